Source: an optimization exercise on an open RTL-to-GDS flow (aim: a short achievable clock period and few clock cycles per item). Production flows keep margins and buffers that such runs may drop. Where RTL was checked, it was by simulation tests only, not by an equivalence proof against the original. The runs stand in the order in which they began. Some may have run side by side, so a run need not build on the results above it, and the first need not be the original design. The series may have gaps, and a smaller design here may also do less where the tests do not look. Only the layout flow was run in runs 1 and 2; the RTL was not checked for function there.

**config.mk**
```make
export PLATFORM = sky130hd
export DESIGN_NAME = multDivUnit
export DESIGN_NICKNAME = multDivUnit
export VERILOG_FILES = /design/flow/design.v
export SDC_FILE = /design/flow/constraint.sdc
export NUM_CORES = 4
export LEC_CHECK = 0
export CAP_MARGIN = 20
export CORE_MARGIN = 2
export CORE_UTILIZATION = 40
export SETUP_SLACK_MARGIN = 2.0
export SLEW_MARGIN = 20
```
**constraint.sdc**
```tcl
create_clock -name core_clock -period 6.0 [get_ports {clk}]
set_input_delay 1.2000 -clock core_clock [delete_from_list [all_inputs] [get_ports {clk}]]
set_output_delay 1.2000 -clock core_clock [all_outputs]
set_load 0.01 [all_outputs]
```
**design.v**
```verilog
`timescale 1ns/1ns
`default_nettype none
package mdPkg;
  localparam int XLen           = 32;
  localparam int CountWidth     = 6;
  localparam int MaxRespCredits = 2;
  localparam int ReqCredits     = 1;
  typedef enum logic [2:0] {
    opMul    = 3'b000,
    opMulh   = 3'b001,
    opMulhsu = 3'b010,
    opMulhu  = 3'b011,
    opDiv    = 3'b100,
    opDivu   = 3'b101,
    opRem    = 3'b110,
    opRemu   = 3'b111
  } mdOp_t;
  typedef struct packed {
    mdOp_t           op;
    logic [XLen-1:0] lOp;
    logic [XLen-1:0] rOp;
  } mdReq_t;
  typedef struct packed {
    mdOp_t           op;
    logic [XLen-1:0] magL;
    logic [XLen-1:0] magR;
    logic            negResult;
    logic            negRem;
    logic            divByZero;
    logic            divOverflow;
  } mdOperands_t;
  typedef struct packed {
    logic [XLen-1:0] result;
    logic            divByZero;
    logic            divOverflow;
  } mdResp_t;
endpackage
`default_nettype wire
`timescale 1ns/1ns
`default_nettype none
module multDivUnit (
  input  logic        clk,
  input  logic        reset,
  input  logic [2:0]  reqOp,
  input  logic [31:0] reqLOp,
  input  logic [31:0] reqROp,
  input  logic        reqValid,
  output logic        reqCredit,
  output logic [31:0] respResult,
  output logic        respDivByZero,
  output logic        respDivOverflow,
  output logic        respValid,
  input  logic        respCredit
);
  localparam int RB  = 4;              
  localparam int NS  = 2;              
  localparam int BPC = RB * NS;        
  localparam int LBPC = $clog2(BPC);
  localparam int NM  = (1 << RB) - 1;  
  localparam int MW  = 32 + RB;        
  localparam logic [2:0] sIdle  = 3'd0;
  localparam logic [2:0] sMul   = 3'd1;
  localparam logic [2:0] sDiv1  = 3'd2;
  localparam logic [2:0] sDivIt = 3'd3;
  localparam logic [2:0] sResp  = 3'd4;
  localparam logic [1:0] oMul  = 2'd0;
  localparam logic [1:0] oFast = 2'd1;
  localparam logic [1:0] oDiv  = 2'd2;
  logic [2:0] state;
  logic [1:0] outSel;
  logic [1:0] respCredits;
  logic       creditHeld;
  logic       accept;
  logic       fastR;
  logic       fire;
  assign accept = (state == sIdle) && reqValid;
  assign fire      = ((state == sDiv1) && fastR) || (state == sResp);
  assign respValid = fire && (respCredits != 2'd0);
  logic [3:0] itCnt;
  always_ff @(posedge clk) begin
    if (reset) begin
      state       <= sIdle;
      reqCredit   <= 1'b0;
      creditHeld  <= 1'b0;
      respCredits <= 2'd0;
    end else begin
      reqCredit <= respValid ||
                   ((state == sIdle) && !creditHeld && !reqCredit);
      if (reqCredit) creditHeld <= 1'b1;
      else if (accept) creditHeld <= 1'b0;
      if (respCredit && !respValid) respCredits <= respCredits + 2'd1;
      else if (!respCredit && respValid) respCredits <= respCredits - 2'd1;
      case (state)
        sIdle: if (reqValid) state <= reqOp[2] ? sDiv1 : sMul;
        sMul: state <= sResp;
        sDiv1: begin
          if (fastR) state <= respValid ? sIdle : sResp;
          else       state <= sDivIt;
        end
        sDivIt: if (itCnt == 4'd1) state <= sResp;
        sResp: if (respValid) state <= sIdle;
        default: state <= sIdle;
      endcase
    end
  end
  always_ff @(posedge clk) begin
    if (accept) outSel <= reqOp[2] ? oFast : oMul;
    else if ((state == sDiv1) && !fastR) outSel <= oDiv;
  end
  logic [31:0] L;
  logic [31:0] R;
  assign L = reqLOp;
  assign R = reqROp;
  logic        dSigned;
  logic        negL;
  logic        negR;
  logic [31:0] magL0;
  logic [31:0] magR0;
  logic        dbz0;
  logic        ovf0;
  logic        less0;
  logic [31:0] fast0;
  assign dSigned = reqOp[2] && !reqOp[0];
  assign negL    = dSigned && L[31];
  assign negR    = dSigned && R[31];
  assign magL0   = negL ? -L : L;
  assign magR0   = negR ? -R : R;
  assign dbz0    = (L == 32'd0);
  assign ovf0    = dSigned && (L == 32'hffff_ffff) && (R == 32'h8000_0000);
  logic [33:0] sR;
  logic [33:0] sL;
  logic [33:0] aRmL;
  logic [33:0] aLmR;
  logic [33:0] aRpL;
  logic [33:0] aNRNL;
  assign sR    = {{2{negR}}, R};
  assign sL    = {{2{negL}}, L};
  assign aRmL  = sR - sL;
  assign aLmR  = sL - sR;
  assign aRpL  = sR + sL;
  assign aNRNL = ~sR + ~sL + 34'd2;
  always_comb begin
    case ({negR, negL})
      2'b00:   less0 = aRmL[33];
      2'b11:   less0 = aLmR[33];
      2'b01:   less0 = aRpL[33];
      default: less0 = aNRNL[33];
    endcase
  end
  always_comb begin
    if (reqOp[1]) fast0 = ovf0 ? 32'd0 : R;
    else if (dbz0) fast0 = 32'hffff_ffff;
    else if (ovf0) fast0 = 32'h8000_0000;
    else fast0 = 32'd0;
  end
  logic        mSL;
  logic        mSR;
  logic [63:0] A64;
  logic [33:0] B34;
  assign mSL = (reqOp == 3'd1) || (reqOp == 3'd2);
  assign mSR = (reqOp == 3'd1);
  assign A64 = {{32{mSL && L[31]}}, L};
  assign B34 = {{2{mSR && R[31]}}, R};
  logic [17:0][63:0] pp;
  for (genvar i = 0; i < 17; i++) begin : g_booth
    logic b1, b0, bm;
    logic one, two, neg;
    logic [63:0] mag;
    assign b1  = B34[2*i+1];
    assign b0  = B34[2*i];
    if (i == 0) begin : g_first
      assign bm = 1'b0;
    end else begin : g_rest
      assign bm = B34[2*i-1];
    end
    assign one = b0 ^ bm;
    assign two = (b1 && !b0 && !bm) || (!b1 && b0 && bm);
    assign neg = b1;
    assign mag = one ? A64 : (two ? {A64[62:0], 1'b0} : 64'd0);
    assign pp[i] = ({64{neg}} ^ mag) << (2 * i);
  end
  always_comb begin
    pp[17] = 64'd0;
    for (int i = 0; i < 17; i++) pp[17][2*i] = B34[2*i+1];
  end
  logic [11:0][63:0] t1;
  logic [7:0][63:0]  t2;
  for (genvar k = 0; k < 6; k++) begin : g_l1
    assign t1[2*k]   = pp[3*k] ^ pp[3*k+1] ^ pp[3*k+2];
    assign t1[2*k+1] = ((pp[3*k] & pp[3*k+1]) | (pp[3*k] & pp[3*k+2]) |
                        (pp[3*k+1] & pp[3*k+2])) << 1;
  end
  for (genvar k = 0; k < 4; k++) begin : g_l2
    assign t2[2*k]   = t1[3*k] ^ t1[3*k+1] ^ t1[3*k+2];
    assign t2[2*k+1] = ((t1[3*k] & t1[3*k+1]) | (t1[3*k] & t1[3*k+2]) |
                        (t1[3*k+1] & t1[3*k+2])) << 1;
  end
  logic [2:0]        opR;
  logic [31:0]       magL;
  logic [31:0]       magR;
  logic              negQR;
  logic              negRemR;
  logic              dbzR;
  logic              ovfR;
  logic [31:0]       fastRes;
  logic [7:0][63:0]  mRows;
  always_ff @(posedge clk) begin
    if (accept) begin
      opR     <= reqOp;
      magL    <= magL0;
      magR    <= magR0;
      negQR   <= negL ^ negR;
      negRemR <= negR;
      dbzR    <= reqOp[2] && dbz0;
      ovfR    <= reqOp[2] && ovf0;
      fastRes <= fast0;
      fastR   <= dbz0 || ovf0 || less0;
      mRows   <= t2;
    end
  end
  logic [5:0][63:0] t3;
  logic [3:0][63:0] t4;
  logic [2:0][63:0] t5;
  logic [1:0][63:0] t6;
  for (genvar k = 0; k < 2; k++) begin : g_l3
    assign t3[2*k]   = mRows[3*k] ^ mRows[3*k+1] ^ mRows[3*k+2];
    assign t3[2*k+1] = ((mRows[3*k] & mRows[3*k+1]) | (mRows[3*k] & mRows[3*k+2]) |
                        (mRows[3*k+1] & mRows[3*k+2])) << 1;
  end
  assign t3[4] = mRows[6];
  assign t3[5] = mRows[7];
  for (genvar k = 0; k < 2; k++) begin : g_l4
    assign t4[2*k]   = t3[3*k] ^ t3[3*k+1] ^ t3[3*k+2];
    assign t4[2*k+1] = ((t3[3*k] & t3[3*k+1]) | (t3[3*k] & t3[3*k+2]) |
                        (t3[3*k+1] & t3[3*k+2])) << 1;
  end
  assign t5[0] = t4[0] ^ t4[1] ^ t4[2];
  assign t5[1] = ((t4[0] & t4[1]) | (t4[0] & t4[2]) | (t4[1] & t4[2])) << 1;
  assign t5[2] = t4[3];
  assign t6[0] = t5[0] ^ t5[1] ^ t5[2];
  assign t6[1] = ((t5[0] & t5[1]) | (t5[0] & t5[2]) | (t5[1] & t5[2])) << 1;
  logic [63:0] product;
  logic [31:0] mulRes;
  assign product = t6[0] + t6[1];
  always_ff @(posedge clk) begin
    if (state == sMul) mulRes <= (opR[1:0] == 2'd0) ? product[31:0] : product[63:32];
  end
  function automatic logic [5:0] clz32(input logic [31:0] v);
    clz32 = 6'd32;
    for (int i = 0; i < 32; i++) if (v[i]) clz32 = 6'(31 - i);
  endfunction
  logic [5:0]  clzL;
  logic [5:0]  clzR;
  logic [6:0]  nBits;
  logic [6:0]  nUp;
  logic [3:0]  iters;
  logic [5:0]  shAmt;
  logic [63:0] aligned;
  assign clzL    = clz32(magL);
  assign clzR    = clz32(magR);
  assign nBits   = {1'b0, clzL} - {1'b0, clzR} + 7'd1;    
  assign nUp     = nBits + 7'(BPC - 1);
  assign iters   = 4'(nUp >> LBPC);
  assign shAmt   = 6'(iters) << LBPC;
  assign aligned = {magR, 32'd0} >> shAmt;
  logic [NM:1][MW-1:0] mult0;
  always_comb begin
    for (int j = 1; j <= NM; j++) mult0[j] = MW'(magL) * MW'(j);
  end
  logic [NM:1][MW-1:0] mult;
  logic [31:0] prReg;
  logic [31:0] prmReg;
  logic [31:0] dReg;
  logic [31:0] qReg;
  logic [31:0] qmReg;
  logic [NS:0][31:0] stPr;
  logic [NS:0][31:0] stPrm;
  logic [NS:0][31:0] stD;
  logic [NS:0][31:0] stQ;
  logic [NS:0][31:0] stQm;
  assign stPr[0] = prReg;
  assign stPrm[0] = prmReg;
  assign stD[0]  = dReg;
  assign stQ[0]  = qReg;
  assign stQm[0] = qmReg;
  for (genvar s = 0; s < NS; s++) begin : g_step
    logic [MW-1:0]       x;
    logic [MW-1:0]       xm;
    logic [NM+1:1]       ge;
    logic [32*NM-1:0]    diff;
    logic [32*NM-1:0]    diffm;
    logic [NM:0]         sel;
    logic [RB-1:0]       digit;
    logic [RB-1:0]       digitm;
    logic [31:0]         npr;
    logic [31:0]         nprm;
    assign x  = {stPr[s], stD[s][31:32-RB]};
    assign xm = x - MW'(1);
    for (genvar j = 1; j <= NM; j++) begin : g_mul
      logic [MW:0] d;
      logic [MW:0] dm;
      assign d     = {1'b0, x} - {1'b0, mult[j]};
      assign dm    = {1'b0, x} + {1'b1, ~mult[j]};
      assign ge[j] = !d[MW];
      assign diff[32*(j-1) +: 32]  = d[31:0];
      assign diffm[32*(j-1) +: 32] = dm[31:0];
    end
    assign ge[NM+1] = 1'b0;
    assign sel[0] = !ge[1];
    for (genvar j = 1; j <= NM; j++) begin : g_sel
      assign sel[j] = ge[j] && !ge[j+1];
    end
    always_comb begin
      npr    = sel[0] ? x[31:0] : 32'd0;
      nprm   = sel[0] ? xm[31:0] : 32'd0;
      digit  = '0;
      for (int j = 1; j <= NM; j++) begin
        npr   = npr  | (sel[j] ? diff[32*(j-1) +: 32] : 32'd0);
        nprm  = nprm | (sel[j] ? diffm[32*(j-1) +: 32] : 32'd0);
        digit = digit | (sel[j] ? RB'(j) : RB'(0));
      end
    end
    assign digitm = digit - RB'(1);
    assign stPr[s+1]  = npr;
    assign stPrm[s+1] = nprm;
    assign stD[s+1]   = stD[s] << RB;
    assign stQ[s+1]   = {stQ[s][31-RB:0], digit};
    assign stQm[s+1]  = sel[0] ? {stQm[s][31-RB:0], {RB{1'b1}}}
                               : {stQ[s][31-RB:0], digitm};
  end
  always_ff @(posedge clk) begin
    if (state == sDiv1) begin
      mult   <= mult0;
      prReg  <= aligned[63:32];
      dReg   <= aligned[31:0];
      qReg   <= 32'd0;
      qmReg  <= 32'hffff_ffff;
      itCnt  <= iters;
    end else if (state == sDivIt) begin
      prReg  <= stPr[NS];
      prmReg <= stPrm[NS];
      dReg   <= stD[NS];
      qReg   <= stQ[NS];
      qmReg  <= stQm[NS];
      itCnt  <= itCnt - 4'd1;
    end
  end
  logic [31:0] divRes;
  always_comb begin
    if (opR[1]) divRes = negRemR ? ~prmReg : prReg;
    else        divRes = negQR ? ~qmReg : qReg;
  end
  always_comb begin
    case (outSel)
      oMul:    respResult = mulRes;
      oFast:   respResult = fastRes;
      default: respResult = divRes;
    endcase
  end
  assign respDivByZero   = dbzR;
  assign respDivOverflow = ovfR;
endmodule
`default_nettype wire
```
**run.sh**
```bash
#!/bin/bash
# synth_recipe.tcl (not shown) runs the flow's synth.tcl, then flattens the netlist and writes it again
# the make line also repeats each setting of config.mk as NAME=value (left out here)
make -C /OpenROAD-flow-scripts/flow DESIGN_CONFIG=/design/flow/config.mk WORK_HOME=/design/flow/orfs CLKGATE_MAP_FILE= SYNTH_SCRIPT=/design/flow/synth_recipe.tcl finish
```
==> impl_metrics.py, run 1 <==
metrics = {
    "logic_synthesis": {
        "synth_nets": 21000,
        "synth-seq-cells": 907,
        "synth.most_common_cell": "a21oi_1",
        "syn-cell-area_sq_mm": 0.151,
        "synth_top_area_share_pct": 16.6,
        "synth_area_leaders": "edfxtp_1, ha_1, fa_1",
        "synth_cells": 18600,
        "synth_mux_area_share_pct": 3.71,
        "synthFlopType": "edfxtp_1",
        "synth_enable_flop_cells": 836,
        "synth_cell_type_count": 112,
        "synth-compound-area-share_pct": 22.8,
        "async_flop_share_pct": 0,
        "yosysSeqAreaShare_pct": 17.5,
        "synth_comb_area_leader": "adder cells",
        "yosysWarningCount": 1,
        "synth_simple_gate_area_share_pct": 14.1,
        "yosys.area.top_type": "edfxtp_1",
        "synth_xor_area_share_pct": 12.5,
        "avgSynthCellArea_sq_um": 8.13,
        "synth_fa_ha_area_share_pct": 23.0,
        "synth_common_cells": "a21oi_1, nor2_1, xnor2_1, ha_1, inv_1",
    },
    "cts": {
        "clockRootBuffer": "clkbuf_16",
        "htree_levels": 3,
        "cts_buffers": 124,
        "ctsHoldBuffers": 0,
        "clockBufferDepth": 4,
        "cts_sinks": 907,
    },
    "run_status": {
        "error_line": "[ERROR GRT-0116] Global routing finished with congestion. Check the congestion regions in the DRC Viewer.",
        "haltStage": "5_1_grt",
        "status": "aborted with a tool error",
    },
    "global_route": {
        "grt_usage_pct": 68.7,
        "grt_pass1_vias": 200000,
        "grt_max_degree": 127,
        "grt.overflow.total": 13,
        "grt_pass1_wl_um": 1770000,
    },
    "placed_design": {
        "hpwl_um": 1020000,
        "dp_cells": 29700,
        "pre_cts_ws_ns": -5.19,
        "place.gp.congestion": 1.34,
        "port_buffers": 106,
    },
    "floorplan": {
        "rows": 225,
        "die_w_um": 619,
        "start_util_pct": 40.2,
        "boundaryPins": 107,
        "die_y_um": 619,
    },
}
==> repair_timing <==
item                                    in CTS
resized for setup                         1878
endpoints found under the setup margin     526
gates cloned                                14
setup buffers                              407
hold endpoints to repair                     0
pin swaps                                  612
==> worst max-delay path by stage <==
| stage | to | slack (ns) |
|---|---|---|
| 4_1_cts | prReg[17]$_DFFE_PP_ | -2.92 |
| 3_5_place_dp | prReg[12]$_DFFE_PP_ | -5.19 |
| 3_3_place_gp | prReg[12]$_DFFE_PP_ | -5.60 |
| 2_1_floorplan | dbzR$_DFFE_PP_ | -2.24 |
==> logic make-up after synthesis <==
kind of cell / after synthesis
DFF: 907
adders and majority gates: 2341
AOI/OAI and AO/OA: 5424
xor gates and xnor gates: 2152
buffers and inverters: 2556
and+or+nand+nor: 4656
muxes: 560
==> stage by stage <==
stage	instance area [sq um]	setup TNS, ns	util, %	hold WS [ns]
3_5_place_dp	213000	-469.54	56.7	0.424
4_1_cts	230000	-255.79	61.2	0.436
3_3_place_gp	213000	-506.16	56.7	0.420
2_1_floorplan	153000	-1144.52	-	0.410
==> layer usage <==
layer / track usage [%] / GRT overflow
met2: 85.7 / 8
met4: 67.2 / 5
met5: 26.5 / 0
met1: 69.8 / 0
met3: 51.1 / 0
==> run 2: changes to the inputs <==
==> design.v (replaced) <==
`timescale 1ns/1ns
`default_nettype none
package mdPkg;
  localparam int XLen           = 32;
  localparam int CountWidth     = 6;
  localparam int MaxRespCredits = 2;
  localparam int ReqCredits     = 1;
  typedef enum logic [2:0] {
    opMul    = 3'b000,
    opMulh   = 3'b001,
    opMulhsu = 3'b010,
    opMulhu  = 3'b011,
    opDiv    = 3'b100,
    opDivu   = 3'b101,
    opRem    = 3'b110,
    opRemu   = 3'b111
  } mdOp_t;
  typedef struct packed {
    mdOp_t           op;
    logic [XLen-1:0] lOp;
    logic [XLen-1:0] rOp;
  } mdReq_t;
  typedef struct packed {
    mdOp_t           op;
    logic [XLen-1:0] magL;
    logic [XLen-1:0] magR;
    logic            negResult;
    logic            negRem;
    logic            divByZero;
    logic            divOverflow;
  } mdOperands_t;
  typedef struct packed {
    logic [XLen-1:0] result;
    logic            divByZero;
    logic            divOverflow;
  } mdResp_t;
endpackage
`default_nettype wire
`timescale 1ns/1ns
`default_nettype none
module multDivUnit (
  input  logic        clk,
  input  logic        reset,
  input  logic [2:0]  reqOp,
  input  logic [31:0] reqLOp,
  input  logic [31:0] reqROp,
  input  logic        reqValid,
  output logic        reqCredit,
  output logic [31:0] respResult,
  output logic        respDivByZero,
  output logic        respDivOverflow,
  output logic        respValid,
  input  logic        respCredit
);
  localparam int RB  = 4;              
  localparam int NM  = (1 << RB) - 1;  
  localparam int MW  = 32 + RB;        
  localparam logic [1:0] sIdle  = 2'd0;
  localparam logic [1:0] sDivIt = 2'd1;
  localparam logic [1:0] sOut   = 2'd2;
  localparam logic [1:0] sMul   = 2'd3;
  localparam logic [1:0] oMul  = 2'd0;
  localparam logic [1:0] oFast = 2'd1;
  localparam logic [1:0] oDiv  = 2'd2;
  logic [31:0] L;
  logic [31:0] R;
  assign L = reqLOp;
  assign R = reqROp;
  logic        dSigned;
  logic        negL;
  logic        negR;
  logic [31:0] tL;
  logic [31:0] tR;
  logic [31:0] magL0;
  logic [31:0] magR0;
  logic        dbz0;
  logic        ovf0;
  logic        less0;
  logic        fast0;
  logic [31:0] fastRes0;
  assign dSigned = reqOp[2] && !reqOp[0];
  assign negL    = dSigned && L[31];
  assign negR    = dSigned && R[31];
  assign tL      = L ^ {32{negL}};
  assign tR      = R ^ {32{negR}};
  assign magL0   = tL + {31'd0, negL};
  assign magR0   = tR + {31'd0, negR};
  assign dbz0    = (L == 32'd0);
  assign ovf0    = dSigned && (L == 32'hffff_ffff) && (R == 32'h8000_0000);
  logic [33:0] sR;
  logic [33:0] sL;
  logic [33:0] aRmL;
  logic [33:0] aLmR;
  logic [33:0] aRpL;
  logic [33:0] aNRNL;
  assign sR    = {{2{negR}}, R};
  assign sL    = {{2{negL}}, L};
  assign aRmL  = sR - sL;
  assign aLmR  = sL - sR;
  assign aRpL  = sR + sL;
  assign aNRNL = ~sR + ~sL + 34'd2;
  always_comb begin
    case ({negR, negL})
      2'b00:   less0 = aRmL[33];
      2'b11:   less0 = aLmR[33];
      2'b01:   less0 = aRpL[33];
      default: less0 = aNRNL[33];
    endcase
  end
  assign fast0 = dbz0 || ovf0 || less0;
  always_comb begin
    if (reqOp[1]) fastRes0 = ovf0 ? 32'd0 : R;
    else if (dbz0) fastRes0 = 32'hffff_ffff;
    else if (ovf0) fastRes0 = 32'h8000_0000;
    else fastRes0 = 32'd0;
  end
  logic [33:0] zL;
  logic [33:0] zT;
  logic [33:0] zR;
  logic [32:0] eR;
  logic [9:1]  geI;
  logic [8:1]  iters0;
  logic [63:0] aligned0;
  always_comb begin
    zL[0] = 1'b1;
    zT[0] = 1'b1;
    for (int k = 1; k <= 32; k++) begin
      zL[k] = zL[k-1] && !tL[32-k];
      zT[k] = zT[k-1] && !tR[32-k];
    end
    zL[33] = 1'b0;
    zT[33] = 1'b0;
  end
  assign zR = negR ? {1'b0, zT[33:1]} : zT;
  for (genvar k = 0; k <= 32; k++) begin : g_eR
    assign eR[k] = zR[k] && !zR[k+1];
  end
  always_comb begin
    geI[1] = 1'b1;
    for (int i = 2; i <= 8; i++) begin
      geI[i] = 1'b0;
      for (int k = 0; k + 4*i - 4 <= 32; k++) geI[i] = geI[i] || (eR[k] && zL[k+4*i-4]);
    end
    geI[9] = 1'b0;
  end
  assign iters0 = geI[8:1];
  always_comb begin
    aligned0 = '0;
    for (int i = 1; i <= 8; i++)
      aligned0 = aligned0 | ((geI[i] && !geI[i+1]) ? ({magR0, 32'd0} >> (4*i)) : 64'd0);
  end
  function automatic logic [MW-1:0] multRow(input int j, input int k,
                                            input logic [MW-1:0] t);
    int p;
    case (j)
      1:  p = (k == 0) ? 1 : 0;
      2:  p = (k == 0) ? 2 : 0;
      3:  p = (k == 0) ? 1 : (k == 1) ? 2 : 0;
      4:  p = (k == 0) ? 4 : 0;
      5:  p = (k == 0) ? 1 : (k == 1) ? 4 : 0;
      6:  p = (k == 0) ? 2 : (k == 1) ? 4 : 0;
      7:  p = (k == 0) ? -1 : (k == 1) ? 8 : 0;
      8:  p = (k == 0) ? 8 : 0;
      9:  p = (k == 0) ? 1 : (k == 1) ? 8 : 0;
      10: p = (k == 0) ? 2 : (k == 1) ? 8 : 0;
      11: p = (k == 0) ? 1 : (k == 1) ? 2 : 8;
      12: p = (k == 0) ? 4 : (k == 1) ? 8 : 0;
      13: p = (k == 0) ? 1 : (k == 1) ? 4 : 8;
      14: p = (k == 0) ? -2 : (k == 1) ? 16 : 0;
      default: p = (k == 0) ? -1 : (k == 1) ? 16 : 0;
    endcase
    case (p)
      1:  multRow = t;
      2:  multRow = t << 1;
      4:  multRow = t << 2;
      8:  multRow = t << 3;
      16: multRow = t << 4;
      -1: multRow = ~t;
      -2: multRow = ~(t << 1);
      default: multRow = '0;
    endcase
  endfunction
  function automatic logic [MW-1:0] multConst(input int j, input logic n);
    multConst = (n ? MW'(j) : '0) + ((j == 7 || j == 14 || j == 15) ? MW'(1) : '0);
  endfunction
  logic [NM:1][MW-1:0] mult0;
  for (genvar j = 1; j <= NM; j++) begin : g_mult
    logic [MW-1:0] r0, r1, r2, r3;
    logic [MW-1:0] s1, c1, s2, c2;
    assign r0 = multRow(j, 0, MW'(tL));
    assign r1 = multRow(j, 1, MW'(tL));
    assign r2 = multRow(j, 2, MW'(tL));
    assign r3 = multConst(j, negL);
    assign s1 = r0 ^ r1 ^ r2;
    assign c1 = ((r0 & r1) | (r0 & r2) | (r1 & r2)) << 1;
    assign s2 = s1 ^ c1 ^ r3;
    assign c2 = ((s1 & c1) | (s1 & r3) | (c1 & r3)) << 1;
    assign mult0[j] = s2 + c2;
  end
  logic        mSL;
  logic        mSR;
  logic [63:0] A64;
  logic [33:0] B34;
  assign mSL = (reqOp == 3'd1) || (reqOp == 3'd2);
  assign mSR = (reqOp == 3'd1);
  assign A64 = {{32{mSL && L[31]}}, L};
  assign B34 = {{2{mSR && R[31]}}, R};
  logic [17:0][63:0] pp;
  for (genvar i = 0; i < 17; i++) begin : g_booth
    logic b1, b0, bm;
    logic one, two, neg;
    logic [63:0] mag;
    assign b1  = B34[2*i+1];
    assign b0  = B34[2*i];
    if (i == 0) begin : g_first
      assign bm = 1'b0;
    end else begin : g_rest
      assign bm = B34[2*i-1];
    end
    assign one = b0 ^ bm;
    assign two = (b1 && !b0 && !bm) || (!b1 && b0 && bm);
    assign neg = b1;
    assign mag = one ? A64 : (two ? {A64[62:0], 1'b0} : 64'd0);
    assign pp[i] = ({64{neg}} ^ mag) << (2 * i);
  end
  always_comb begin
    pp[17] = 64'd0;
    for (int i = 0; i < 17; i++) pp[17][2*i] = B34[2*i+1];
  end
  logic [11:0][63:0] t1;
  logic [7:0][63:0]  t2;
  logic [5:0][63:0]  t3;
  logic [3:0][63:0]  t4;
  logic [2:0][63:0]  t5;
  for (genvar k = 0; k < 6; k++) begin : g_l1
    assign t1[2*k]   = pp[3*k] ^ pp[3*k+1] ^ pp[3*k+2];
    assign t1[2*k+1] = ((pp[3*k] & pp[3*k+1]) | (pp[3*k] & pp[3*k+2]) |
                        (pp[3*k+1] & pp[3*k+2])) << 1;
  end
  for (genvar k = 0; k < 4; k++) begin : g_l2
    assign t2[2*k]   = t1[3*k] ^ t1[3*k+1] ^ t1[3*k+2];
    assign t2[2*k+1] = ((t1[3*k] & t1[3*k+1]) | (t1[3*k] & t1[3*k+2]) |
                        (t1[3*k+1] & t1[3*k+2])) << 1;
  end
  for (genvar k = 0; k < 2; k++) begin : g_l3
    assign t3[2*k]   = t2[3*k] ^ t2[3*k+1] ^ t2[3*k+2];
    assign t3[2*k+1] = ((t2[3*k] & t2[3*k+1]) | (t2[3*k] & t2[3*k+2]) |
                        (t2[3*k+1] & t2[3*k+2])) << 1;
  end
  assign t3[4] = t2[6];
  assign t3[5] = t2[7];
  for (genvar k = 0; k < 2; k++) begin : g_l4
    assign t4[2*k]   = t3[3*k] ^ t3[3*k+1] ^ t3[3*k+2];
    assign t4[2*k+1] = ((t3[3*k] & t3[3*k+1]) | (t3[3*k] & t3[3*k+2]) |
                        (t3[3*k+1] & t3[3*k+2])) << 1;
  end
  assign t5[0] = t4[0] ^ t4[1] ^ t4[2];
  assign t5[1] = ((t4[0] & t4[1]) | (t4[0] & t4[2]) | (t4[1] & t4[2])) << 1;
  assign t5[2] = t4[3];
  logic [1:0] state;
  logic [1:0] outSel;
  logic [1:0] respCredits;
  logic       creditHeld;
  logic       accept;
  logic [8:1] itCnt;
  assign accept    = (state == sIdle) && reqValid;
  assign respValid = (state == sOut) && (respCredits != 2'd0);
  always_ff @(posedge clk) begin
    if (reset) begin
      state       <= sIdle;
      reqCredit   <= 1'b0;
      creditHeld  <= 1'b0;
      respCredits <= 2'd0;
    end else begin
      reqCredit <= respValid ||
                   ((state == sIdle) && !creditHeld && !reqCredit);
      if (reqCredit) creditHeld <= 1'b1;
      else if (accept) creditHeld <= 1'b0;
      if (respCredit && !respValid) respCredits <= respCredits + 2'd1;
      else if (!respCredit && respValid) respCredits <= respCredits - 2'd1;
      case (state)
        sIdle:   if (reqValid) state <= !reqOp[2] ? sMul : (fast0 ? sOut : sDivIt);
        sMul:    state <= sOut;
        sDivIt:  if (!itCnt[2]) state <= sOut;
        sOut:    if (respValid) state <= sIdle;
        default: state <= sIdle;
      endcase
    end
  end
  logic [1:0]          opR;
  logic                negQR;
  logic                negRemR;
  logic                dbzR;
  logic                ovfR;
  logic [31:0]         fastRes;
  logic [2:0][63:0]    prodRows;
  logic [NM:1][MW-1:0] mult;
  always_ff @(posedge clk) begin
    if (accept) begin
      opR      <= reqOp[1:0];
      outSel   <= !reqOp[2] ? oMul : (fast0 ? oFast : oDiv);
      negQR    <= negL ^ negR;
      negRemR  <= negR;
      dbzR     <= reqOp[2] && dbz0;
      ovfR     <= reqOp[2] && ovf0;
      fastRes  <= fastRes0;
      prodRows <= t5;
      mult     <= mult0;
    end
  end
  logic [31:0] prReg;
  logic [31:0] prmReg;
  logic [31:0] dReg;
  logic [31:0] qReg;
  logic [31:0] qmReg;
  logic [MW-1:0]    x;
  logic [MW-1:0]    xm;
  logic [NM+1:1]    ge;
  logic [32*NM-1:0] diff;
  logic [32*NM-1:0] diffm;
  logic [NM:0]      sel;
  logic [RB-1:0]    digit;
  logic [RB-1:0]    digitm;
  logic [31:0]      npr;
  logic [31:0]      nprm;
  assign x  = {prReg, dReg[31:32-RB]};
  assign xm = x - MW'(1);
  for (genvar j = 1; j <= NM; j++) begin : g_sub
    logic [MW:0] d;
    logic [MW:0] dm;
    assign d     = {1'b0, x} - {1'b0, mult[j]};
    assign dm    = {1'b0, x} + {1'b1, ~mult[j]};
    assign ge[j] = !d[MW];
    assign diff[32*(j-1) +: 32]  = d[31:0];
    assign diffm[32*(j-1) +: 32] = dm[31:0];
  end
  assign ge[NM+1] = 1'b0;
  assign sel[0] = !ge[1];
  for (genvar j = 1; j <= NM; j++) begin : g_sel
    assign sel[j] = ge[j] && !ge[j+1];
  end
  always_comb begin
    npr   = sel[0] ? x[31:0] : 32'd0;
    nprm  = sel[0] ? xm[31:0] : 32'd0;
    digit = '0;
    for (int j = 1; j <= NM; j++) begin
      npr   = npr  | (sel[j] ? diff[32*(j-1) +: 32] : 32'd0);
      nprm  = nprm | (sel[j] ? diffm[32*(j-1) +: 32] : 32'd0);
      digit = digit | (sel[j] ? RB'(j) : RB'(0));
    end
  end
  assign digitm = digit - RB'(1);
  always_ff @(posedge clk) begin
    if (accept) begin
      prReg <= aligned0[63:32];
      dReg  <= aligned0[31:0];
      qReg  <= 32'd0;
      qmReg <= 32'hffff_ffff;
      itCnt <= iters0;
    end else if (state == sDivIt) begin
      prReg  <= npr;
      prmReg <= nprm;
      dReg   <= dReg << RB;
      qReg   <= {qReg[31-RB:0], digit};
      qmReg  <= sel[0] ? {qmReg[31-RB:0], {RB{1'b1}}} : {qReg[31-RB:0], digitm};
      itCnt  <= itCnt >> 1;
    end
  end
  logic [1:0][63:0] t6;
  logic [63:0]      product;
  logic [31:0]      mulRes;
  logic [31:0]      divRes;
  assign t6[0] = prodRows[0] ^ prodRows[1] ^ prodRows[2];
  assign t6[1] = ((prodRows[0] & prodRows[1]) | (prodRows[0] & prodRows[2]) |
                  (prodRows[1] & prodRows[2])) << 1;
  assign product = t6[0] + t6[1];
  always_ff @(posedge clk) begin
    if (state == sMul) mulRes <= (opR == 2'd0) ? product[31:0] : product[63:32];
  end
  always_comb begin
    if (opR[1]) divRes = negRemR ? ~prmReg : prReg;
    else        divRes = negQR ? ~qmReg : qReg;
  end
  always_comb begin
    case (outSel)
      oMul:    respResult = mulRes;
      oFast:   respResult = fastRes;
      default: respResult = divRes;
    endcase
  end
  assign respDivByZero   = dbzR;
  assign respDivOverflow = ovfR;
endmodule
`default_nettype wire
--- a/config.mk
+++ b/config.mk
@@ -8,5 +8,5 @@
 export CAP_MARGIN = 20
 export CORE_MARGIN = 2
-export CORE_UTILIZATION = 40
-export SETUP_SLACK_MARGIN = 2.0
+export CORE_UTILIZATION = 30
+export SETUP_SLACK_MARGIN = 1.3
 export SLEW_MARGIN = 20
==> run 2 against run 1 <==
Net effect: now clean on timing, DRC and antenna; area after synthesis fell by 17%; synthesized cell count decreased by 16%.
==> impl_metrics.py, run 2 <==
metrics = {
    "logic_synthesis": {
        "syn-cell-area_sq_mm": 0.125,
        "synth-compound-area-share_pct": 23.3,
        "synth-seq-cells": 711,
        "synth_simple_gate_area_share_pct": 14.1,
        "yosysWarningCount": 1,
        "synth_cells": 15700,
        "synth_cell_type_count": 118,
        "yosysSeqAreaShare_pct": 16.5,
        "synth_nets": 17600,
        "async_flop_share_pct": 0,
        "synth.most_common_cell": "xnor2_1",
        "synth_xor_area_share_pct": 14.5,
        "synth_area_leaders": "edfxtp_1, ha_1, xnor2_1",
        "synth_common_cells": "xnor2_1, a21oi_1, ha_1, nor2_1, nand2_1",
        "synthFlopType": "edfxtp_1",
        "synth_comb_area_leader": "compound AO/OA/AOI/OAI gates",
        "synth_enable_flop_cells": 641,
        "synth_top_area_share_pct": 15.4,
        "synth_mux_area_share_pct": 2.27,
        "synth_fa_ha_area_share_pct": 22.4,
        "avgSynthCellArea_sq_um": 7.98,
        "yosys.area.top_type": "edfxtp_1",
    },
    "route": {
        "wl_per_cell_um": 38.9,
        "wl_met1_um": 373000,
        "wl_um": 945000,
        "first_pass_iters": 7,
        "vias": 148000,
        "vias_per_cell": 6.09,
        "drt-initial-drc-count": 22500,
        "ant_nets": 0,
        "routed.top_layer": "met5",
        "dr_wl_met3_um": 121000,
        "drc": 0,
        "wl_met2_um": 366000,
    },
    "cts": {
        "cts_sinks": 711,
        "clockRootBuffer": "clkbuf_16",
        "clk_pin_slew_worst_paths_ns": 0.06,
        "htree_levels": 3,
        "cts_buffers": 103,
        "clock_latency_ns": 0.95,
        "cts_tree": "built",
        "clockBufferDepth": 4,
        "ctsHoldBuffers": 0,
    },
    "floorplan": {
        "boundaryPins": 107,
        "die_w_um": 649,
        "start_util_pct": 30.2,
        "die_area_sq_mm": 0.422,
        "die_y_um": 649,
        "rows": 236,
        "core_sq_mm": 0.414,
    },
    "final_layout": {
        "fin_area_sq_mm": 0.177,
        "final_common_cell": "buf_4",
        "synthToLayoutAreaGrowth_pct": 42.0,
        "fillCellCount": 41800,
        "largestRegisters": "mult x302, prodRows x164",
        "design.final.nets": 20500,
        "final_cells": 24300,
        "mostFrequentLayoutCells": "buf_4, xnor2_1, a21oi_1",
        "regMostFlops": "mult",
        "drive_above_1_share_pct": 30.4,
        "largest_reg_flops": 302,
    },
    "sta": {
        "maxSlewViolCount": 0,
        "finalClockSkew_ns": 0.119,
        "finalSetupViolCount": 0,
        "timing.hold.ws_ns": 0.452,
        "min_period_over_period_pct": 88.8,
        "slew_headroom_pct": 7.88,
        "worstMarginPinSlew_ns": 1.37,
        "fmax_mhz": 188,
        "min_period_ns": 5.33,
        "final_hold_viol_count": 0,
        "rsz0062_at_grt": "true",
        "fin_ws_ns": 0.670,
    },
    "hold_path": {
        "hold_class": "reg -> reg",
    },
    "job": {
        "cap_viol_max_count": 0,
    },
    "critical_path": {
        "endpoint_kind": "flop",
        "crit_fanout": 4,
        "cp_num_buf_inv": 9,
        "crit_arrival_ns": 5.98,
        "start_kind": "primary input",
        "crit_family": "adder cells",
        "cpMaxStageDelayCell": "fa_2",
        "slowest_delay_ns": 0.63,
        "cp.required_ns": 6.65,
        "path_cells": "buf_8 -> buf_12 -> xor2_4 -> and2_4 -> nand2_4 -> buf_6 -> buf_6 -> buf_8 -> nor2_4 -> xnor2_2 -> inv_1 -> fa_2 -> fa_2 -> buf_6 -> fa_2 -> clkinvlp_4 -> buf_6 -> fa_2 -> xnor2_2 -> xnor2_1 -> xnor2_1 -> xnor2_1",
        "crit_type": "in -> reg",
    },
    "global_route": {
        "grt_max_degree": 144,
        "grt_usage_pct": 42.1,
        "grt_pass1_vias": 134000,
        "grt_pass1_wl_um": 1210000,
        "antenna_found_initial": 153,
        "grt.overflow.total": 0,
    },
    "placed_design": {
        "dp_cells": 23400,
        "place_area_sq_mm": 0.157,
        "port_buffers": 106,
        "hpwl_um": 777000,
        "pre_cts_ws_ns": -0.809,
        "place.gp.congestion": 1.17,
    },
    "run_status": {
        "status": "finished clean",
    },
}
-- run 2: cell count changes after synthesis, sizes merged, moves of 195 or more --
cell	previous run	this run
inv	1585	1146
nor2	1618	1283
ha	1601	1296
mux2i	558	274
a21oi	1654	1380
a22oi	99	369
a21o	531	316
edfxtp	836	641
-- run 2: cell type report --
type	count	area [sq um]	area share (%)
well taps	5474	6850	3.86
flip-flops and latches	711	20600	11.6
clock inverters	69	788	0.444
inverters	1160	4560	2.57
repair buffers	3905	36000	20.3
multi-input cells	12700	105000	59.4
diodes	157	393	0.221
clock buffers	119	2690	1.52
-- run 2: worst paths after layout --
kind,slack (ns),to,start,cells past startpoint
hold / removal,0.45,qReg[29]$_SDFFE_PP0P_,qReg[29]$_SDFFE_PP0P_,2
setup / recovery,0.67,prodRows[63]$_DFFE_PP_,reqOp[0],22
setup reg to reg,0.71,prmReg[19]$_DFFE_PP_,dReg[28]$_DFFE_PP_,25
hold reg to reg,0.45,qReg[29]$_SDFFE_PP0P_,qReg[29]$_SDFFE_PP0P_,2
-- run 2: cells by family after synthesis --
group,after synthesis
XOR/XNOR,2064
flip-flops,711
buffers and inverters,2253
multiplexers,281
AND/OR/NAND/NOR,3868
adder cells (fa/ha/maj),1882
AO/OA/AOI/OAI,4598
-- run 2: routing by layer --
metal  vias to the layer above  track usage, %
met5                         -               0
met4                        56            30.0
met3                      2488            13.6
met2                     10500            57.9
met1                     73000            55.0
li1                      61700               -
-- run 2: tightest hold or removal path: stages (launching register included) --
cell	delay, ns
dfxtp_1	0.31
nand3_1	0.06
nand2_1	0.04
-- run 2: timing repair --
item,4_1_cts,5_1_grt
resized for setup,626,1827
cloned,16,27
pin swaps,167,730
endpoints found under the hold margin,0,0
setup buffers,150,370
endpoints found under the setup margin,399,399
-- run 2: stage by stage --
stage                     setup TNS, ns  util (%)
final                                 0      42.8
after global routing                  0      42.8
after CTS                             0      39.9
after detailed placement         -70.94      37.9
after global placement           -68.14      37.9
after floorplan                  -0.196         -
Power of run 2 is not shown: the default activity estimate is doubtful for this run.
==> run 3: changes to the inputs <==
--- a/design.v
+++ b/design.v
@@ -56,11 +56,13 @@
   localparam int NM  = (1 << RB) - 1;  
   localparam int MW  = 32 + RB;        
-  localparam logic [1:0] sIdle  = 2'd0;
-  localparam logic [1:0] sDivIt = 2'd1;
-  localparam logic [1:0] sOut   = 2'd2;
-  localparam logic [1:0] sMul   = 2'd3;
+  localparam logic [2:0] sIdle  = 3'd0;
+  localparam logic [2:0] sDivIt = 3'd1;
+  localparam logic [2:0] sOut   = 3'd2;
+  localparam logic [2:0] sMul   = 3'd3;
+  localparam logic [2:0] sPow   = 3'd4;
   localparam logic [1:0] oMul  = 2'd0;
   localparam logic [1:0] oFast = 2'd1;
   localparam logic [1:0] oDiv  = 2'd2;
+  localparam logic [1:0] oPow  = 2'd3;
   logic [31:0] L;
   logic [31:0] R;
@@ -88,4 +90,26 @@
   assign dbz0    = (L == 32'd0);
   assign ovf0    = dSigned && (L == 32'hffff_ffff) && (R == 32'h8000_0000);
+  logic [32:0] low;
+  logic        multi;
+  logic        contig;
+  logic        pow0;
+  logic [31:0] kOne;
+  logic [4:0]  kBin0;
+  logic [31:0] mask0;
+  always_comb begin
+    low[0] = 1'b0;
+    for (int i = 1; i <= 32; i++) low[i] = low[i-1] || L[i-1];
+    multi  = 1'b0;
+    contig = 1'b1;
+    for (int i = 0; i < 32; i++) begin
+      kOne[i]  = L[i] && !low[i];
+      mask0[i] = !low[i+1];
+      multi    = multi || (L[i] && low[i]);
+    end
+    for (int i = 0; i < 31; i++) contig = contig && !(L[i] && !L[i+1]);
+    kBin0 = '0;
+    for (int i = 0; i < 32; i++) kBin0 = kBin0 | (kOne[i] ? 5'(i) : 5'd0);
+  end
+  assign pow0 = negL ? contig : (low[32] && !multi);
   logic [33:0] sR;
   logic [33:0] sL;
@@ -258,5 +282,5 @@
   assign t5[1] = ((t4[0] & t4[1]) | (t4[0] & t4[2]) | (t4[1] & t4[2])) << 1;
   assign t5[2] = t4[3];
-  logic [1:0] state;
+  logic [2:0] state;
   logic [1:0] outSel;
   logic [1:0] respCredits;
@@ -280,5 +304,7 @@
       else if (!respCredit && respValid) respCredits <= respCredits - 2'd1;
       case (state)
-        sIdle:   if (reqValid) state <= !reqOp[2] ? sMul : (fast0 ? sOut : sDivIt);
+        sIdle:   if (reqValid) state <= !reqOp[2] ? sMul :
+                                        fast0 ? sOut : pow0 ? sPow : sDivIt;
+        sPow:    state <= sOut;
         sMul:    state <= sOut;
         sDivIt:  if (!itCnt[2]) state <= sOut;
@@ -289,4 +315,7 @@
   end
   logic [1:0]          opR;
+  logic [31:0]         magR;
+  logic [4:0]          kBin;
+  logic [31:0]         mask;
   logic                negQR;
   logic                negRemR;
@@ -299,5 +328,8 @@
     if (accept) begin
       opR      <= reqOp[1:0];
-      outSel   <= !reqOp[2] ? oMul : (fast0 ? oFast : oDiv);
+      outSel   <= !reqOp[2] ? oMul : fast0 ? oFast : pow0 ? oPow : oDiv;
+      magR     <= magR0;
+      kBin     <= kBin0;
+      mask     <= mask0;
       negQR    <= negL ^ negR;
       negRemR  <= negR;
@@ -382,8 +414,21 @@
     else        divRes = negQR ? ~qmReg : qReg;
   end
+  logic [31:0] powQ;
+  logic [31:0] powR;
+  logic [31:0] qMag;
+  logic [31:0] rMag;
+  assign qMag = magR >> kBin;
+  assign rMag = magR & mask;
+  always_ff @(posedge clk) begin
+    if (state == sPow) begin
+      powQ <= negQR ? -qMag : qMag;
+      powR <= negRemR ? -rMag : rMag;
+    end
+  end
   always_comb begin
     case (outSel)
       oMul:    respResult = mulRes;
       oFast:   respResult = fastRes;
+      oPow:    respResult = opR[1] ? powR : powQ;
       default: respResult = divRes;
     endcase
==> run 3 against run 2 <==
Net effect: maximum frequency fell by 2.8%; sequential cell count up 134; synthesized cell count grew 6.0%; the layout now fails its checks (max-capacitance violations); critical path type unchanged.
==> impl_metrics.py, run 3 <==
metrics = {
    "sta": {
        "fmax_mhz": 182,
        "maxSlewViolCount": 0,
        "worstMarginPinSlew_ns": 1.48,
        "min_period_over_period_pct": 91.4,
        "min_period_ns": 5.48,
        "setup_tns_ns": 0,
        "rsz0062_at_grt": "true",
        "finalSetupViolCount": 0,
        "final_hold_viol_count": 0,
        "slew_headroom_pct": 0.664,
        "finalClockSkew_ns": 0.109,
    },
    "cts": {
        "clk_pin_slew_worst_paths_ns": 0.07,
        "clock_latency_ns": 0.83,
        "clockBufferDepth": 3,
        "ctsHoldBuffers": 0,
        "cts_buffers": 103,
        "clockRootBuffer": "clkbuf_16",
        "cts_tree": "built",
        "cts_sinks": 845,
        "htree_levels": 3,
    },
    "route": {
        "drt-initial-drc-count": 20400,
        "first_pass_iters": 9,
        "wl_um": 1010000,
        "wl_per_cell_um": 39.3,
        "vias": 155000,
        "vias_per_cell": 6.04,
        "drc": 0,
        "ant_nets": 0,
    },
    "final_layout": {
        "synthToLayoutAreaGrowth_pct": 40.9,
        "fin_util_pct": 42.4,
        "final_common_cell": "buf_4",
        "largest_reg_flops": 302,
        "design.final.nets": 21600,
        "fillCellCount": 44800,
        "largestRegisters": "mult x302, prodRows x164",
        "regMostFlops": "mult",
        "drive_above_1_share_pct": 30.4,
        "mostFrequentLayoutCells": "buf_4, xnor2_1, nand2_1",
    },
    "global_route": {
        "grt_max_degree": 170,
        "grt_pass1_vias": 143000,
        "grt_pass1_wl_um": 1300000,
        "antenna_found_initial": 136,
        "grt_usage_pct": 42.4,
        "grt.overflow.total": 0,
    },
    "floorplan": {
        "rows": 245,
        "die_area_sq_mm": 0.451,
        "core_sq_mm": 0.445,
        "start_util_pct": 30.1,
        "die_y_um": 672,
        "boundaryPins": 107,
        "die_w_um": 672,
    },
    "critical_path": {
        "critical_path.startpoint": "reqLOp[0]",
        "cp.required_ns": 6.49,
        "r2r_setup_slack_ns": 0.68,
        "r2r_start": "mult[409]$_DFFE_PP_",
        "worstReg2RegEnd": "prReg[27]$_DFFE_PP_",
        "endpoint_kind": "flop",
        "start_kind": "primary input",
        "r2r_cells": 15,
        "crit_fanout": 3,
        "crit_type": "in -> reg",
        "crit_arrival_ns": 5.97,
    },
    "logic_synthesis": {
        "async_flop_share_pct": 0,
        "synth_cells": 16600,
        "synth_top_area_share_pct": 17.4,
        "yosysSeqAreaShare_pct": 18.4,
        "synth_enable_flop_cells": 774,
        "synth.most_common_cell": "xnor2_1",
        "synth_cell_type_count": 112,
        "syn-cell-area_sq_mm": 0.134,
        "synth_common_cells": "xnor2_1, a21oi_1, nand2_1, ha_1, inv_1",
        "synth-seq-cells": 845,
        "synth_nets": 18600,
        "synthFlopType": "edfxtp_1",
        "synth_area_leaders": "edfxtp_1, ha_1, xnor2_1",
        "avgSynthCellArea_sq_um": 8.06,
        "yosysWarningCount": 1,
        "yosys.area.top_type": "edfxtp_1",
    },
    "hold_path": {
        "hold_class": "reg -> reg",
        "whs_path_depth": 2,
        "hold_path_startpoint": "qReg[30]$_SDFFE_PP0N_",
        "holdPathEnd": "qReg[30]$_SDFFE_PP0N_",
    },
    "placed_design": {
        "hpwl_um": 839000,
        "place.gp.congestion": 1.14,
        "port_buffers": 106,
    },
    "run_status": {
        "so_faults": "max-capacitance violations",
        "status": "complete, but fails checks",
    },
    "job": {
        "cap_viol_max_count": 1,
    },
}
## run 3: cell types whose count changed after synthesis, sizes merged, moves of 31 or more
cell,previous run,this run
a22oi,369,571
mux2i,274,123
nand2,1219,1355
edfxtp,641,774
o21ai,999,1123
inv,1146,1232
clkbuf,864,933
nor2,1283,1217
a21oi,1380,1438
nand4,234,285
nor2b,73,122
mux4,0,36
a221o,45,14
ha,1296,1327
## run 3: cell families (layout without fill, tap and decap cells)
group                    after synthesis  in the layout  share of synthesized area (%)
AO/OA/AOI/OAI                       5088           5088                           24.1
XOR/XNOR                            2089           2089                           13.7
flip-flops                           845            845                           18.4
adder cells (fa/ha/maj)             1920           1920                           21.2
AND/OR/NAND/NOR                     4079           4079                           14.0
buffers and inverters               2397           5523                           6.82
multiplexers                         183            183                           1.77
other                                  0             74                              0
## run 3: worst max-delay path, stage by stage
cell        delay, ns
buf_2            0.15
clkinvlp_4       0.27
ha_1             0.47
ha_1             0.33
ha_1             0.24
fa_2             0.43
a211o_4          0.38
a2111oi_4        0.39
o211ai_1         0.19
a2111o_1         0.49
o211ai_1         0.23
buf_4            0.17
a21boi_4         0.07
nor3_4           0.16
nor3_2           0.06
a2111oi_2        0.29
o21bai_1         0.18
a31o_2           0.26
## run 3: repair_timing
item / 4_1_cts / 5_1_grt
setup buffers: 120 / 483
pin swaps: 218 / 824
gates cloned: 6 / 35
resized for setup: 580 / 2235
endpoints found under the setup margin: 518 / 433
## run 3: layer usage
metal	vias up	routed length, um	global-route usage (%)
li1	65600	-	-
met1	77300	391000	52.6
met3	2695	97100	9.53
met5	-	425	0
met2	9735	420000	63.3
met4	62	104000	33.8
## run 3: final cells by class
type	instances	area (sq um)	share of cell area, %
multi-input combinational	13400	111000	58.6
timing repair buffer	4074	37200	19.7
sequential	845	24700	13.1
tap	5928	7420	3.93
inverter	1255	4910	2.60
clock buffer	115	2670	1.41
clock inverter	79	1040	0.551
antenna	74	185	0.0982
## run 3: worst max-delay path by stage
stage / endpoint / depth (start not counted)
after CTS: mult[395]$_DFFE_PP_ / 22
after global routing: mult[395]$_DFFE_PP_ / 21
after floorplan: mult[395]$_DFFE_PP_ / 28
after global placement: prodRows[60]$_DFFE_PP_ / 16
final: mult[395]$_DFFE_PP_ / 18
after detailed placement: prodRows[58]$_DFFE_PP_ / 16
## run 3: per-stage QoR
stage                     std cells  setup slack, ns  instance area [sq um]  hold slack [ns]
after floorplan               16600           -0.587                 135000            0.429
after global placement        24800            -1.07                 166000            0.440
after detailed placement      24800           -0.898                 166000            0.452
after CTS                     25100            0.475                 174000            0.461
after global routing          25700            0.442                 188000            0.486
final                         25700            0.516                 189000            0.459
Testbench counts for the RTL of run 3, summed over its fixed seeds: cycles 13,513, ops 3,200.
Power of run 3 is not shown: the default activity estimate is doubtful for this run.
==> run 4: changes to the inputs <==
--- a/design.v
+++ b/design.v
@@ -61,8 +61,9 @@
   localparam logic [2:0] sMul   = 3'd3;
   localparam logic [2:0] sPow   = 3'd4;
-  localparam logic [1:0] oMul  = 2'd0;
-  localparam logic [1:0] oFast = 2'd1;
-  localparam logic [1:0] oDiv  = 2'd2;
-  localparam logic [1:0] oPow  = 2'd3;
+  localparam int oMul  = 0;
+  localparam int oFast = 1;
+  localparam int oDiv  = 2;
+  localparam int oPow  = 3;
+  localparam int oMulS = 4;
   logic [31:0] L;
   logic [31:0] R;
@@ -208,18 +209,51 @@
     multConst = (n ? MW'(j) : '0) + ((j == 7 || j == 14 || j == 15) ? MW'(1) : '0);
   endfunction
+  logic [31:0]         notL;
   logic [NM:1][MW-1:0] mult0;
+  assign notL = ~L;
   for (genvar j = 1; j <= NM; j++) begin : g_mult
     logic [MW-1:0] r0, r1, r2, r3;
     logic [MW-1:0] s1, c1, s2, c2;
-    assign r0 = multRow(j, 0, MW'(tL));
-    assign r1 = multRow(j, 1, MW'(tL));
-    assign r2 = multRow(j, 2, MW'(tL));
-    assign r3 = multConst(j, negL);
+    logic [MW-1:0] n0, n1, n2, n3;
+    logic [MW-1:0] ns1, nc1, ns2, nc2;
+    logic [MW-1:0] mPos, mNeg;
+    assign r0 = multRow(j, 0, MW'(L));
+    assign r1 = multRow(j, 1, MW'(L));
+    assign r2 = multRow(j, 2, MW'(L));
+    assign r3 = multConst(j, 1'b0);
     assign s1 = r0 ^ r1 ^ r2;
     assign c1 = ((r0 & r1) | (r0 & r2) | (r1 & r2)) << 1;
     assign s2 = s1 ^ c1 ^ r3;
     assign c2 = ((s1 & c1) | (s1 & r3) | (c1 & r3)) << 1;
-    assign mult0[j] = s2 + c2;
-  end
+    assign mPos = s2 + c2;
+    assign n0 = multRow(j, 0, MW'(notL));
+    assign n1 = multRow(j, 1, MW'(notL));
+    assign n2 = multRow(j, 2, MW'(notL));
+    assign n3 = multConst(j, 1'b1);
+    assign ns1 = n0 ^ n1 ^ n2;
+    assign nc1 = ((n0 & n1) | (n0 & n2) | (n1 & n2)) << 1;
+    assign ns2 = ns1 ^ nc1 ^ n3;
+    assign nc2 = ((ns1 & nc1) | (ns1 & n3) | (nc1 & n3)) << 1;
+    assign mNeg = ns2 + nc2;
+    assign mult0[j] = negL ? mNeg : mPos;
+  end
+  logic        sLs;
+  logic        sRs;
+  logic        smallL;
+  logic        smallR;
+  logic        smallMul0;
+  logic [63:0] aL;
+  logic [63:0] aR;
+  logic [63:0] sA0, sA1, sB0, sB1;
+  logic [15:0] gA, pA, gB, pB;
+  assign sLs    = (reqOp[1:0] != 2'd3);
+  assign sRs    = !reqOp[1];
+  assign aL     = {{32{sLs && L[31]}}, L};
+  assign aR     = {{32{sRs && R[31]}}, R};
+  assign smallL = (L[31:9] == {23{sLs && L[31]}});
+  assign smallR = (R[31:9] == {23{sRs && R[31]}});
+  assign smallMul0 = smallL || smallR;
+  smallMul i_smallR (.a(aL), .b(R[9:0]), .sum0(sA0), .sum1(sA1), .blkG(gA), .blkP(pA));
+  smallMul i_smallL (.a(aR), .b(L[9:0]), .sum0(sB0), .sum1(sB1), .blkG(gB), .blkP(pB));
   logic        mSL;
   logic        mSR;
@@ -256,5 +290,4 @@
   logic [5:0][63:0]  t3;
   logic [3:0][63:0]  t4;
-  logic [2:0][63:0]  t5;
   for (genvar k = 0; k < 6; k++) begin : g_l1
     assign t1[2*k]   = pp[3*k] ^ pp[3*k+1] ^ pp[3*k+2];
@@ -279,9 +312,6 @@
                         (t3[3*k+1] & t3[3*k+2])) << 1;
   end
-  assign t5[0] = t4[0] ^ t4[1] ^ t4[2];
-  assign t5[1] = ((t4[0] & t4[1]) | (t4[0] & t4[2]) | (t4[1] & t4[2])) << 1;
-  assign t5[2] = t4[3];
   logic [2:0] state;
-  logic [1:0] outSel;
+  logic [4:0] outSel;
   logic [1:0] respCredits;
   logic       creditHeld;
@@ -304,5 +334,5 @@
       else if (!respCredit && respValid) respCredits <= respCredits - 2'd1;
       case (state)
-        sIdle:   if (reqValid) state <= !reqOp[2] ? sMul :
+        sIdle:   if (reqValid) state <= !reqOp[2] ? (smallMul0 ? sOut : sMul) :
                                         fast0 ? sOut : pow0 ? sPow : sDivIt;
         sPow:    state <= sOut;
@@ -315,4 +345,8 @@
   end
   logic [1:0]          opR;
+  logic [63:0]         sSum0;
+  logic [63:0]         sSum1;
+  logic [15:0]         sG;
+  logic [15:0]         sP;
   logic [31:0]         magR;
   logic [4:0]          kBin;
@@ -323,10 +357,16 @@
   logic                ovfR;
   logic [31:0]         fastRes;
-  logic [2:0][63:0]    prodRows;
+  logic [3:0][63:0]    prodRows;
   logic [NM:1][MW-1:0] mult;
   always_ff @(posedge clk) begin
     if (accept) begin
       opR      <= reqOp[1:0];
-      outSel   <= !reqOp[2] ? oMul : fast0 ? oFast : pow0 ? oPow : oDiv;
+      outSel   <= '0;
+      if (!reqOp[2]) outSel[smallMul0 ? oMulS : oMul] <= 1'b1;
+      else outSel[fast0 ? oFast : pow0 ? oPow : oDiv] <= 1'b1;
+      sSum0    <= smallR ? sA0 : sB0;
+      sSum1    <= smallR ? sA1 : sB1;
+      sG       <= smallR ? gA : gB;
+      sP       <= smallR ? pA : pB;
       magR     <= magR0;
       kBin     <= kBin0;
@@ -337,5 +377,5 @@
       ovfR     <= reqOp[2] && ovf0;
       fastRes  <= fastRes0;
-      prodRows <= t5;
+      prodRows <= t4;
       mult     <= mult0;
     end
@@ -399,11 +439,15 @@
     end
   end
+  logic [2:0][63:0] t5;
   logic [1:0][63:0] t6;
   logic [63:0]      product;
   logic [31:0]      mulRes;
   logic [31:0]      divRes;
-  assign t6[0] = prodRows[0] ^ prodRows[1] ^ prodRows[2];
-  assign t6[1] = ((prodRows[0] & prodRows[1]) | (prodRows[0] & prodRows[2]) |
+  assign t5[0] = prodRows[0] ^ prodRows[1] ^ prodRows[2];
+  assign t5[1] = ((prodRows[0] & prodRows[1]) | (prodRows[0] & prodRows[2]) |
                   (prodRows[1] & prodRows[2])) << 1;
+  assign t5[2] = prodRows[3];
+  assign t6[0] = t5[0] ^ t5[1] ^ t5[2];
+  assign t6[1] = ((t5[0] & t5[1]) | (t5[0] & t5[2]) | (t5[1] & t5[2])) << 1;
   assign product = t6[0] + t6[1];
   always_ff @(posedge clk) begin
@@ -426,14 +470,87 @@
     end
   end
+  logic [15:0] pg0, pp0, pg1, pp1, pg2, pp2, pg3, pp3;
+  logic [15:0] blkC;
+  logic [63:0] sProd;
+  logic [31:0] mulSRes;
   always_comb begin
-    case (outSel)
-      oMul:    respResult = mulRes;
-      oFast:   respResult = fastRes;
-      oPow:    respResult = opR[1] ? powR : powQ;
-      default: respResult = divRes;
-    endcase
-  end
+    for (int b = 0; b < 16; b++) begin
+      pg0[b] = sG[b];
+      pp0[b] = sP[b];
+    end
+    for (int b = 0; b < 16; b++) begin
+      pg1[b] = (b >= 1) ? (pg0[b] || (pp0[b] && pg0[b-1])) : pg0[b];
+      pp1[b] = (b >= 1) ? (pp0[b] && pp0[b-1]) : pp0[b];
+    end
+    for (int b = 0; b < 16; b++) begin
+      pg2[b] = (b >= 2) ? (pg1[b] || (pp1[b] && pg1[b-2])) : pg1[b];
+      pp2[b] = (b >= 2) ? (pp1[b] && pp1[b-2]) : pp1[b];
+    end
+    for (int b = 0; b < 16; b++) begin
+      pg3[b] = (b >= 4) ? (pg2[b] || (pp2[b] && pg2[b-4])) : pg2[b];
+      pp3[b] = (b >= 4) ? (pp2[b] && pp2[b-4]) : pp2[b];
+    end
+    for (int b = 0; b < 16; b++) blkC[b] = (b >= 8) ? (pg3[b] || (pp3[b] && pg3[b-8])) : pg3[b];
+    sProd[3:0] = sSum0[3:0];
+    for (int b = 1; b < 16; b++) sProd[4*b +: 4] = blkC[b-1] ? sSum1[4*b +: 4] : sSum0[4*b +: 4];
+  end
+  assign mulSRes = (opR == 2'd0) ? sProd[31:0] : sProd[63:32];
+  assign respResult = ({32{outSel[oMul]}}  & mulRes) |
+                      ({32{outSel[oMulS]}} & mulSRes) |
+                      ({32{outSel[oFast]}} & fastRes) |
+                      ({32{outSel[oPow]}}  & (opR[1] ? powR : powQ)) |
+                      ({32{outSel[oDiv]}}  & divRes);
   assign respDivByZero   = dbzR;
   assign respDivOverflow = ovfR;
 endmodule
+module smallMul (
+  input  logic [63:0] a,
+  input  logic [9:0]  b,
+  output logic [63:0] sum0,
+  output logic [63:0] sum1,
+  output logic [15:0] blkG,
+  output logic [15:0] blkP
+);
+  logic [5:0][63:0] pp;
+  for (genvar i = 0; i < 5; i++) begin : g_booth
+    logic b1, b0, bm;
+    logic one, two, neg;
+    logic [63:0] mag;
+    assign b1 = b[2*i+1];
+    assign b0 = b[2*i];
+    if (i == 0) begin : g_first
+      assign bm = 1'b0;
+    end else begin : g_rest
+      assign bm = b[2*i-1];
+    end
+    assign one = b0 ^ bm;
+    assign two = (b1 && !b0 && !bm) || (!b1 && b0 && bm);
+    assign neg = b1;
+    assign mag = one ? a : (two ? {a[62:0], 1'b0} : 64'd0);
+    assign pp[i] = ({64{neg}} ^ mag) << (2 * i);
+  end
+  always_comb begin
+    pp[5] = 64'd0;
+    for (int i = 0; i < 5; i++) pp[5][2*i] = b[2*i+1];
+  end
+  logic [63:0] s1, c1, s2, c2, s3, c3, s4, c4;
+  assign s1 = pp[0] ^ pp[1] ^ pp[2];
+  assign c1 = ((pp[0] & pp[1]) | (pp[0] & pp[2]) | (pp[1] & pp[2])) << 1;
+  assign s2 = pp[3] ^ pp[4] ^ pp[5];
+  assign c2 = ((pp[3] & pp[4]) | (pp[3] & pp[5]) | (pp[4] & pp[5])) << 1;
+  assign s3 = s1 ^ c1 ^ s2;
+  assign c3 = ((s1 & c1) | (s1 & s2) | (c1 & s2)) << 1;
+  assign s4 = s3 ^ c3 ^ c2;
+  assign c4 = ((s3 & c3) | (s3 & c2) | (c3 & c2)) << 1;
+  for (genvar k = 0; k < 16; k++) begin : g_blk
+    logic [4:0] t0;
+    logic [4:0] t1;
+    assign t0 = {1'b0, s4[4*k +: 4]} + {1'b0, c4[4*k +: 4]};
+    assign t1 = {1'b0, s4[4*k +: 4]} + {1'b0, c4[4*k +: 4]} + 5'd1;
+    assign sum0[4*k +: 4] = t0[3:0];
+    assign sum1[4*k +: 4] = t1[3:0];
+    assign blkG[k] = t0[4];
+    assign blkP[k] = t1[4];
+  end
+endmodule
 `default_nettype wire
--- a/config.mk
+++ b/config.mk
@@ -6,7 +6,7 @@
 export NUM_CORES = 4
 export LEC_CHECK = 0
-export CAP_MARGIN = 20
+export CAP_MARGIN = 40
 export CORE_MARGIN = 2
-export CORE_UTILIZATION = 30
+export CORE_UTILIZATION = 35
 export SETUP_SLACK_MARGIN = 1.3
-export SLEW_MARGIN = 20
+export SLEW_MARGIN = 30
==> run 4 against run 3 <==
Net effect: sequential share of layout area increased by 0.053 points; critical path depth decreased by 2; maximum frequency decreased by 2.8%; clock skew decreased by 0.0094 ns; the run now finishes clean; final cell count increased by 17%; via count increased by 21%.
==> impl_metrics.py, run 4 <==
metrics = {
    "route": {
        "drt-initial-drc-count": 24500,
        "ant_nets": 0,
        "wl_um": 1150000,
        "vias_per_cell": 6.21,
        "first_pass_iters": 7,
        "vias": 187000,
        "drc": 0,
        "wl_per_cell_um": 38.0,
    },
    "critical_path": {
        "r2r_start": "mult[399]$_DFFE_PP_",
        "start_kind": "flop",
        "crit_fanout": 5,
        "crit_type": "reg -> reg",
        "crit_top_cell": "buf_4",
        "crit_end": "prReg[27]$_DFFE_PP_",
        "r2r_setup_slack_ns": 0.36,
        "endpoint_kind": "flop",
        "r2r_cells": 16,
        "path_cells": "inv_1 -> buf_4 -> ha_1 -> a21oi_1 -> o21bai_2 -> buf_4 -> a221oi_1 -> o21ai_0 -> a21oi_1 -> xnor2_1 -> a222oi_1 -> o211ai_1 -> nor4_2 -> buf_4 -> a22oi_2 -> buf_4",
        "critical_path.startpoint": "mult[399]$_DFFE_PP_",
        "cp.required_ns": 6.68,
        "crit_family": "compound AO/OA/AOI/OAI gates",
        "cp_num_buf_inv": 5,
        "slowest_delay_ns": 0.84,
        "crit_cells": 16,
        "cpMaxStageDelayCell": "a221oi_1",
        "crit_arrival_ns": 6.32,
        "worstReg2RegEnd": "prReg[27]$_DFFE_PP_",
    },
    "final_layout": {
        "drive_above_1_share_pct": 25.5,
        "fin_area_sq_mm": 0.226,
        "largest_reg_flops": 301,
        "final_common_cell": "buf_4",
        "fillCellCount": 47700,
        "design.final.nets": 26700,
        "regMostFlops": "mult",
        "largestRegisters": "mult x301, prodRows x216, sSum0 x46",
        "mostFrequentLayoutCells": "buf_4, ha_1, nand2_1",
        "synthToLayoutAreaGrowth_pct": 32.8,
    },
    "logic_synthesis": {
        "yosys.area.top_type": "edfxtp_1",
        "synth-seq-cells": 1012,
        "synth_nets": 23800,
        "synth_enable_flop_cells": 941,
        "yosysWarningCount": 2,
        "avgSynthCellArea_sq_um": 8.25,
        "synth_common_cells": "ha_1, nand2_1, a21oi_1, xnor2_1, inv_1",
        "syn-cell-area_sq_mm": 0.170,
        "synth_area_leaders": "edfxtp_1, ha_1, fa_1",
        "synth_mux_area_share_pct": 1.59,
        "synth_cell_type_count": 104,
        "synth_fa_ha_area_share_pct": 26.2,
        "synth-compound-area-share_pct": 23.4,
        "synth.most_common_cell": "ha_1",
        "synth_comb_area_leader": "adder cells",
        "async_flop_share_pct": 0,
        "synth_xor_area_share_pct": 12.0,
        "synthFlopType": "edfxtp_1",
        "yosysSeqAreaShare_pct": 17.4,
        "synth_simple_gate_area_share_pct": 12.8,
        "synth_top_area_share_pct": 16.6,
        "synth_cells": 20600,
    },
    "run_status": {
        "status": "finished clean",
    },
    "global_route": {
        "grt_usage_pct": 44.2,
        "antenna_found_initial": 139,
        "grt_pass1_wl_um": 1490000,
        "grt.overflow.total": 0,
        "grt_max_degree": 128,
        "grt_pass1_vias": 176000,
    },
    "floorplan": {
        "die_area_sq_mm": 0.492,
        "rows": 256,
        "die_w_um": 701,
        "core_sq_mm": 0.485,
        "start_util_pct": 35.1,
        "boundaryPins": 107,
        "die_y_um": 701,
    },
    "hold_path": {
        "hold_class": "reg -> reg",
        "whs_path_depth": 2,
    },
    "sta": {
        "slew_headroom_pct": 21.4,
        "min_period_ns": 5.64,
        "worstMarginPinSlew_ns": 1.18,
        "fin_ws_ns": 0.358,
        "finalSetupViolCount": 0,
        "final_hold_viol_count": 0,
        "min_period_over_period_pct": 94.0,
        "fmax_mhz": 177,
        "maxSlewViolCount": 0,
        "finalClockSkew_ns": 0.0993,
        "setup_tns_ns": 0,
        "rsz0062_at_grt": "true",
    },
    "cts": {
        "cts_sinks": 1012,
        "clockBufferDepth": 4,
        "htree_levels": 4,
        "clk_pin_slew_worst_paths_ns": 0.06,
        "clock_latency_ns": 0.97,
        "cts_buffers": 140,
        "clockRootBuffer": "clkbuf_16",
        "cts_tree": "built",
    },
    "placed_design": {
        "place_area_sq_mm": 0.204,
        "pre_cts_ws_ns": -0.707,
        "port_buffers": 106,
        "hpwl_um": 939000,
        "place.gp.congestion": 1.17,
    },
    "job": {
        "cap_viol_max_count": 0,
    },
}
## run 4: cell types whose count changed after synthesis, sizes merged, moves of 49 or more
cell    delta
a21o     +317
a21oi    +345
and3      +49
clkbuf   +131
edfxtp   +167
fa       +264
ha       +875
inv      +458
nand2    +477
nor2      -60
o21ai    +344
o21bai    +78
xnor2    +148
xor2      +90
## run 4: what timing repair did
item	in CTS	in global routing
hold endpoints to repair	0	0
resized for setup	616	2157
hold buffers	0	0
setup endpoints to repair	561	638
pin swaps	164	922
cloned	4	27
setup buffers	130	295
## run 4: cell type report
cell class              count  area [sq um]  area share, %
inverters                1711          6620           2.93
flip-flops and latches   1012         29700           13.1
well taps                6450          8070           3.57
clock inverters            86           930          0.411
clock buffers             161          3640           1.61
multi-input cells       16700        140000           61.9
diodes                     79           198         0.0874
repair buffers           4017         37000           16.4
## run 4: worst min-delay path by stage
stage	from	to	slack (ns)
final	qReg[30]$_SDFFE_PP0N_	qReg[30]$_SDFFE_PP0N_	0.45
after global routing	qReg[31]$_SDFFE_PP0N_	qReg[31]$_SDFFE_PP0N_	0.48
after CTS	qReg[30]$_SDFFE_PP0N_	qReg[30]$_SDFFE_PP0N_	0.45
after detailed placement	qReg[30]$_SDFFE_PP0N_	qReg[30]$_SDFFE_PP0N_	0.44
after global placement	qReg[30]$_SDFFE_PP0N_	qReg[30]$_SDFFE_PP0N_	0.44
after floorplan	qReg[31]$_SDFFE_PP0N_	qReg[31]$_SDFFE_PP0N_	0.43
## run 4: cells by family (layout without fill, tap and decap cells)
| kind of cell | count (synthesis) | in the layout |
|---|---|---|
| XOR/XNOR | 2327 | 2327 |
| buffers and inverters | 2971 | 5975 |
| multiplexers | 221 | 222 |
| other | 0 | 79 |
| AO/OA/AOI/OAI | 6299 | 6299 |
| adder cells (fa/ha/maj) | 3055 | 3055 |
| flip-flops | 1012 | 1012 |
| AND/OR/NAND/NOR | 4750 | 4751 |
## run 4: layer usage
metal	track usage, %	part of all wire [%]	vias to the layer above
met5	0.00980	0.034	-
met4	40.9	12	42
met3	12.2	11	3611
li1	-	-	79500
met1	53.3	37	92300
met2	63.5	40	11900
## run 4: stage by stage
stage | hold WS [ns] | util, % | cells
finish | 0.451 | 46.6 | 30200
global route | 0.480 | 46.6 | 30100
CTS | 0.451 | 43.9 | 29700
detailed placement | 0.442 | 42.1 | 29400
global placement | 0.440 | 42.1 | 29300
floorplan | 0.430 | - | 20600
## run 4: worst reg2reg max path: stages (launching register included)
cell	delay (ns)
edfxtp_1	0.69
inv_1	0.32
buf_4	0.29
ha_1	0.52
a21oi_1	0.23
o21bai_2	0.07
buf_4	0.21
a221oi_1	0.84
o21ai_0	0.26
a21oi_1	0.23
xnor2_1	0.21
a222oi_1	0.59
o211ai_1	0.27
nor4_2	0.20
buf_4	0.24
a22oi_2	0.10
buf_4	0.17
Testbench counts for the RTL of run 4, summed over its fixed seeds: cycles 12,768, ops 3,200.
Power of run 4 is not shown: the default activity estimate is doubtful for this run.
==> run 5: changes to the inputs <==
--- a/design.v
+++ b/design.v
@@ -61,4 +61,5 @@
   localparam logic [2:0] sMul   = 3'd3;
   localparam logic [2:0] sPow   = 3'd4;
+  localparam logic [2:0] sNeg   = 3'd6;
   localparam int oMul  = 0;
   localparam int oFast = 1;
@@ -71,4 +72,5 @@
   assign R = reqROp;
   logic        dSigned;
+  logic [31:0] notL;
   logic        negL;
   logic        negR;
@@ -83,4 +85,5 @@
   logic [31:0] fastRes0;
   assign dSigned = reqOp[2] && !reqOp[0];
+  assign notL    = ~L;
   assign negL    = dSigned && L[31];
   assign negR    = dSigned && R[31];
@@ -209,7 +212,5 @@
     multConst = (n ? MW'(j) : '0) + ((j == 7 || j == 14 || j == 15) ? MW'(1) : '0);
   endfunction
-  logic [31:0]         notL;
   logic [NM:1][MW-1:0] mult0;
-  assign notL = ~L;
   for (genvar j = 1; j <= NM; j++) begin : g_mult
     logic [MW-1:0] r0, r1, r2, r3;
@@ -338,5 +339,6 @@
         sPow:    state <= sOut;
         sMul:    state <= sOut;
-        sDivIt:  if (!itCnt[2]) state <= sOut;
+        sDivIt:  if (!itCnt[2]) state <= (opR[1] && negRemR) ? sNeg : sOut;
+        sNeg:    state <= sOut;
         sOut:    if (respValid) state <= sIdle;
         default: state <= sIdle;
@@ -358,5 +360,5 @@
   logic [31:0]         fastRes;
   logic [3:0][63:0]    prodRows;
-  logic [NM:1][MW-1:0] mult;
+  logic [NM:1][MW-1:0] multN;
   always_ff @(posedge clk) begin
     if (accept) begin
@@ -378,32 +380,25 @@
       fastRes  <= fastRes0;
       prodRows <= t4;
-      mult     <= mult0;
+      multN    <= ~mult0;
     end
   end
   logic [31:0] prReg;
-  logic [31:0] prmReg;
+  logic [31:0] remNeg;
   logic [31:0] dReg;
   logic [31:0] qReg;
   logic [31:0] qmReg;
   logic [MW-1:0]    x;
-  logic [MW-1:0]    xm;
   logic [NM+1:1]    ge;
   logic [32*NM-1:0] diff;
-  logic [32*NM-1:0] diffm;
   logic [NM:0]      sel;
   logic [RB-1:0]    digit;
   logic [RB-1:0]    digitm;
   logic [31:0]      npr;
-  logic [31:0]      nprm;
   assign x  = {prReg, dReg[31:32-RB]};
-  assign xm = x - MW'(1);
   for (genvar j = 1; j <= NM; j++) begin : g_sub
     logic [MW:0] d;
-    logic [MW:0] dm;
-    assign d     = {1'b0, x} - {1'b0, mult[j]};
-    assign dm    = {1'b0, x} + {1'b1, ~mult[j]};
+    assign d     = {1'b0, x} + {1'b1, multN[j]} + (MW+1)'(1);
     assign ge[j] = !d[MW];
     assign diff[32*(j-1) +: 32]  = d[31:0];
-    assign diffm[32*(j-1) +: 32] = dm[31:0];
   end
   assign ge[NM+1] = 1'b0;
@@ -414,9 +409,7 @@
   always_comb begin
     npr   = sel[0] ? x[31:0] : 32'd0;
-    nprm  = sel[0] ? xm[31:0] : 32'd0;
     digit = '0;
     for (int j = 1; j <= NM; j++) begin
       npr   = npr  | (sel[j] ? diff[32*(j-1) +: 32] : 32'd0);
-      nprm  = nprm | (sel[j] ? diffm[32*(j-1) +: 32] : 32'd0);
       digit = digit | (sel[j] ? RB'(j) : RB'(0));
     end
@@ -432,5 +425,4 @@
     end else if (state == sDivIt) begin
       prReg  <= npr;
-      prmReg <= nprm;
       dReg   <= dReg << RB;
       qReg   <= {qReg[31-RB:0], digit};
@@ -452,8 +444,11 @@
   assign product = t6[0] + t6[1];
   always_ff @(posedge clk) begin
+    if (state == sNeg) remNeg <= -prReg;
+  end
+  always_ff @(posedge clk) begin
     if (state == sMul) mulRes <= (opR == 2'd0) ? product[31:0] : product[63:32];
   end
   always_comb begin
-    if (opR[1]) divRes = negRemR ? ~prmReg : prReg;
+    if (opR[1]) divRes = negRemR ? remNeg : prReg;
     else        divRes = negQR ? ~qmReg : qReg;
   end
@@ -470,5 +465,5 @@
     end
   end
-  logic [15:0] pg0, pp0, pg1, pp1, pg2, pp2, pg3, pp3;
+  logic [15:0] pg1, pp1, pg2, pp2, pg3, pp3;
   logic [15:0] blkC;
   logic [63:0] sProd;
@@ -476,10 +471,6 @@
   always_comb begin
     for (int b = 0; b < 16; b++) begin
-      pg0[b] = sG[b];
-      pp0[b] = sP[b];
-    end
-    for (int b = 0; b < 16; b++) begin
-      pg1[b] = (b >= 1) ? (pg0[b] || (pp0[b] && pg0[b-1])) : pg0[b];
-      pp1[b] = (b >= 1) ? (pp0[b] && pp0[b-1]) : pp0[b];
+      pg1[b] = sG[b];
+      pp1[b] = sP[b];
     end
     for (int b = 0; b < 16; b++) begin
@@ -543,4 +534,6 @@
   assign s4 = s3 ^ c3 ^ c2;
   assign c4 = ((s3 & c3) | (s3 & c2) | (c3 & c2)) << 1;
+  logic [15:0] g;
+  logic [15:0] p;
   for (genvar k = 0; k < 16; k++) begin : g_blk
     logic [4:0] t0;
@@ -550,6 +543,13 @@
     assign sum0[4*k +: 4] = t0[3:0];
     assign sum1[4*k +: 4] = t1[3:0];
-    assign blkG[k] = t0[4];
-    assign blkP[k] = t1[4];
+    assign g[k] = t0[4];
+    assign p[k] = t1[4];
+    if (k == 0) begin : g_p0
+      assign blkG[k] = g[k];
+      assign blkP[k] = p[k];
+    end else begin : g_pk
+      assign blkG[k] = g[k] || (p[k] && g[k-1]);
+      assign blkP[k] = p[k] && p[k-1];
+    end
   end
 endmodule
--- a/config.mk
+++ b/config.mk
@@ -8,5 +8,5 @@
 export CAP_MARGIN = 40
 export CORE_MARGIN = 2
-export CORE_UTILIZATION = 35
-export SETUP_SLACK_MARGIN = 1.3
+export CORE_UTILIZATION = 30
+export SETUP_SLACK_MARGIN = 2.0
 export SLEW_MARGIN = 30
==> run 5 against run 4 <==
Net effect: via count is 18% lower; highest routed layer unchanged; non-clock buffer count is 391 lower; worst hold slack worse by 0.0022 ns; synthesized cell count is 16% lower; first-iteration DRC count is 30% lower; sequential cell count stayed put.
==> impl_metrics.py, run 5 <==
metrics = {
    "logic_synthesis": {
        "async_flop_share_pct": 0,
        "avgSynthCellArea_sq_um": 8.80,
        "synth-seq-cells": 1012,
        "synth_cell_type_count": 117,
        "synth_top_area_share_pct": 18.5,
        "synth_enable_flop_cells": 941,
        "synth_area_leaders": "edfxtp_1, ha_1, fa_1",
        "yosys.area.top_type": "edfxtp_1",
        "synth.most_common_cell": "ha_1",
        "synthFlopType": "edfxtp_1",
        "yosysWarningCount": 2,
        "synth_nets": 20500,
        "synth_common_cells": "ha_1, nand2_1, xnor2_1, inv_1, a21oi_1",
        "yosysSeqAreaShare_pct": 19.4,
        "syn-cell-area_sq_mm": 0.153,
        "synth_cells": 17300,
    },
    "global_route": {
        "grt_max_degree": 138,
        "grt_usage_pct": 29.1,
        "grt_pass1_vias": 145000,
        "grt.overflow.total": 0,
        "grt_pass1_wl_um": 1070000,
        "antenna_found_initial": 57,
    },
    "placed_design": {
        "dp_cells": 25900,
        "port_buffers": 106,
        "hpwl_um": 629000,
        "place.gp.congestion": 1.04,
    },
    "critical_path": {
        "r2r_setup_slack_ns": 1.01,
        "crit_fanout": 7,
        "start_kind": "primary input",
        "endpoint_kind": "flop",
        "crit_type": "in -> reg",
        "r2r_cells": 22,
        "crit_arrival_ns": 5.71,
        "cp.required_ns": 6.61,
    },
    "floorplan": {
        "die_w_um": 717,
        "core_sq_mm": 0.508,
        "die_area_sq_mm": 0.515,
        "start_util_pct": 30.0,
        "die_y_um": 717,
        "rows": 262,
        "boundaryPins": 107,
    },
    "sta": {
        "fmax_mhz": 196,
        "worstMarginPinSlew_ns": 1.38,
        "setup_tns_ns": 0,
        "min_period_over_period_pct": 85.0,
        "final_hold_viol_count": 0,
        "timing.hold.ws_ns": 0.448,
        "rsz0062_at_grt": "true",
        "maxSlewViolCount": 0,
        "min_period_ns": 5.10,
        "finalClockSkew_ns": 0.0659,
        "finalSetupViolCount": 0,
        "slew_headroom_pct": 7.34,
    },
    "route": {
        "drc": 0,
        "wl_per_cell_um": 30.1,
        "wl_um": 817000,
        "drt-initial-drc-count": 17100,
        "vias": 154000,
        "first_pass_iters": 9,
        "vias_per_cell": 5.68,
        "ant_nets": 0,
    },
    "run_status": {
        "status": "finished clean",
    },
    "cts": {
        "clk_pin_slew_worst_paths_ns": 0.06,
        "cts_buffers": 145,
        "ctsHoldBuffers": 0,
        "clockBufferDepth": 4,
        "cts_tree": "built",
        "clock_latency_ns": 0.90,
        "htree_levels": 4,
        "cts_sinks": 1012,
        "clockRootBuffer": "clkbuf_16",
    },
    "final_layout": {
        "drive_above_1_share_pct": 32.4,
        "fin_util_pct": 42.2,
        "largestRegisters": "multN x300, prodRows x216, sSum0 x47",
        "largest_reg_flops": 300,
        "fillCellCount": 49300,
        "design.final.nets": 23400,
        "synthToLayoutAreaGrowth_pct": 40.3,
        "mostFrequentLayoutCells": "buf_4, ha_1, nand2_1",
        "regMostFlops": "multN",
        "final_common_cell": "buf_4",
        "final_cells": 27200,
    },
    "hold_path": {
        "whs_path_depth": 2,
        "hold_class": "reg -> reg",
    },
    "job": {
        "cap_viol_max_count": 0,
    },
}
-- run 5: changes by cell type in the layout (fill, tap and decap cells not counted), sizes merged, moves of 138 or more --
cell / before / now
a21oi: 1783 / 1257
a22oi: 549 / 387
buf: 3949 / 3550
inv: 1687 / 1339
mux2i: 141 / 279
nand2: 1832 / 1522
nand4: 330 / 135
o21ai: 1467 / 997
xnor2: 1681 / 1469
xor2: 646 / 384
-- run 5: area by class of cell --
cell class / count / area [sq um] / area share, %
repair inverters: 1 / 11.3 / 0.00526
inverters: 1362 / 5520 / 2.58
clock inverters: 82 / 853 / 0.398
repair buffers: 3626 / 35300 / 16.5
well taps: 6732 / 8420 / 3.93
diodes: 31 / 77.6 / 0.0362
clock buffers: 173 / 3860 / 1.80
flip-flops and latches: 1012 / 29700 / 13.9
multi-input cells: 14100 / 130000 / 60.9
-- run 5: logic make-up (layout without fill, tap and decap cells) --
kind of cell	after synthesis	in the layout	synth area share, %
AO/OA/AOI/OAI	4641	4641	19.7
AND/OR/NAND/NOR	4199	4202	12.6
adder cells (fa/ha/maj)	3049	3049	29.1
buffers and inverters	2193	5244	5.48
XOR/XNOR	1853	1853	10.6
flip-flops	1012	1012	19.4
multiplexers	399	400	2.99
other	0	31	0
-- run 5: final timing paths --
| kind | from | to |
|---|---|---|
| min reg2reg | qReg[31]$_SDFFE_PP0N_ | qReg[31]$_SDFFE_PP0N_ |
| min | qReg[31]$_SDFFE_PP0N_ | qReg[31]$_SDFFE_PP0N_ |
| max reg2reg | prodRows[21]$_DFFE_PP_ | mulRes[11]$_DFFE_PN_ |
| max | reqLOp[5] | pp1[11]$_DFFE_PP_ |
-- run 5: critical path: stages --
cell and delay, ns:
buf_16 0.16, clkinv_16 0.11, ha_4 0.18, mux2_4 0.37, buf_12 0.18, o21ai_4 0.13, xnor2_2 0.14, fa_2 0.51
buf_6 0.14, fa_1 0.58, fa_1 0.48, ha_1 0.31, a21o_1 0.17, a21oi_2 0.16, xnor2_1 0.18, and3_4 0.27
xor2_4 0.18, or3_1 0.13, o31ai_1 0.06
-- run 5: per-stage QoR --
stage | instance area, sq um | worst slack (ns)
floorplan | 154000 | 0.0841
global placement | 181000 | -0.744
detailed placement | 181000 | -0.712
CTS | 190000 | 0.913
global route | 214000 | 0.808
finish | 214000 | 0.901
-- run 5: timing repair --
| action | 4_1_cts | 5_1_grt |
|---|---|---|
| pin swaps | 199 | 1531 |
| setup buffers | 160 | 712 |
| cloned | 5 | 67 |
| gates resized for setup | 720 | 3841 |
| endpoints found under the setup margin | 737 | 723 |
-- run 5: layer usage --
layer / part of all wire (%) / vias up / GRT usage [%] / wire (um)
met5: 0.026 / - / 0 / 210
met4: 9.8 / 26 / 22.1 / 79700
met3: 9.2 / 2292 / 5.84 / 75300
met2: 44 / 7893 / 45.8 / 357000
met1: 37 / 76100 / 35.0 / 305000
li1: - / 68000 / - / -
Testbench counts for the RTL of run 5, summed over its fixed seeds: cycles 12,850, ops 3,200.
Power of run 5 is not shown: the default activity estimate is doubtful for this run.
==> run 6: changes to the inputs <==
--- a/config.mk
+++ b/config.mk
@@ -9,4 +9,4 @@
 export CORE_MARGIN = 2
 export CORE_UTILIZATION = 30
-export SETUP_SLACK_MARGIN = 2.0
+export SETUP_SLACK_MARGIN = 3.0
 export SLEW_MARGIN = 30
==> run 6 against run 5 <==
Net effect: highest routed layer unchanged; worst hold slack better by 0.0033 ns; wire length is 1.1% higher; via count is 0.71% higher; worst setup slack worse by 0.075 ns; still clean on timing, DRC and antenna; clock skew is 0.035 ns higher; die area stayed put; register-to-register slack worse by 0.05 ns; final cell count stayed put; first-iteration DRC count is 3.8% lower; synthesized cell count stayed put; area after synthesis stayed put; largest cell class unchanged; non-clock buffer count is 15 higher.
==> impl_metrics.py, run 6 <==
metrics = {
    "final_layout": {
        "mostFrequentLayoutCells": "buf_4, ha_1, nand2_1",
        "fillCellCount": 48900,
        "largest_reg_flops": 300,
        "regMostFlops": "multN",
        "synthToLayoutAreaGrowth_pct": 41.6,
        "final_common_cell": "buf_4",
        "fin_util_pct": 42.6,
        "drive_above_1_share_pct": 33.7,
        "final_cells": 27200,
        "design.final.nets": 23400,
        "largestRegisters": "multN x300, prodRows x216, sSum0 x47",
    },
    "run_status": {
        "status": "finished clean",
    },
    "logic_synthesis": {
        "synth_common_cells": "ha_1, nand2_1, xnor2_1, inv_1, a21oi_1",
        "synth_enable_flop_cells": 941,
        "async_flop_share_pct": 0,
        "yosysWarningCount": 2,
        "syn-cell-area_sq_mm": 0.153,
        "synth-seq-cells": 1012,
        "yosys.area.top_type": "edfxtp_1",
        "synth_cell_type_count": 117,
        "synth_area_leaders": "edfxtp_1, ha_1, fa_1",
        "synth.most_common_cell": "ha_1",
        "avgSynthCellArea_sq_um": 8.80,
        "synth_cells": 17300,
        "yosysSeqAreaShare_pct": 19.4,
        "synth_top_area_share_pct": 18.5,
        "synth_nets": 20500,
        "synthFlopType": "edfxtp_1",
    },
    "critical_path": {
        "cp.required_ns": 6.78,
        "crit_type": "in -> reg",
        "endpoint_kind": "flop",
        "crit_arrival_ns": 5.95,
        "r2r_setup_slack_ns": 0.96,
        "crit_fanout": 7,
        "start_kind": "primary input",
    },
    "cts": {
        "clk_pin_slew_worst_paths_ns": 0.05,
        "clock_latency_ns": 0.98,
        "cts_tree": "built",
        "clockBufferDepth": 4,
        "cts_buffers": 143,
        "clockRootBuffer": "clkbuf_16",
        "htree_levels": 4,
        "cts_sinks": 1012,
    },
    "sta": {
        "finalClockSkew_ns": 0.101,
        "min_period_over_period_pct": 86.2,
        "maxSlewViolCount": 0,
        "finalSetupViolCount": 0,
        "worstMarginPinSlew_ns": 1.37,
        "slew_headroom_pct": 7.60,
        "fmax_mhz": 193,
        "rsz0062_at_grt": "true",
        "final_hold_viol_count": 0,
        "min_period_ns": 5.17,
    },
    "floorplan": {
        "boundaryPins": 107,
        "core_sq_mm": 0.508,
        "die_w_um": 717,
        "die_area_sq_mm": 0.515,
        "start_util_pct": 30.0,
        "die_y_um": 717,
        "rows": 262,
    },
    "global_route": {
        "antenna_found_initial": 56,
        "grt_max_degree": 159,
        "grt_pass1_wl_um": 1080000,
        "grt_usage_pct": 29.3,
        "grt_pass1_vias": 146000,
        "grt.overflow.total": 0,
    },
    "route": {
        "vias_per_cell": 5.72,
        "wl_per_cell_um": 30.4,
        "vias": 155000,
        "ant_nets": 0,
        "wl_um": 826000,
        "first_pass_iters": 10,
        "drt-initial-drc-count": 16400,
        "drc": 0,
    },
    "placed_design": {
        "port_buffers": 106,
        "hpwl_um": 630000,
        "place.gp.congestion": 1.05,
        "dp_cells": 25900,
    },
    "hold_path": {
        "hold_class": "reg -> reg",
    },
    "job": {
        "cap_viol_max_count": 0,
    },
}
==> run 6: layer usage <==
layer	wire length (um)	part of all wire, %	global-route usage [%]	vias to the layer above
met2	361000	44	46.5	8250
met5	110	0.013	0	-
li1	-	-	-	68000
met3	77600	9.4	5.21	2514
met1	306000	37	35.4	76700
met4	81600	9.9	21.7	18
==> run 6: final cells by class <==
| cell class | count | area (sq um) | area share (%) |
|---|---|---|---|
| repair inverters | 1 | 11.3 | 0.00521 |
| well taps | 6732 | 8420 | 3.90 |
| repair buffers | 3641 | 35700 | 16.5 |
| diodes | 19 | 47.5 | 0.0220 |
| inverters | 1362 | 5520 | 2.55 |
| multi-input cells | 14100 | 132000 | 61.1 |
| clock buffers | 175 | 3760 | 1.74 |
| clock inverters | 79 | 907 | 0.419 |
| flip-flops and latches | 1012 | 29700 | 13.7 |
==> run 6: through the flow <==
stage               cell area [sq um]  hold slack (ns)  TNS (ns)  setup WS (ns)
floorplan                      154000            0.430         0         0.0841
global route                   216000            0.465         0          0.710
detailed placement             181000            0.444    -84.26         -0.863
global placement               180000            0.438    -88.89         -0.898
CTS                            189000            0.454         0          0.847
finish                         216000            0.452         0          0.827
==> run 6: path summary, 6_finish.rpt <==
kind,from,end,depth (start not counted)
hold reg to reg,qReg[28]$_SDFFE_PP0N_,qReg[28]$_SDFFE_PP0N_,2
setup / recovery,reqROp[4],pp1[10]$_DFFE_PP_,25
setup reg to reg,mask[0]$_DFFE_PP_,prReg[26]$_DFFE_PP_,21
hold / removal,qReg[28]$_SDFFE_PP0N_,qReg[28]$_SDFFE_PP0N_,2
==> run 6: critical path, cell delays in order <==
cell and delay (ns):
buf_6 0.07, buf_12 0.14, clkinv_8 0.06, ha_4 0.28, buf_6 0.10, buf_12 0.12
buf_4 0.11, mux2i_1 0.21, nor2_1 0.06, buf_4 0.15, xnor2_4 0.13, fa_2 0.58
inv_1 0.05, fa_2 0.35, fa_1 0.49, inv_1 0.05, ha_2 0.17, fa_2 0.56
ha_4 0.14, nand2_2 0.06, nor2_2 0.10, xnor2_1 0.14, buf_4 0.16, or3b_4 0.36
nand2_1 0.08
==> run 6: timing repair <==
item,4_1_cts,5_1_grt
setup endpoints to repair,1043,1252
resized for setup,578,4423
pin swaps,190,1659
hold buffers,0,0
setup buffers,137,780
cloned,9,75
==> run 6: cell families after synthesis <==
family	synth area share [%]
compound gates	19.7
xor+xnor	10.6
fa+ha+maj	29.1
buf+inv	5.48
flops	19.4
mux	2.99
simple gates	12.6
Power of run 6 is not shown: the default activity estimate is doubtful for this run.
==> run 7: changes to the inputs <==
--- a/config.mk
+++ b/config.mk
@@ -9,4 +9,5 @@
 export CORE_MARGIN = 2
 export CORE_UTILIZATION = 30
-export SETUP_SLACK_MARGIN = 3.0
+export PLACE_DENSITY = 0.68
+export SETUP_SLACK_MARGIN = 2.0
 export SLEW_MARGIN = 30
==> run 7 against run 6 <==
Net effect: via count is 0.69% higher; utilization down 0.86 points; sequential cell count unchanged; register-to-register slack gained 0.05 ns; global-route usage shrank 1.7 points; non-clock buffer count is 200 lower; first-iteration DRC count is 14% higher; maximum frequency is 1.1% lower.
==> impl_metrics.py, run 7 <==
metrics = {
    "floorplan": {
        "core_sq_mm": 0.508,
        "die_y_um": 717,
        "start_util_pct": 30.0,
        "die_area_sq_mm": 0.515,
        "die_w_um": 717,
        "boundaryPins": 107,
        "rows": 262,
    },
    "run_status": {
        "status": "finished clean",
    },
    "global_route": {
        "grt_usage_pct": 27.6,
        "grt_pass1_wl_um": 1030000,
        "grt_max_degree": 123,
        "grt_pass1_vias": 146000,
        "antenna_found_initial": 69,
        "grt.overflow.total": 0,
    },
    "final_layout": {
        "regMostFlops": "multN",
        "drive_above_1_share_pct": 31.4,
        "design.final.nets": 23200,
        "largest_reg_flops": 300,
        "final_common_cell": "buf_4",
        "fin_util_pct": 41.7,
        "mostFrequentLayoutCells": "buf_4, ha_1, nand2_1",
        "synthToLayoutAreaGrowth_pct": 38.8,
        "largestRegisters": "multN x300, prodRows x216, sSum0 x47",
        "fillCellCount": 48400,
    },
    "critical_path": {
        "cp.required_ns": 4.80,
        "crit_arrival_ns": 4.03,
        "start_kind": "flop",
        "crit_type": "reg -> out",
        "endpoint_kind": "output port",
        "crit_fanout": 3,
    },
    "sta": {
        "final_hold_viol_count": 0,
        "fmax_mhz": 191,
        "setup_tns_ns": 0,
        "rsz0062_at_grt": "true",
        "finalSetupViolCount": 0,
        "min_period_ns": 5.23,
        "maxSlewViolCount": 0,
        "worstMarginPinSlew_ns": 1.10,
        "finalClockSkew_ns": 0.0671,
        "min_period_over_period_pct": 87.2,
        "slew_headroom_pct": 26.2,
    },
    "logic_synthesis": {
        "synth_mux_area_share_pct": 2.99,
        "synth_top_area_share_pct": 18.5,
        "synthFlopType": "edfxtp_1",
        "synth-compound-area-share_pct": 19.7,
        "synth_nets": 20500,
        "synth_fa_ha_area_share_pct": 29.1,
        "synth_common_cells": "ha_1, nand2_1, xnor2_1, inv_1, a21oi_1",
        "async_flop_share_pct": 0,
        "syn-cell-area_sq_mm": 0.153,
        "yosysSeqAreaShare_pct": 19.4,
        "yosys.area.top_type": "edfxtp_1",
        "synth_area_leaders": "edfxtp_1, ha_1, fa_1",
        "synth_cell_type_count": 117,
        "synth_cells": 17300,
        "synth.most_common_cell": "ha_1",
        "synth_enable_flop_cells": 941,
        "synth_comb_area_leader": "adder cells",
        "yosysWarningCount": 2,
        "synth-seq-cells": 1012,
        "synth_simple_gate_area_share_pct": 12.6,
        "synth_xor_area_share_pct": 10.6,
        "avgSynthCellArea_sq_um": 8.80,
    },
    "cts": {
        "cts_tree": "built",
        "clockRootBuffer": "clkbuf_16",
        "clock_latency_ns": 0.97,
        "cts_buffers": 125,
        "clockBufferDepth": 4,
        "clk_pin_slew_worst_paths_ns": 0.07,
        "cts_sinks": 1012,
        "htree_levels": 3,
    },
    "route": {
        "wl_um": 789000,
        "vias": 157000,
        "drc": 0,
        "wl_per_cell_um": 29.3,
        "ant_nets": 0,
        "first_pass_iters": 9,
        "drt-initial-drc-count": 18700,
        "vias_per_cell": 5.80,
    },
    "job": {
        "cap_viol_max_count": 0,
    },
    "placed_design": {
        "port_buffers": 106,
        "place.gp.congestion": 1.08,
        "hpwl_um": 595000,
    },
    "hold_path": {
        "hold_class": "reg -> reg",
    },
}
-- run 7: cell counts after synthesis --
No cell type changed its count.
-- run 7: critical path, stage by stage, from the launching register on --
cell      delay [ns]
edfxtp_1        0.43
a21o_4          0.25
a21oi_4         0.19
inv_2           0.06
a21o_1          0.19
a21oi_4         0.26
inv_2           0.07
a21o_4          0.23
a21oi_4         0.16
mux2_4          0.33
o21ai_2         0.13
buf_6           0.17
o211ai_1        0.22
buf_4           0.25
buf_6           0.11
-- run 7: cells by family after synthesis --
family | after synthesis
AO/OA/AOI/OAI | 4641
AND/OR/NAND/NOR | 4199
adder cells (fa/ha/maj) | 3049
buffers and inverters | 2193
XOR/XNOR | 1853
flip-flops | 1012
multiplexers | 399
-- run 7: final timing paths --
kind	startpoint	cells after the start	endpoint	slack, ns
worst max-delay path	pg1[0]$_DFFE_PP_	14	respResult[20]	0.77
worst min-delay path	qReg[29]$_SDFFE_PP0N_	2	qReg[29]$_SDFFE_PP0N_	0.45
worst max register to register	mask[0]$_DFFE_PP_	21	prReg[8]$_DFFE_PP_	1.01
worst min register to register	qReg[29]$_SDFFE_PP0N_	2	qReg[29]$_SDFFE_PP0N_	0.45
-- run 7: final cells by class --
cell class              instances  area (sq um)  share of cell area [%]
well taps                    6732          8420                    3.98
flip-flops and latches       1012         29700                    14.0
clock inverters                87           975                   0.460
diodes                         43           108                  0.0508
clock buffers                 143          3270                    1.54
repair buffers               3441         33700                    15.9
inverters                    1362          5440                    2.57
repair inverters                1          5.00                 0.00236
multi-input cells           14100        130000                    61.5
-- run 7: routing by layer --
layer	share of wire [%]	wire length (um)	global-route usage [%]
met5	0.022	177	0
met1	36	284000	33.3
met3	11	90000	6.80
met2	42	333000	42.5
met4	10	81200	20.7
-- run 7: timing repair --
| item | CTS | global route |
|---|---|---|
| hold buffers | 0 | 0 |
| gates resized for setup | 676 | 3805 |
| pin swaps | 157 | 1604 |
| setup endpoints to repair | 731 | 725 |
| setup buffers | 141 | 698 |
| gates cloned | 8 | 61 |
-- run 7: per-stage QoR --
step	instances	cell area [sq um]	hold WS [ns]	worst slack [ns]
CTS	26200	188000	0.452	0.844
floorplan	17300	154000	0.430	0.0841
detailed placement	25800	180000	0.443	-1.20
finish	27000	212000	0.449	0.769
global placement	25800	180000	0.438	-1.39
global route	26900	212000	0.471	0.756
Power of run 7 is not shown: the default activity estimate is doubtful for this run.
==> run 8: changes to the inputs <==
--- a/config.mk
+++ b/config.mk
@@ -8,6 +8,5 @@
 export CAP_MARGIN = 40
 export CORE_MARGIN = 2
-export CORE_UTILIZATION = 30
-export PLACE_DENSITY = 0.68
+export CORE_UTILIZATION = 26
 export SETUP_SLACK_MARGIN = 2.0
 export SLEW_MARGIN = 30
==> run 8 against run 7 <==
Net effect: worst setup slack better by 0.11 ns; area after synthesis unchanged; final cell count up 4.4%; critical endpoint is now pp1[3]$_DFFE_PP_; critical path depth up 12.
==> impl_metrics.py, run 8 <==
metrics = {
    "critical_path": {
        "cpMaxStageDelayCell": "fa_1",
        "endpoint_kind": "flop",
        "r2r_start": "prodRows[23]$_DFFE_PP_",
        "r2r_cells": 19,
        "r2r_setup_slack_ns": 0.91,
        "crit_top_cell": "buf_12",
        "crit_arrival_ns": 5.92,
        "start_kind": "primary input",
        "crit_type": "in -> reg",
        "cp_num_buf_inv": 11,
        "crit_family": "adder cells",
        "slowest_delay_ns": 0.54,
        "worstReg2RegEnd": "mulRes[31]$_DFFE_PN_",
        "cp.required_ns": 6.80,
        "crit_fanout": 6,
    },
    "placed_design": {
        "dp_cells": 26800,
        "port_buffers": 106,
        "hpwl_um": 603000,
        "place.gp.congestion": 1.04,
        "place_area_sq_mm": 0.181,
    },
    "final_layout": {
        "regMostFlops": "multN",
        "design.final.nets": 23300,
        "fillCellCount": 57800,
        "largest_reg_flops": 300,
        "final_common_cell": "buf_4",
        "ff_latch_area_sq_mm": 0.0297,
        "synthToLayoutAreaGrowth_pct": 41.7,
        "multi_input_area_sq_mm": 0.131,
        "fin_util_pct": 37.0,
        "final_cells": 28100,
        "largestRegisters": "multN x300, prodRows x216, sSum0 x47",
        "mostFrequentLayoutCells": "buf_4, ha_1, nand2_1",
        "fin_area_sq_mm": 0.216,
        "drive_above_1_share_pct": 32.8,
    },
    "cts": {
        "cts_sinks": 1012,
        "clock_latency_ns": 0.99,
        "cts_buffers": 143,
        "ctsHoldBuffers": 0,
        "clk_pin_slew_worst_paths_ns": 0.06,
        "htree_levels": 4,
        "clockRootBuffer": "clkbuf_16",
        "cts_tree": "built",
        "clockBufferDepth": 4,
    },
    "logic_synthesis": {
        "synth.most_common_cell": "ha_1",
        "syn-cell-area_sq_mm": 0.153,
        "synth_cell_type_count": 117,
        "synth_enable_flop_cells": 941,
        "synth_top_area_share_pct": 18.5,
        "yosysWarningCount": 2,
        "async_flop_share_pct": 0,
        "yosys.area.top_type": "edfxtp_1",
        "yosysSeqAreaShare_pct": 19.4,
        "synth_area_leaders": "edfxtp_1, ha_1, fa_1",
        "avgSynthCellArea_sq_um": 8.80,
        "synth_common_cells": "ha_1, nand2_1, xnor2_1, inv_1, a21oi_1",
        "synth_nets": 20500,
        "synthFlopType": "edfxtp_1",
        "synth_cells": 17300,
        "synth-seq-cells": 1012,
    },
    "route": {
        "vias_per_cell": 5.53,
        "vias": 156000,
        "wl_per_cell_um": 28.6,
        "drt-initial-drc-count": 17700,
        "wl_um": 805000,
        "first_pass_iters": 12,
        "drc": 0,
        "ant_nets": 0,
    },
    "global_route": {
        "grt_pass1_wl_um": 1050000,
        "grt.overflow.total": 0,
        "grt_pass1_vias": 146000,
        "grt_max_degree": 160,
        "antenna_found_initial": 56,
        "grt_usage_pct": 24.4,
    },
    "hold_path": {
        "holdPathEnd": "qReg[22]$_SDFFE_PP0N_",
        "whs_path_depth": 2,
        "hold_class": "reg -> reg",
        "hold_path_startpoint": "qReg[18]$_SDFFE_PP0N_",
    },
    "sta": {
        "fmax_mhz": 195,
        "final_hold_viol_count": 0,
        "rsz0062_at_grt": "true",
        "finalSetupViolCount": 0,
        "slew_headroom_pct": 8.45,
        "maxSlewViolCount": 0,
        "worstMarginPinSlew_ns": 1.36,
        "min_period_ns": 5.12,
        "finalClockSkew_ns": 0.121,
        "min_period_over_period_pct": 85.3,
    },
    "floorplan": {
        "die_y_um": 770,
        "rows": 281,
        "start_util_pct": 26.1,
        "die_w_um": 770,
        "core_sq_mm": 0.585,
        "boundaryPins": 107,
        "die_area_sq_mm": 0.593,
    },
    "run_status": {
        "status": "finished clean",
    },
    "job": {
        "cap_viol_max_count": 0,
    },
}
-- run 8: changes by cell type in the layout (fill, tap and decap cells not counted), sizes merged, moves of 2 or more --
| cell | delta |
|---|---|
| buf | +116 |
| bufbuf | +2 |
| clkbuf | +25 |
| clkinv | +7 |
| diode | -9 |
| inv | -10 |
| mux2 | -2 |
-- run 8: layer usage --
layer | routed length [um] | global-route usage, % | part of all wire (%)
met5 | 169 | 0.0568 | 0.021
met4 | 71200 | 15.8 | 8.8
met3 | 85500 | 4.93 | 11
met2 | 346000 | 38.2 | 43
met1 | 302000 | 30.5 | 38
-- run 8: layout make-up --
type	count	area share, %
Timing Repair Buffer	3562	16.3
Multi-Input combinational cell	14100	60.8
Clock buffer	166	1.72
Clock inverter	86	0.431
Tap cell	7782	4.50
Antenna cell	34	0.0393
Inverter	1362	2.53
Sequential cell	1012	13.7
-- run 8: kinds of logic (layout without fill, tap and decap cells) --
| logic type | Yosys count | count (layout) | share of synthesized area, % |
|---|---|---|---|
| mux | 399 | 399 | 2.99 |
| compound gates | 4641 | 4641 | 19.7 |
| xor+xnor | 1853 | 1853 | 10.6 |
| buf+inv | 2193 | 5176 | 5.48 |
| simple gates | 4199 | 4200 | 12.6 |
| flops | 1012 | 1012 | 19.4 |
| fa+ha+maj | 3049 | 3049 | 29.1 |
| other cells | 0 | 34 | 0 |
-- run 8: how the worst max path moves through the flow --
| stage | start | endpoint | slack (ns) | cells after the start |
|---|---|---|---|---|
| 6_report | reqROp[4] | pp1[3]$_DFFE_PP_ | 0.88 | 26 |
| 5_1_grt | reqROp[4] | pp1[2]$_DFFE_PP_ | 0.78 | 27 |
| 4_1_cts | prodRows[149]$_DFFE_PP_ | mulRes[29]$_DFFE_PN_ | 0.92 | 20 |
| 3_5_place_dp | reqROp[2] | pp1[10]$_DFFE_PP_ | -0.70 | 22 |
| 3_3_place_gp | reqLOp[29] | prReg[11]$_DFFE_PP_ | -0.87 | 17 |
| 2_1_floorplan | reqROp[31] | state[2]$_SDFFE_PP0P_ | 0.08 | 24 |
-- run 8: repair_timing --
action | CTS | global route
gates resized for setup | 668 | 4021
setup buffers | 157 | 781
setup endpoints to repair | 764 | 721
pin swaps | 211 | 1618
cloned | 18 | 74
-- run 8: worst min-delay path: stages, from the launching register on --
cell	delay, ns
dfxtp_1	0.33
nand2_1	0.06
nand2_1	0.04
-- run 8: per-stage QoR --
stage | setup slack, ns | hold slack (ns) | TNS [ns]
2_1_floorplan | 0.0841 | 0.430 | 0
3_3_place_gp | -0.871 | 0.440 | -80.93
3_5_place_dp | -0.700 | 0.443 | -55.96
4_1_cts | 0.916 | 0.377 | 0
5_1_grt | 0.778 | 0.385 | 0
6_report | 0.884 | 0.368 | 0
Power of run 8 is not shown: the default activity estimate is doubtful for this run.
==> run 9: changes to the inputs <==
--- a/config.mk
+++ b/config.mk
@@ -8,5 +8,5 @@
 export CAP_MARGIN = 40
 export CORE_MARGIN = 2
-export CORE_UTILIZATION = 26
-export SETUP_SLACK_MARGIN = 2.0
+export CORE_UTILIZATION = 32
+export SETUP_SLACK_MARGIN = 1.7
 export SLEW_MARGIN = 30
==> run 9 against run 8 <==
Net effect: global-route usage up 5.1 points; worst hold slack better by 0.086 ns; non-clock buffer count down 195; critical path depth down 1; still clean on timing, DRC and antenna; utilization up 7.0 points.
==> impl_metrics.py, run 9 <==
metrics = {
    "run_status": {
        "status": "finished clean",
    },
    "floorplan": {
        "die_y_um": 695,
        "rows": 253,
        "boundaryPins": 107,
        "die_area_sq_mm": 0.483,
        "core_sq_mm": 0.475,
        "start_util_pct": 32.2,
        "die_w_um": 695,
    },
    "route": {
        "vias": 153000,
        "drc": 0,
        "wl_um": 773000,
        "drt-initial-drc-count": 17000,
        "first_pass_iters": 10,
        "wl_per_cell_um": 29.3,
        "vias_per_cell": 5.81,
        "ant_nets": 0,
    },
    "sta": {
        "fmax_mhz": 192,
        "rsz0062_at_grt": "true",
        "worstMarginPinSlew_ns": 1.00,
        "finalClockSkew_ns": 0.0865,
        "fin_ws_ns": 0.782,
        "slew_headroom_pct": 33.0,
        "maxSlewViolCount": 0,
        "min_period_over_period_pct": 87.0,
        "timing.hold.ws_ns": 0.454,
        "final_hold_viol_count": 0,
        "finalSetupViolCount": 0,
        "setup_tns_ns": 0,
        "min_period_ns": 5.22,
    },
    "logic_synthesis": {
        "async_flop_share_pct": 0,
        "synth_area_leaders": "edfxtp_1, ha_1, fa_1",
        "synth.most_common_cell": "ha_1",
        "syn-cell-area_sq_mm": 0.153,
        "synth_common_cells": "ha_1, nand2_1, xnor2_1, inv_1, a21oi_1",
        "synth_enable_flop_cells": 941,
        "synth_top_area_share_pct": 18.5,
        "yosysSeqAreaShare_pct": 19.4,
        "avgSynthCellArea_sq_um": 8.80,
        "synth_cells": 17300,
        "synthFlopType": "edfxtp_1",
        "synth_cell_type_count": 117,
        "yosysWarningCount": 2,
        "synth_nets": 20500,
        "synth-seq-cells": 1012,
        "yosys.area.top_type": "edfxtp_1",
    },
    "critical_path": {
        "cpMaxStageDelayCell": "fa_2",
        "cp.required_ns": 6.68,
        "crit_fanout": 5,
        "crit_type": "in -> reg",
        "start_kind": "primary input",
        "slowest_delay_ns": 0.56,
        "endpoint_kind": "flop",
        "r2r_cells": 19,
        "crit_arrival_ns": 5.90,
        "crit_top_cell": "buf_12",
    },
    "final_layout": {
        "largestRegisters": "multN x300, prodRows x216, sSum0 x47",
        "regMostFlops": "multN",
        "final_common_cell": "buf_4",
        "mostFrequentLayoutCells": "buf_4, ha_1, nand2_1",
        "synthToLayoutAreaGrowth_pct": 36.7,
        "design.final.nets": 23100,
        "largest_reg_flops": 300,
        "drive_above_1_share_pct": 30.0,
    },
    "cts": {
        "cts_tree": "built",
        "ctsHoldBuffers": 0,
        "clockBufferDepth": 4,
        "cts_buffers": 138,
        "clock_latency_ns": 0.96,
        "clockRootBuffer": "clkbuf_16",
        "htree_levels": 4,
        "clk_pin_slew_worst_paths_ns": 0.06,
        "cts_sinks": 1012,
    },
    "placed_design": {
        "hpwl_um": 590000,
        "place.gp.congestion": 1.05,
        "port_buffers": 106,
        "pre_cts_ws_ns": -0.761,
    },
    "global_route": {
        "busiest_layer": "met2",
        "grt_use_met3_pct": 6.39,
        "gr-usage-met2_pct": 46.2,
        "grt_pass1_vias": 145000,
        "grt_max_degree": 124,
        "use_met1_pct": 35.2,
        "grt_pass1_wl_um": 1030000,
        "antenna_found_initial": 63,
        "grt.overflow.total": 0,
        "grt_usage_pct": 29.5,
    },
    "hold_path": {
        "hold_class": "reg -> reg",
        "whs_path_depth": 2,
    },
    "job": {
        "cap_viol_max_count": 0,
    },
}
[run 9: final timing paths]
kind,startpoint,slack (ns),endpoint
min,qReg[29]$_SDFFE_PP0N_,0.45,qReg[29]$_SDFFE_PP0N_
min reg2reg,qReg[29]$_SDFFE_PP0N_,0.45,qReg[29]$_SDFFE_PP0N_
max,reqLOp[2],0.78,pp1[5]$_DFFE_PP_
max reg2reg,prodRows[151]$_DFFE_PP_,0.90,mulRes[31]$_DFFE_PN_
[run 9: repair_timing]
item	4_1_cts	5_1_grt
cloned	7	50
gates resized for setup	628	3326
endpoints found under the setup margin	651	662
pin swaps	160	1403
setup buffers	142	594
[run 9: stage by stage]
step	utilization [%]	instances	cell area, sq um
2_1_floorplan	-	17300	154000
5_1_grt	43.9	26400	209000
6_report	44.0	26400	209000
4_1_cts	39.5	25700	188000
3_5_place_dp	37.8	25300	179000
3_3_place_gp	37.7	25300	179000
[run 9: cells by family after synthesis]
group                    share of synthesized area [%]
XOR/XNOR                                          10.6
AND/OR/NAND/NOR                                   12.6
AO/OA/AOI/OAI                                     19.7
buffers and inverters                             5.48
adder cells (fa/ha/maj)                           29.1
multiplexers                                      2.99
flip-flops                                        19.4
[run 9: layer usage]
| metal | part of all wire (%) | vias to the layer above |
|---|---|---|
| li1 | - | 67400 |
| met1 | 37 | 75200 |
| met2 | 44 | 8363 |
| met3 | 10 | 2449 |
| met4 | 9.8 | 28 |
| met5 | 0.024 | - |
[run 9: worst max-delay path: cells and delay by family]
kind,cells,cell delay [ns]
mux,1,0.34
buf+inv,10,1.13
simple gates,4,0.40
xor+xnor,2,0.21
fa+ha+maj,7,2.56
compound gates,1,0.06
[run 9: area by class of cell]
cell class / instances / area, sq um
fillers: 45100 / 266000
multi-input cells: 14100 / 129000
repair buffers: 3367 / 32300
inverters: 1362 / 5400
clock buffers: 156 / 3620
diodes: 45 / 113
flip-flops and latches: 1012 / 29700
well taps: 6247 / 7820
clock inverters: 87 / 1050
repair inverters: 1 / 5.00
Power of run 9 is not shown: the default activity estimate is doubtful for this run.
==> run 10: changes to the inputs <==
--- a/design.v
+++ b/design.v
@@ -116,4 +116,6 @@
   end
   assign pow0 = negL ? contig : (low[32] && !multi);
+  logic        powNow0;
+  assign powNow0 = !negR && (reqOp[1] || !negL);
   logic [33:0] sR;
   logic [33:0] sL;
@@ -336,5 +338,6 @@
       case (state)
         sIdle:   if (reqValid) state <= !reqOp[2] ? (smallMul0 ? sOut : sMul) :
-                                        fast0 ? sOut : pow0 ? sPow : sDivIt;
+                                        fast0 ? sOut : pow0 ? (powNow0 ? sOut : sPow) :
+                                        sDivIt;
         sPow:    state <= sOut;
         sMul:    state <= sOut;
@@ -460,5 +463,8 @@
   assign rMag = magR & mask;
   always_ff @(posedge clk) begin
-    if (state == sPow) begin
+    if (accept) begin
+      powQ <= R >> kBin0;
+      powR <= R & mask0;
+    end else if (state == sPow) begin
       powQ <= negQR ? -qMag : qMag;
       powR <= negRemR ? -rMag : rMag;
--- a/config.mk
+++ b/config.mk
@@ -8,5 +8,5 @@
 export CAP_MARGIN = 40
 export CORE_MARGIN = 2
-export CORE_UTILIZATION = 32
-export SETUP_SLACK_MARGIN = 1.7
+export CORE_UTILIZATION = 30
+export SETUP_SLACK_MARGIN = 2.0
 export SLEW_MARGIN = 30
==> run 10 against run 9 <==
Net effect: still clean; global-route usage down 0.51 points; sequential share of layout area is 0.57 points lower; worst hold slack better by 0.016 ns; critical endpoint is now respResult[20]; highest routed layer unchanged.
==> impl_metrics.py, run 10 <==
metrics = {
    "placed_design": {
        "place.gp.congestion": 1.03,
        "hpwl_um": 628000,
        "pre_cts_ws_ns": -0.856,
        "port_buffers": 106,
        "place_area_sq_mm": 0.183,
        "dp_cells": 26100,
    },
    "sta": {
        "worstMarginPinSlew_ns": 0.953,
        "finalClockSkew_ns": 0.0663,
        "slew_headroom_pct": 36.3,
        "setup_tns_ns": 0,
        "finalSetupViolCount": 0,
        "min_period_ns": 5.20,
        "fmax_mhz": 192,
        "rsz0062_at_grt": "true",
        "min_period_over_period_pct": 86.6,
        "final_hold_viol_count": 0,
        "fin_ws_ns": 0.802,
        "maxSlewViolCount": 0,
    },
    "cts": {
        "cts_tree": "built",
        "clock_latency_ns": 0.94,
        "cts_buffers": 143,
        "clockBufferDepth": 4,
        "clk_pin_slew_worst_paths_ns": 0.06,
        "cts_sinks": 1012,
        "clockRootBuffer": "clkbuf_16",
        "htree_levels": 4,
    },
    "route": {
        "drc": 0,
        "wl_um": 826000,
        "vias_per_cell": 5.77,
        "vias": 158000,
        "first_pass_iters": 12,
        "wl_per_cell_um": 30.1,
        "drt-initial-drc-count": 18500,
        "ant_nets": 0,
    },
    "floorplan": {
        "die_y_um": 721,
        "core_sq_mm": 0.513,
        "die_w_um": 721,
        "rows": 263,
        "start_util_pct": 30.1,
        "die_area_sq_mm": 0.520,
        "boundaryPins": 107,
    },
    "critical_path": {
        "crit_fanout": 3,
        "cp.required_ns": 4.80,
        "start_kind": "flop",
        "crit_arrival_ns": 4.00,
        "crit_type": "reg -> out",
        "endpoint_kind": "output port",
    },
    "final_layout": {
        "synthToLayoutAreaGrowth_pct": 40.9,
        "fillCellCount": 49400,
        "drive_above_1_share_pct": 32.7,
        "final_cells": 27400,
        "fin_area_sq_mm": 0.217,
        "largestRegisters": "multN x300, prodRows x216, sSum0 x47",
        "design.final.nets": 23600,
        "largest_reg_flops": 300,
        "mostFrequentLayoutCells": "buf_4, ha_1, nand2_1",
        "regMostFlops": "multN",
        "final_common_cell": "buf_4",
    },
    "logic_synthesis": {
        "yosysWarningCount": 2,
        "yosys.area.top_type": "edfxtp_1",
        "syn-cell-area_sq_mm": 0.154,
        "avgSynthCellArea_sq_um": 8.78,
        "synth-seq-cells": 1012,
        "synth_nets": 20700,
        "synth_cell_type_count": 103,
        "synth_cells": 17600,
        "async_flop_share_pct": 0,
        "yosysSeqAreaShare_pct": 19.2,
        "synth_common_cells": "ha_1, xnor2_1, nand2_1, inv_1, a21oi_1",
        "synthFlopType": "edfxtp_1",
        "synth.most_common_cell": "ha_1",
        "synth_enable_flop_cells": 941,
        "synth_area_leaders": "edfxtp_1, ha_1, fa_1",
        "synth_top_area_share_pct": 18.3,
    },
    "run_status": {
        "status": "finished clean",
    },
    "global_route": {
        "grt_pass1_wl_um": 1090000,
        "gr-usage-met2_pct": 45.6,
        "antenna_found_initial": 80,
        "use_met1_pct": 35.7,
        "grt.overflow.total": 0,
        "grt_usage_pct": 29.0,
        "grt_pass1_vias": 148000,
        "busiest_layer": "met2",
        "grt_use_met3_pct": 5.90,
        "grt_max_degree": 142,
    },
    "job": {
        "cap_viol_max_count": 0,
    },
    "hold_path": {
        "hold_class": "reg -> reg",
    },
}
## run 10: cell types whose count changed in the layout (fill, tap and decap cells not counted), sizes merged, moves of 45 or more
cell   before   now
mux2i     279   342
o21ai     997  1080
buf      3297  3578
nand2    1522  1431
a21o      530   485
mux2       86   145
## run 10: logic make-up after synthesis
| group | after synthesis | synth area share, % |
|---|---|---|
| fa+ha+maj | 3048 | 28.8 |
| xor+xnor | 1846 | 10.5 |
| mux | 525 | 3.84 |
| flops | 1012 | 19.2 |
| simple gates | 4161 | 12.4 |
| buf+inv | 2236 | 5.48 |
| compound gates | 4739 | 19.7 |
## run 10: repair_timing
item / in CTS / in global routing
setup endpoints to repair: 746 / 755
gates resized for setup: 653 / 4163
setup buffers: 166 / 713
hold buffers: 0 / 0
pin swaps: 195 / 1671
gates cloned: 17 / 68
## run 10: cell type report
cell class / count / area (sq um) / area share, %
timing repair buffer: 3661 / 36200 / 16.7
clock buffer: 163 / 3670 / 1.69
inverter: 1355 / 5400 / 2.48
clock inverter: 90 / 975 / 0.448
multi-input combinational: 14300 / 133000 / 61.1
antenna: 35 / 87.6 / 0.0403
sequential: 1012 / 29700 / 13.7
tap: 6757 / 8450 / 3.89
## run 10: path summary, 6_finish.rpt
path                                        startpoint                     to  slack [ns]  depth (start not counted)
worst max-delay path                  pg1[0]$_DFFE_PP_         respResult[20]        0.80                         14
worst min-delay path             qReg[28]$_SDFFE_PP0N_  qReg[28]$_SDFFE_PP0N_        0.47                          1
worst max register to register  prodRows[33]$_DFFE_PP_   mulRes[31]$_DFFE_PN_        1.04                         14
worst min register to register   qReg[28]$_SDFFE_PP0N_  qReg[28]$_SDFFE_PP0N_        0.47                          1
## run 10: critical path, stage by stage (launching register included)
cell and delay, ns:
edfxtp_1 0.44, a21o_4 0.25, a21oi_4 0.20, inv_2 0.06, a21o_1 0.19, a21oi_2 0.21, inv_2 0.07, a21o_1 0.21
a21oi_4 0.20, mux2_4 0.33, o21ai_2 0.15, buf_6 0.14, o211ai_1 0.12, buf_4 0.21, dlygate4sd2_1 0.28
## run 10: stage by stage
stage | utilization (%) | hold WS, ns
2_1_floorplan | - | 0.437
3_3_place_gp | 35.6 | 0.450
3_5_place_dp | 35.7 | 0.451
4_1_cts | 37.5 | 0.472
5_1_grt | 42.4 | 0.494
6_report | 42.4 | 0.470
## run 10: metal layers
layer / wire length (um) / vias to the layer above
met5: 246 / -
met4: 74600 / 24
met3: 85700 / 2546
met2: 358000 / 9051
met1: 307000 / 77600
li1: - / 68800
Testbench counts for the RTL of run 10, summed over its fixed seeds: cycles 12,776, ops 3,200.
Power of run 10 is not shown: the default activity estimate is doubtful for this run.
==> run 11: changes to the inputs <==
--- a/config.mk
+++ b/config.mk
@@ -6,7 +6,7 @@
 export NUM_CORES = 4
 export LEC_CHECK = 0
-export CAP_MARGIN = 40
+export CAP_MARGIN = 30
 export CORE_MARGIN = 2
 export CORE_UTILIZATION = 30
 export SETUP_SLACK_MARGIN = 2.0
-export SLEW_MARGIN = 30
+export SLEW_MARGIN = 25
==> run 11 against run 10 <==
Net effect: global-route usage is essentially flat; critical path depth grew 9; maximum frequency is essentially flat; sequential cell count is the same; still clean on timing, DRC and antenna.
==> impl_metrics.py, run 11 <==
metrics = {
    "final_layout": {
        "fin_util_pct": 42.2,
        "final_common_cell": "buf_4",
        "mostFrequentLayoutCells": "buf_4, ha_1, nand2_1",
        "largestRegisters": "multN x300, prodRows x216, sSum0 x47",
        "regMostFlops": "multN",
        "drive_above_1_share_pct": 32.4,
        "final_cells": 27400,
        "synthToLayoutAreaGrowth_pct": 40.2,
        "design.final.nets": 23600,
        "largest_reg_flops": 300,
    },
    "cts": {
        "cts_sinks": 1012,
        "cts_buffers": 141,
        "cts_tree": "built",
        "clk_pin_slew_worst_paths_ns": 0.06,
        "htree_levels": 4,
        "clock_latency_ns": 0.90,
        "clockBufferDepth": 4,
        "clockRootBuffer": "clkbuf_16",
    },
    "sta": {
        "finalClockSkew_ns": 0.0731,
        "maxSlewViolCount": 0,
        "final_hold_viol_count": 0,
        "slew_headroom_pct": 23.1,
        "setup_tns_ns": 0,
        "fmax_mhz": 192,
        "fin_ws_ns": 0.802,
        "finalSetupViolCount": 0,
        "rsz0062_at_grt": "true",
        "min_period_over_period_pct": 86.6,
        "worstMarginPinSlew_ns": 1.15,
        "min_period_ns": 5.20,
    },
    "critical_path": {
        "path_cells": "buf_12 -> clkinvlp_4 -> buf_12 -> buf_8 -> ha_4 -> buf_12 -> buf_6 -> o21ai_4 -> xnor2_4 -> fa_1 -> inv_2 -> fa_1 -> fa_1 -> inv_2 -> ha_4 -> fa_2 -> ha_4 -> and3_4 -> buf_4 -> inv_1 -> o21ai_1 -> nor2_1 -> a31oi_1",
        "crit_arrival_ns": 5.93,
        "crit_fanout": 8,
        "r2r_setup_slack_ns": 1.07,
        "crit_type": "in -> reg",
        "r2r_start": "prodRows[33]$_DFFE_PP_",
        "worstReg2RegEnd": "mulRes[31]$_DFFE_PN_",
        "cp.required_ns": 6.73,
        "start_kind": "primary input",
        "endpoint_kind": "flop",
        "slowest_delay_ns": 0.58,
        "cpMaxStageDelayCell": "fa_1",
        "r2r_cells": 14,
    },
    "floorplan": {
        "die_w_um": 721,
        "die_y_um": 721,
        "core_sq_mm": 0.513,
        "die_area_sq_mm": 0.520,
        "start_util_pct": 30.1,
        "boundaryPins": 107,
        "rows": 263,
    },
    "job": {
        "cap_viol_max_count": 0,
    },
    "logic_synthesis": {
        "synth-seq-cells": 1012,
        "yosys.area.top_type": "edfxtp_1",
        "synth_cell_type_count": 103,
        "yosysWarningCount": 2,
        "synth_area_leaders": "edfxtp_1, ha_1, fa_1",
        "synthFlopType": "edfxtp_1",
        "syn-cell-area_sq_mm": 0.154,
        "synth.most_common_cell": "ha_1",
        "synth_top_area_share_pct": 18.3,
        "synth_nets": 20700,
        "async_flop_share_pct": 0,
        "avgSynthCellArea_sq_um": 8.78,
        "synth_enable_flop_cells": 941,
        "yosysSeqAreaShare_pct": 19.2,
        "synth_cells": 17600,
        "synth_common_cells": "ha_1, xnor2_1, nand2_1, inv_1, a21oi_1",
    },
    "run_status": {
        "status": "finished clean",
    },
    "global_route": {
        "grt_pass1_wl_um": 1090000,
        "grt.overflow.total": 0,
        "grt_max_degree": 142,
        "grt_usage_pct": 29.0,
        "grt_pass1_vias": 148000,
        "antenna_found_initial": 86,
    },
    "placed_design": {
        "pre_cts_ws_ns": -0.853,
        "dp_cells": 26100,
        "place.gp.congestion": 1.03,
        "port_buffers": 106,
        "hpwl_um": 627000,
    },
    "route": {
        "wl_per_cell_um": 30.2,
        "wl_um": 826000,
        "ant_nets": 0,
        "vias_per_cell": 5.77,
        "vias": 158000,
        "drt-initial-drc-count": 18200,
        "first_pass_iters": 9,
        "drc": 0,
    },
    "hold_path": {
        "hold_class": "reg -> reg",
        "holdPathEnd": "qReg[31]$_SDFFE_PP0N_",
        "hold_path_startpoint": "qReg[31]$_SDFFE_PP0N_",
        "whs_path_depth": 1,
    },
}
run 11: kinds of logic (layout without fill, tap and decap cells):
logic type | Yosys count | in the layout | share of synthesized area (%)
other | 0 | 38 | 0
and+or+nand+nor | 4161 | 4161 | 12.4
xor gates and xnor gates | 1846 | 1846 | 10.5
adders and majority gates | 3048 | 3048 | 28.8
DFF | 1012 | 1012 | 19.2
muxes | 525 | 526 | 3.84
AOI/OAI and AO/OA | 4739 | 4740 | 19.7
buffers and inverters | 2236 | 5229 | 5.48
run 11: how the worst max path moves through the flow:
stage | startpoint | end | slack, ns | cells after the start
floorplan | reqLOp[11] | multN[466]$_DFFE_PP_ | 0.07 | 19
finish | reqLOp[1] | pg1[10]$_DFFE_PP_ | 0.80 | 23
global placement | reqROp[8] | pp1[6]$_DFFE_PP_ | -1.06 | 21
global route | reqLOp[1] | multN[467]$_DFFE_PP_ | 0.71 | 25
CTS | reqLOp[2] | pp1[10]$_DFFE_PP_ | 0.86 | 21
detailed placement | reqROp[8] | pp1[5]$_DFFE_PP_ | -0.85 | 23
run 11: critical path: cells and delay by family:
kind	cells	cell delay [ns]
AND/OR/NAND/NOR	2	0.29
XOR/XNOR	1	0.12
adder cells (fa/ha/maj)	7	2.75
buffers and inverters	10	1.07
AO/OA/AOI/OAI	3	0.45
run 11: layout make-up:
| type | instances | area (sq um) |
|---|---|---|
| clock buffers | 165 | 3640 |
| multi-input cells | 14300 | 133000 |
| well taps | 6757 | 8450 |
| flip-flops and latches | 1012 | 29700 |
| fillers | 49500 | 296000 |
| clock inverters | 80 | 883 |
| repair buffers | 3629 | 35400 |
| inverters | 1355 | 5390 |
| diodes | 38 | 95.1 |
run 11: metrics by stage:
stage / cell area [sq um] / hold slack [ns]
after global routing: 216000 / 0.492
after CTS: 192000 / 0.470
after floorplan: 155000 / 0.437
after detailed placement: 183000 / 0.457
final: 216000 / 0.472
after global placement: 183000 / 0.450
run 11: per-layer routing:
layer	vias to the layer above	global-route usage (%)	part of all wire, %
met3	2512	6.02	10
met1	77700	35.5	37
li1	68800	-	-
met2	8826	45.8	44
met4	36	19.4	9.0
met5	-	0	0.039
run 11: what timing repair did:
item,CTS,global route
endpoints found under the setup margin,745,755
setup buffers,176,691
gates cloned,12,66
hold buffers,0,0
gates resized for setup,699,4012
pin swaps,216,1582
Power of run 11 is not shown: the default activity estimate is doubtful for this run.
==> run 12: changes to the inputs <==
--- a/config.mk
+++ b/config.mk
@@ -6,7 +6,7 @@
 export NUM_CORES = 4
 export LEC_CHECK = 0
-export CAP_MARGIN = 30
+export CAP_MARGIN = 40
 export CORE_MARGIN = 2
-export CORE_UTILIZATION = 30
-export SETUP_SLACK_MARGIN = 2.0
-export SLEW_MARGIN = 25
+export CORE_UTILIZATION = 31
+export SETUP_SLACK_MARGIN = 2.2
+export SLEW_MARGIN = 30
==> run 12 against run 11 <==
Net effect: still clean; via count about the same; synthesized cell count unchanged; utilization increased by 1.4 points; register-to-register slack got worse by 0.13 ns; non-clock buffer count decreased by 59; clock skew increased by 0.012 ns; global-route usage increased by 0.51 points; wire length decreased by 1.3%; maximum frequency about the same; critical path type unchanged; critical endpoint is now pp1[10]$_DFFE_PP_; largest cell class unchanged.
==> impl_metrics.py, run 12 <==
metrics = {
    "hold_path": {
        "whs_path_depth": 1,
        "hold_path_startpoint": "qReg[29]$_SDFFE_PP0N_",
        "hold_class": "reg -> reg",
        "holdPathEnd": "qReg[29]$_SDFFE_PP0N_",
    },
    "placed_design": {
        "pre_cts_ws_ns": -0.731,
        "port_buffers": 106,
        "hpwl_um": 617000,
        "place_area_sq_mm": 0.182,
        "place.gp.congestion": 1.05,
    },
    "floorplan": {
        "rows": 259,
        "die_area_sq_mm": 0.503,
        "core_sq_mm": 0.497,
        "start_util_pct": 31.1,
        "boundaryPins": 107,
        "die_y_um": 709,
        "die_w_um": 709,
    },
    "logic_synthesis": {
        "synth_area_leaders": "edfxtp_1, ha_1, fa_1",
        "syn-cell-area_sq_mm": 0.154,
        "synth_top_area_share_pct": 18.3,
        "yosysSeqAreaShare_pct": 19.2,
        "synth-seq-cells": 1012,
        "synth_nets": 20700,
        "synth_cell_type_count": 103,
        "yosysWarningCount": 2,
        "synth_common_cells": "ha_1, xnor2_1, nand2_1, inv_1, a21oi_1",
        "synthFlopType": "edfxtp_1",
        "synth.most_common_cell": "ha_1",
        "synth_enable_flop_cells": 941,
        "async_flop_share_pct": 0,
        "avgSynthCellArea_sq_um": 8.78,
        "synth_cells": 17600,
        "yosys.area.top_type": "edfxtp_1",
    },
    "route": {
        "vias_per_cell": 5.80,
        "drt-initial-drc-count": 18500,
        "drc": 0,
        "ant_nets": 0,
        "vias": 158000,
        "first_pass_iters": 11,
        "wl_per_cell_um": 30.0,
        "wl_um": 815000,
    },
    "sta": {
        "rsz0062_at_grt": "true",
        "slew_headroom_pct": 30.1,
        "min_period_over_period_pct": 86.7,
        "worstMarginPinSlew_ns": 1.05,
        "min_period_ns": 5.20,
        "finalSetupViolCount": 0,
        "fin_ws_ns": 0.798,
        "setup_tns_ns": 0,
        "final_hold_viol_count": 0,
        "finalClockSkew_ns": 0.0850,
        "maxSlewViolCount": 0,
        "fmax_mhz": 192,
    },
    "cts": {
        "cts_sinks": 1012,
        "clockBufferDepth": 4,
        "clockRootBuffer": "clkbuf_16",
        "cts_buffers": 143,
        "clk_pin_slew_worst_paths_ns": 0.06,
        "htree_levels": 4,
        "cts_tree": "built",
        "clock_latency_ns": 0.92,
        "ctsHoldBuffers": 0,
    },
    "critical_path": {
        "cp.required_ns": 6.63,
        "start_kind": "primary input",
        "crit_fanout": 20,
        "r2r_start": "dReg[30]$_DFFE_PP_",
        "crit_type": "in -> reg",
        "worstReg2RegEnd": "prReg[8]$_DFFE_PP_",
        "endpoint_kind": "flop",
        "r2r_cells": 20,
        "crit_arrival_ns": 5.84,
        "r2r_setup_slack_ns": 0.94,
    },
    "global_route": {
        "grt_pass1_wl_um": 1070000,
        "grt_max_degree": 161,
        "grt_pass1_vias": 148000,
        "antenna_found_initial": 79,
        "grt.overflow.total": 0,
        "grt_usage_pct": 29.5,
    },
    "run_status": {
        "status": "finished clean",
    },
    "final_layout": {
        "largest_reg_flops": 300,
        "design.final.nets": 23500,
        "largestRegisters": "multN x300, prodRows x216, sSum0 x47",
        "mostFrequentLayoutCells": "buf_4, ha_1, nand2_1",
        "synthToLayoutAreaGrowth_pct": 40.5,
        "regMostFlops": "multN",
        "final_common_cell": "buf_4",
        "drive_above_1_share_pct": 32.9,
        "fin_area_sq_mm": 0.217,
    },
    "job": {
        "cap_viol_max_count": 0,
    },
}
==> run 12: layout make-up <==
| type | instances | area (sq um) |
|---|---|---|
| Inverter | 1355 | 5410 |
| Fill cell | 47300 | 280000 |
| Timing Repair Buffer | 3570 | 35400 |
| Timing Repair inverter | 1 | 11.3 |
| Clock buffer | 167 | 3760 |
| Antenna cell | 30 | 75.1 |
| Multi-Input combinational cell | 14300 | 133000 |
| Sequential cell | 1012 | 29700 |
| Clock inverter | 90 | 1120 |
| Tap cell | 6655 | 8330 |
==> run 12: worst max-delay path by stage <==
stage / from / to
after global routing: reqLOp[6] / multN[467]$_DFFE_PP_
after detailed placement: reqLOp[6] / multN[250]$_DFFE_PP_
final: reqLOp[5] / pp1[10]$_DFFE_PP_
after CTS: reqLOp[2] / pp1[10]$_DFFE_PP_
after global placement: reqLOp[0] / multN[394]$_DFFE_PP_
after floorplan: reqLOp[4] / pp1[10]$_DFFE_PP_
==> run 12: cell families after synthesis <==
group,Yosys count,synth area share (%)
flip-flops,1012,19.2
XOR/XNOR,1846,10.5
multiplexers,525,3.84
buffers and inverters,2236,5.48
AND/OR/NAND/NOR,4161,12.4
AO/OA/AOI/OAI,4739,19.7
adder cells (fa/ha/maj),3048,28.8
==> run 12: worst max-delay path, cell delays in order <==
cell and delay [ns]:
buf_12 0.14, inv_8 0.14, buf_4 0.14, buf_4 0.20, ha_4 0.24, buf_12 0.17
buf_12 0.18, o21ai_0 0.19, xnor2_1 0.15, buf_4 0.17, ha_1 0.26, inv_1 0.05
fa_1 0.46, fa_1 0.51, inv_1 0.04, ha_2 0.17, fa_1 0.55, ha_2 0.20
and3_4 0.23, xor2_4 0.17, nand2b_1 0.11, o21ai_0 0.08
==> run 12: what timing repair did <==
action                                  4_1_cts  5_1_grt
hold endpoints to repair                      0        0
gates resized for setup                     650     4187
setup buffers                               131      703
endpoints found under the setup margin      903     1058
cloned                                       12       76
pin swaps                                   175     1638
==> run 12: per-stage QoR <==
stage                     hold WS, ns  instances  util, %
final                           0.467      27200     43.6
after global routing            0.495      27200     43.6
after CTS                       0.469      26400     38.5
after detailed placement        0.455      26000     36.7
after global placement          0.450      26000     36.6
after floorplan                 0.437      17600        -
==> run 12: metal layers <==
metal / vias to the layer above / global-route usage [%] / routed length, um
met3: 2557 / 6.16 / 86500
met1: 77500 / 36.2 / 301000
met5: - / 0 / 299
met2: 9175 / 46.1 / 353000
li1: 68600 / - / -
met4: 28 / 20.6 / 74600
Power of run 12 is not shown: the default activity estimate is doubtful for this run.

==> afterwards: timing with drivers on the ports <==
No port has a modelled driver above. Below, the same layouts with a new extraction and two added sets of constraints. Step 1 sets driving cells, clkbuf_16 on the clock port and buf_2 on the other inputs (assumed; they add their load-dependent delay and slew). Step 2, shift: input delay + t, output delay - t, t = (earliest + latest rising clock arrival at the registers) / 2. This alone moves slack from input paths to output paths. a / b / c = ideal / step 1 / step 2; a / b = the first two.
run | t (ns) | setup slack, ns | worst register clock-pin slew, ns | worst data-port slew with drivers (ns) | cell pins on the clock port's net
run 2 | 1.015 | 0.670 / 0.711 / -0.274 | 0.09 / 0.09 | 0.46 | 1
run 3 | 0.884 | 0.516 / 0.596 / -0.289 | 0.10 / 0.10 | 0.22 | 1
run 4 | 1.030 | 0.358 / 0.279 / -0.382 | 0.09 / 0.09 | 0.47 | 1
run 5 | 0.982 | 0.901 / 0.680 / -0.302 | 0.08 / 0.08 | 0.44 | 1
run 6 | 1.026 | 0.827 / 0.509 / -0.518 | 0.10 / 0.10 | 0.55 | 1
run 7 | 1.054 | 0.769 / 0.611 / -0.443 | 0.09 / 0.09 | 0.48 | 1
run 8 | 1.047 | 0.884 / 0.538 / -0.509 | 0.08 / 0.08 | 0.58 | 1
run 9 | 1.030 | 0.782 / 0.582 / -0.448 | 0.08 / 0.08 | 0.48 | 1
run 10 | 1.012 | 0.802 / 0.508 / -0.505 | 0.08 / 0.08 | 0.52 | 1
run 11 | 0.988 | 0.802 / 0.472 / -0.515 | 0.08 / 0.08 | 0.53 | 1
run 12 | 0.990 | 0.798 / 0.555 / -0.435 | 0.08 / 0.08 | 0.43 | 1
The setup slack of run 8, which loses most, moves by -0.346 ns with the drivers and by -1.393 ns with both steps.
